Context: an optimization exercise on an open-source flow, tuned for small area. The choices shown serve that exercise and are no tape-out recipe. Where RTL was checked, it was by simulation tests only, not by an equivalence proof against the original. Order is by start time. A run may have started before the one above it ended, and the first run may already hold edits. The series may have gaps, and a smaller design here may also do less where the tests do not look. Only the layout flow was run in runs 11 and 12; the RTL was not checked for function there. No activity file was given, so power comes from the tool's default toggle rates.

**config.mk**
```make
export PLATFORM = sky130hd
export DESIGN_NAME = array_feeder
export DESIGN_NICKNAME = array_feeder
export VERILOG_FILES = /design/flow/design.v
export SDC_FILE = /design/flow/constraint.sdc
export NUM_CORES = 4
export LEC_CHECK = 0
export CAP_MARGIN = 20
export CORE_MARGIN = 2
export CORE_UTILIZATION = 40
export SLEW_MARGIN = 20
```
**constraint.sdc**
```tcl
create_clock -name core_clock -period 4.0 [get_ports {clk}]
set_input_delay 0.8000 -clock core_clock [delete_from_list [all_inputs] [get_ports {clk}]]
set_output_delay 0.8000 -clock core_clock [all_outputs]
set_load 0.01 [all_outputs]
```
**design.v**
```verilog
module array_feeder #(
    parameter int HEIGHT = 12,
    parameter int WIDTH  = 14,
    parameter int IWIDTH = 8,
    parameter int KW     = 8
) (
    input  logic                     clk,
    input  logic                     rst,
    input  logic                     start,
    input  logic [KW-1:0]            k_len,
    output logic                     busy,
    output logic                     done,
    input  logic                     in_valid,
    output logic                     in_ready,
    input  logic [HEIGHT*IWIDTH-1:0] in_ifm,
    input  logic [WIDTH*IWIDTH-1:0]  in_wght,
    output logic [HEIGHT-1:0]        en_i,
    output logic [HEIGHT-1:0]        clr_i,
    output logic [WIDTH-1:0]         en_w,
    output logic [WIDTH-1:0]         clr_w,
    output logic [WIDTH-1:0]         en_o,
    output logic [WIDTH-1:0]         clr_o,
    output logic [HEIGHT*IWIDTH-1:0] ifm,
    output logic [WIDTH*IWIDTH-1:0]  wght
);
    localparam int FLUSH_LEN  = HEIGHT + WIDTH - 2;
    localparam int DRAIN_LAST = HEIGHT + WIDTH - 2;
    localparam int CW         = $clog2(HEIGHT + WIDTH) + 1;
    typedef enum logic [2:0] {
        S_IDLE,
        S_CLEAR,
        S_STREAM,
        S_FLUSH,
        S_DRAIN,
        S_DONE
    } state_t;
    typedef struct packed {
        logic              en;
        logic              clr;
        logic [IWIDTH-1:0] data;
    } row_lane_t;
    typedef struct packed {
        logic              en;
        logic              clr;
        logic              en_o;
        logic              clr_o;
        logic [IWIDTH-1:0] data;
    } col_lane_t;
    state_t        state_q, state_d;
    logic [KW-1:0] beats_q, beats_d;
    logic [CW-1:0] cnt_q, cnt_d;
    logic          zdone_q, zdone_d;
    logic                     b_en;
    logic                     b_clr;
    logic                     b_en_o;
    logic                     b_clr_o;
    logic [HEIGHT*IWIDTH-1:0] b_ifm;
    logic [WIDTH*IWIDTH-1:0]  b_wght;
    always_ff @(posedge clk or posedge rst) begin
        if (rst) begin
            state_q <= S_IDLE;
            beats_q <= '0;
            cnt_q   <= '0;
            zdone_q <= 1'b0;
        end else begin
            state_q <= state_d;
            beats_q <= beats_d;
            cnt_q   <= cnt_d;
            zdone_q <= zdone_d;
        end
    end
    always_comb begin
        state_d  = state_q;
        beats_d  = beats_q;
        cnt_d    = cnt_q;
        zdone_d  = 1'b0;
        b_en     = 1'b0;
        b_clr    = 1'b0;
        b_en_o   = 1'b0;
        b_clr_o  = 1'b0;
        b_ifm    = '0;
        b_wght   = '0;
        in_ready = 1'b0;
        busy     = (state_q != S_IDLE);
        done     = (state_q == S_DONE) || zdone_q;
        case (state_q)
            S_IDLE: begin
                if (start) begin
                    if (k_len != '0) begin
                        state_d = S_CLEAR;
                        beats_d = k_len;
                    end else begin
                        zdone_d = 1'b1;
                    end
                end
            end
            S_CLEAR: begin
                b_clr   = 1'b1;
                b_clr_o = 1'b1;
                state_d = S_STREAM;
            end
            S_STREAM: begin
                in_ready = (beats_q != '0);
                if (in_valid && in_ready) begin
                    b_en    = 1'b1;
                    b_ifm   = in_ifm;
                    b_wght  = in_wght;
                    beats_d = beats_q - KW'(1);
                    if (beats_q == KW'(1)) begin
                        state_d = S_FLUSH;
                        cnt_d   = '0;
                    end
                end
            end
            S_FLUSH: begin
                if (cnt_q == CW'(FLUSH_LEN - 1)) begin
                    state_d = S_DRAIN;
                    cnt_d   = '0;
                end else begin
                    cnt_d = cnt_q + CW'(1);
                end
            end
            S_DRAIN: begin
                b_en_o = (cnt_q < CW'(HEIGHT));
                if (cnt_q == CW'(DRAIN_LAST)) begin
                    state_d = S_DONE;
                    cnt_d   = '0;
                end else begin
                    cnt_d = cnt_q + CW'(1);
                end
            end
            S_DONE: begin
                state_d = S_IDLE;
            end
            default: begin
                state_d = S_IDLE;
            end
        endcase
    end
    localparam int RL = 2 + IWIDTH;   
    localparam int CL = 4 + IWIDTH;   
    for (genvar h = 0; h < HEIGHT; h++) begin : g_row
        logic [RL*(h+1)-1:0] sr_q;
        logic [RL*(h+1)-1:0] sr_d;
        row_lane_t           head;
        row_lane_t           tail;
        always_comb begin
            head.en   = b_en;
            head.clr  = b_clr;
            head.data = b_ifm[h*IWIDTH +: IWIDTH];
        end
        if (h == 0) begin : g_first
            assign sr_d = head;
        end else begin : g_rest
            assign sr_d = {sr_q[RL*h-1:0], head};
        end
        always_ff @(posedge clk or posedge rst) begin
            if (rst) begin
                sr_q <= '0;
            end else begin
                sr_q <= sr_d;
            end
        end
        assign tail                     = sr_q[RL*h +: RL];
        assign en_i[h]                  = tail.en;
        assign clr_i[h]                 = tail.clr;
        assign ifm[h*IWIDTH +: IWIDTH]  = tail.data;
    end
    for (genvar w = 0; w < WIDTH; w++) begin : g_col
        logic [CL*(w+1)-1:0] sr_q;
        logic [CL*(w+1)-1:0] sr_d;
        col_lane_t           head;
        col_lane_t           tail;
        always_comb begin
            head.en    = b_en;
            head.clr   = b_clr;
            head.en_o  = b_en_o;
            head.clr_o = b_clr_o;
            head.data  = b_wght[w*IWIDTH +: IWIDTH];
        end
        if (w == 0) begin : g_first
            assign sr_d = head;
        end else begin : g_rest
            assign sr_d = {sr_q[CL*w-1:0], head};
        end
        always_ff @(posedge clk or posedge rst) begin
            if (rst) begin
                sr_q <= '0;
            end else begin
                sr_q <= sr_d;
            end
        end
        assign tail                     = sr_q[CL*w +: CL];
        assign en_w[w]                  = tail.en;
        assign clr_w[w]                 = tail.clr;
        assign en_o[w]                  = tail.en_o;
        assign clr_o[w]                 = tail.clr_o;
        assign wght[w*IWIDTH +: IWIDTH] = tail.data;
    end
endmodule
```
**run.sh**
```bash
#!/bin/bash
# synth_recipe.tcl (not shown) runs the flow's synth.tcl, then flattens the netlist and writes it again
# the make line also repeats each setting of config.mk as NAME=value (left out here)
make -C /OpenROAD-flow-scripts/flow DESIGN_CONFIG=/design/flow/config.mk WORK_HOME=/design/flow/orfs CLKGATE_MAP_FILE= SYNTH_SCRIPT=/design/flow/synth_recipe.tcl finish
```
==> results of run 1 <==
## Yosys cell counts, drive strengths merged (5+ instances only)
cell type	count
a21oi	6
nand2	6
o21ai	9
inv	10
dfrtp	1524
and2	208
nand3	5
buf	83
nor3	8
nor2	7
o22ai	5
clkbuf	28
## logic make-up after synthesis
logic type | synth area share, %
xor+xnor | 0.0214
buf+inv | 1.88
flops | 93.2
fa+ha+maj | 0.122
mux | 0.0550
compound gates | 0.798
simple gates | 3.95
## flip-flops by register name (all words and copies together) (netlist names)
signal,flops
g_col.sr_q,859
zdone_q,1
beats_q,8
state_q,3
g_row.sr_q,647
cnt_q,6
## worst max-delay path: cells and delay by family, from the launching register on
family / cells / cell delay, ns
buffers and inverters: 2 / 0.62
DFF: 1 / 0.41
adders and majority gates: 1 / 0.23
and+or+nand+nor: 3 / 0.81
## where the power goes
part | switching, uW | leakage [uW] | internal (uW) | total [uW]
registers | 908 | 0.0201 | 18100 | 19100
logic | 1380 | 0.00309 | 1440 | 2820
clock network | 5540 | 0.00246 | 8350 | 13900
total | 7820 | 0.0257 | 27900 | 35800
## layer usage
metal | up-vias | track usage [%] | routed length, um
met5 | - | 0 | 131
met3 | 170 | 5.00 | 5020
met2 | 519 | 22.3 | 35200
met4 | 20 | 5.72 | 2220
li1 | 7235 | - | -
met1 | 8788 | 16.4 | 26500
## layout make-up
cell class	count	area, um2
Timing Repair Buffer	557	5780
Multi-Input combinational cell	310	2030
Clock inverter	42	581
Inverter	10	41.3
Antenna cell	4	10.0
Sequential cell	1524	38100
Tap cell	1368	1710
Clock buffer	220	4440
Fill cell	8002	48900
## how the worst max path moves through the flow
stage                                       from                     end  slack, ns
after floorplan                              rst  beats_q[0]$_DFFE_PP0P_     -17.91
after global placement                     start  beats_q[1]$_DFFE_PP0P_       0.99
after detailed placement                   start  beats_q[1]$_DFFE_PP0P_       0.94
after CTS                 beats_q[0]$_DFFE_PP0P_                in_ready       0.36
after global routing      beats_q[0]$_DFFE_PP0P_                in_ready       0.29
final                     beats_q[0]$_DFFE_PP0P_                in_ready       0.42
## metrics by stage
| step | total power [uW] | cell area (um2) | utilization, % | setup WS (ns) |
|---|---|---|---|---|
| after global routing | 37500 | 52700 | 51.9 | 0.290 |
| after floorplan | 20600 | 40900 | - | -17.91 |
| after global placement | 22000 | 47700 | 47.0 | 0.989 |
| after detailed placement | 22200 | 47700 | 47.0 | 0.943 |
| final | 35800 | 52700 | 51.9 | 0.418 |
| after CTS | 36400 | 52700 | 51.9 | 0.358 |
==> flow_metrics.tcl, run 1 <==
set metrics [dict create \
    status "timing/DRC/antenna clean" \
    ios 511 \
    synth_fp_nets 2179 \
    drc 0 \
    drt_pre_antenna_iters 5 \
    final_common_cell "dfrtp_1" \
    maxSlewViolCount 0 \
    rows 117 \
    area_growth_pct 28.8 \
    end_kind "primary output" \
    grt_pass1_vias 18700 \
    cpPeakStageDelay_ns 0.50 \
    synth_edf_count 0 \
    hpwl_um 44300 \
    cts.path.max_buffers 3 \
    tightest_slew_ns 1.00 \
    syn_avg_cell_area_um2 20.9 \
    max-vdd-ir-drop_v 0.000374 \
    nets 2776 \
    cp_cell_sequence "inv_1 -> ha_1 -> or3b_1 -> nor3_1 -> nor2_1 -> clkdlybuf4s50_1" \
    async_reset_ff_share_pct 100 \
    yosysUniqueCellTypes 55 \
    die_area_um2 105000 \
    synth_warnings 1 \
    insertion_delay_ns 0.73 \
    hold_class "reg -> reg" \
    final.setup.tns_ns 0 \
    min_period_ns 3.58 \
    hold_start "g_col[1].sr_q[6]$_DFF_PP0_" \
    synthTopCellsByArea "dfrtp_1, and2_1, buf_4" \
    maxCapViolCount 0 \
    crit_required_ns 3.20 \
    r2r.worst_path.cells 6 \
    cts_buffers 149 \
    critPathKind "reg -> out" \
    vias 16700 \
    power_density_nw_per_um2 678 \
    slew_headroom_pct 33.1 \
    synthCells 1955 \
    cts-root-buf "clkbuf_16" \
    whs_ns 0.334 \
    drtIter0Drc 1059 \
    cts_hold_buffers 0 \
    clock_sinks 1524 \
    die_y_um 324 \
    wl_per_cell_um 17.1 \
    post_cts_buffers 0 \
    ys_ff_latch 1524 \
    drive_gt1_share_pct 10.9 \
    grt_antenna_before_repair 14 \
    regToRegStartpoint "beats_q[0]$_DFFE_PP0P_" \
    period_share_pct 89.6 \
    cts_resized 0 \
    cts-htree-levels 4 \
    setup_violations 0 \
    crit_arrival_ns 2.78 \
    skew_ns 0.0222 \
    die_x_um 324 \
    yosys_most_used_dff "dfrtp_1" \
    drt-vias-per-instance 4.15 \
    yosysTopAreaCell "dfrtp_1" \
    max_freq_ghz 0.279 \
    r2r-end "g_col[11].sr_q[7]$_DFF_PP0_" \
    io_buffers 510 \
    netlist_area_um2 40900 \
    worstSetupStartpointType "flip-flop" \
    rsz0062_at_grt "no" \
    p_leak_uw 0.0257 \
    layoutNonFillerInstCount 4035 \
    grt_max_degree 137 \
    core-area_um2 102000 \
    postRouteAntennaNets 0 \
    synth.yosys.seq_area_share_pct 93.2 \
    place_inst 3769 \
    crit_path_max_fanout 6 \
    synth_top_area_share_pct 93.2 \
    layout_common_cells "dfrtp_1, clkdlybuf4s50_1, and2_1" \
    whs_path_depth 0 \
    globalplace.congestion 0.851 \
    drt_wl_total_um 69000 \
    hold_viol 0 \
    grt_overflow 0 \
    clk_pin_slew_ns 0.06 \
    grt_pass1_wl_um 107000 \
    start_util_pct 40.3 \
    cts_tree "done" \
    grt_usage_pct 13.6 \
    cpMaxStageDelayCell "clkdlybuf4s50_1" \
    r2r_slack_ns 1.42 \
    holdPathEnd "g_col[1].sr_q[18]$_DFF_PP0_" \
]
==> run 2: changes to the inputs <==
==> design.v (replaced) <==
module array_feeder #(
    parameter int HEIGHT = 12,
    parameter int WIDTH  = 14,
    parameter int IWIDTH = 8,
    parameter int KW     = 8
) (
    input  logic                     clk,
    input  logic                     rst,
    input  logic                     start,
    input  logic [KW-1:0]            k_len,
    output logic                     busy,
    output logic                     done,
    input  logic                     in_valid,
    output logic                     in_ready,
    input  logic [HEIGHT*IWIDTH-1:0] in_ifm,
    input  logic [WIDTH*IWIDTH-1:0]  in_wght,
    output logic [HEIGHT-1:0]        en_i,
    output logic [HEIGHT-1:0]        clr_i,
    output logic [WIDTH-1:0]         en_w,
    output logic [WIDTH-1:0]         clr_w,
    output logic [WIDTH-1:0]         en_o,
    output logic [WIDTH-1:0]         clr_o,
    output logic [HEIGHT*IWIDTH-1:0] ifm,
    output logic [WIDTH*IWIDTH-1:0]  wght
);
    localparam int FLUSH_LEN = HEIGHT + WIDTH - 2;           
    localparam int DRAIN_LEN = HEIGHT + WIDTH - 1;           
    localparam int P_DONE    = FLUSH_LEN + DRAIN_LEN;        
    localparam int NL        = (HEIGHT > WIDTH) ? HEIGHT : WIDTH;
    localparam int QW        = $clog2(NL + 2);
    localparam logic [1:0] S_IDLE   = 2'd0;
    localparam logic [1:0] S_CLEAR  = 2'd1;
    localparam logic [1:0] S_STREAM = 2'd2;
    localparam logic [1:0] S_POST   = 2'd3;
    logic [1:0]    st_q;
    logic [KW-1:0] cnt_q;
    logic          zdone_q;
    logic [QW-1:0] cq_q;      
    logic [NL-1:0] en_q;      
    logic          acc;
    logic [KW-1:0] p_neg;
    assign acc      = (st_q == S_STREAM) && in_valid;
    assign in_ready = (st_q == S_STREAM);
    assign busy     = (st_q != S_IDLE);
    assign done     = ((st_q == S_POST) && (cnt_q == KW'(-P_DONE))) || zdone_q;
    always_ff @(posedge clk or posedge rst) begin
        if (rst) begin
            st_q    <= S_IDLE;
            cnt_q   <= '0;
            zdone_q <= 1'b0;
            cq_q    <= '0;
            en_q    <= '0;
        end else begin
            zdone_q <= (st_q == S_IDLE) && start && (k_len == '0);
            en_q    <= {en_q[NL-2:0], acc};
            if (st_q == S_CLEAR) cq_q <= QW'(1);
            else if (cq_q != '0) cq_q <= cq_q + QW'(1);
            case (st_q)
                S_IDLE: begin
                    if (start && (k_len != '0)) begin
                        st_q  <= S_CLEAR;
                        cnt_q <= k_len;
                    end
                end
                S_CLEAR: st_q <= S_STREAM;
                S_STREAM: begin
                    if (in_valid) begin
                        cnt_q <= cnt_q - KW'(1);
                        if (cnt_q == KW'(1)) st_q <= S_POST;
                    end
                end
                default: begin
                    cnt_q <= cnt_q - KW'(1);
                    if (cnt_q == KW'(-P_DONE)) st_q <= S_IDLE;
                end
            endcase
        end
    end
    assign p_neg = -cnt_q;
    for (genvar k = 0; k < NL; k++) begin : g_ctl
        logic eo;
        assign eo = (st_q == S_POST) && (p_neg >= KW'(FLUSH_LEN + k + 1))
                    && (p_neg <= KW'(FLUSH_LEN + HEIGHT + k));
        if (k < HEIGHT) begin : g_r
            assign en_i[k]  = en_q[k];
            assign clr_i[k] = (cq_q == QW'(k + 1));
        end
        if (k < WIDTH) begin : g_c
            assign en_w[k]  = en_q[k];
            assign clr_w[k] = (cq_q == QW'(k + 1));
            assign clr_o[k] = (cq_q == QW'(k + 1));
            assign en_o[k]  = eo;
        end
    end
    for (genvar h = 0; h < HEIGHT; h++) begin : g_row
        logic [IWIDTH*(h+1)-1:0] sr_q;
        if (h == 0) begin : g_first
            always_ff @(posedge clk) sr_q <= in_ifm[h*IWIDTH +: IWIDTH];
        end else begin : g_rest
            always_ff @(posedge clk) sr_q <= {sr_q[IWIDTH*h-1:0], in_ifm[h*IWIDTH +: IWIDTH]};
        end
        assign ifm[h*IWIDTH +: IWIDTH] = sr_q[IWIDTH*h +: IWIDTH] & {IWIDTH{en_q[h]}};
    end
    for (genvar w = 0; w < WIDTH; w++) begin : g_col
        logic [IWIDTH*(w+1)-1:0] sr_q;
        if (w == 0) begin : g_first
            always_ff @(posedge clk) sr_q <= in_wght[w*IWIDTH +: IWIDTH];
        end else begin : g_rest
            always_ff @(posedge clk) sr_q <= {sr_q[IWIDTH*w-1:0], in_wght[w*IWIDTH +: IWIDTH]};
        end
        assign wght[w*IWIDTH +: IWIDTH] = sr_q[IWIDTH*w +: IWIDTH] & {IWIDTH{en_q[w]}};
    end
endmodule
==> run 2 against run 1 <==
  * Largest power group unchanged
  * Cell area down 16%
  * Die area decreased by 18%
  * Setup slack got worse by 0.36 ns
  * Critical endpoint is now en_o[7]
  * Sequential power decreased by 15%
==> flow_metrics.tcl, run 2 <==
set metrics [dict create \
    end_kind "primary output" \
    crit_path_max_fanout 15 \
    whs_ns 0.294 \
    layoutNonFillerInstCount 3764 \
    start_util_pct 40.5 \
    max-vdd-ir-drop_v 0.000397 \
    swShare_pct 23.2 \
    final_area_um2 44200 \
    pwr-share-comb_pct 10.6 \
    die_y_um 293 \
    internal_power_uw 25000 \
    layout_common_cells "dfxtp_1, clkdlybuf4s50_1, and2_1" \
    cts-htree-levels 4 \
    drt-vias-per-instance 3.96 \
    crit_arrival_ns 3.14 \
    grt_overflow 0 \
    utilization_pct 53.6 \
    drt_wl_total_um 55500 \
    grt_pass1_wl_um 84000 \
    cts.path.max_buffers 3 \
    grt_max_degree 30 \
    p_sw_uw 7550 \
    cts_hold_buffers 0 \
    hold_class "reg -> reg" \
    ios 511 \
    final_common_cell "dfxtp_1" \
    dpl-instance-area_um2 39400 \
    synthTopCellsByArea "dfxtp_1, and2_1, dfrtp_1" \
    die_x_um 293 \
    path_delay_family "simple AND/OR/NAND/NOR gates" \
    p_clk_share_pct 39.6 \
    async_reset_ff_share_pct 1.94 \
    core-area_um2 82400 \
    crit_required_ns 3.20 \
    status "timing/DRC/antenna clean" \
    grt_usage_pct 12.8 \
    postRouteAntennaNets 0 \
    postLayoutSetupSlackWorst_ns 0.0608 \
    drtIter0Drc 382 \
    setup_violations 0 \
    drc 0 \
    grt_antenna_before_repair 15 \
    syn_avg_cell_area_um2 16.7 \
    vias 14900 \
    wl_per_cell_um 14.7 \
    tightest_slew_ns 0.962 \
    synth_edf_count 0 \
    cpMaxStageDelayCell "or4_4" \
    drt_pre_antenna_iters 4 \
    dp_slack_ns 0.0637 \
    maxCapViolCount 0 \
    rows 105 \
    clk_pin_slew_ns 0.06 \
    p_seq_share_pct 49.8 \
    period_share_pct 98.5 \
    largest_reg_flops 840 \
    netlist_area_um2 33400 \
    p_leak_uw 0.0182 \
    yosysUniqueCellTypes 63 \
    synth_warnings 1 \
    cp_cell_sequence "buf_4 -> or4_4 -> o21a_4 -> or3_4 -> a211oi_1 -> dlygate4sd2_1" \
    maxSlewViolCount 0 \
    drive_gt1_share_pct 9.97 \
    hpwl_um 37600 \
    synth_top_area_share_pct 87.8 \
    synthTopCellsByCount "dfxtp_1, and2_1, buf_4, dfrtp_1, clkbuf_1" \
    insertion_delay_ns 0.69 \
    cpPeakStageDelay_ns 0.58 \
    area_growth_pct 32.3 \
    synth.yosys.seq_area_share_pct 89.9 \
    cts-root-buf "clkbuf_16" \
    hold_viol 0 \
    yosysTopAreaCell "dfxtp_1" \
    die_area_um2 85800 \
    synth_most_common_cell "dfxtp_1" \
    largest-register "g_col.sr_q" \
    power_density_nw_per_um2 737 \
    skew_ns 0.0415 \
    globalplace.congestion 0.844 \
    reg_top3 "g_col.sr_q x840, g_row.sr_q x624, en_q x14" \
    place_inst 3506 \
    synth_fp_nets 2233 \
    fillers 6623 \
    yosys_most_used_dff "dfxtp_1" \
    slew_headroom_pct 35.9 \
    nets 2815 \
    critPathKind "reg -> out" \
    cts_buffers 140 \
    clock_sinks 1493 \
    cts_tree "done" \
    rsz0062_at_grt "yes" \
    min_period_ns 3.94 \
    io_buffers 510 \
    max_freq_ghz 0.254 \
    cp.buffers_inverters 2 \
    synthCells 1999 \
    grt_pass1_vias 15200 \
    worstSetupStartpointType "flip-flop" \
    ys_ff_latch 1493 \
]
-- run 2: final timing paths --
kind / from / endpoint / slack [ns] / cells past startpoint
setup / recovery: cnt_q[1]$_DFFE_PP0P_ / en_o[7] / 0.06 / 6
hold / removal: g_row[9].sr_q[67]$_DFF_P_ / g_row[9].sr_q[75]$_DFF_P_ / 0.29 / 0
setup reg to reg: st_q[0]$_DFFE_PP0P_ / cnt_q[4]$_DFFE_PP0P_ / 1.59 / 7
hold reg to reg: g_row[9].sr_q[67]$_DFF_P_ / g_row[9].sr_q[75]$_DFF_P_ / 0.29 / 0
max in group asynchronous: rst / st_q[1]$_DFFE_PP0P_ / 2.76 / 2
min in group asynchronous: rst / en_q[6]$_DFF_PP0_ / 0.63 / 2
-- run 2: cell type report --
class	instances	area (um2)	area share (%)
antenna	5	12.5	0.0283
clock buffer	204	4090	9.25
clock inverter	46	602	1.36
inverter	13	48.8	0.110
multi-input combinational	406	2850	6.45
sequential	1493	30000	68.0
tap	1070	1340	3.03
timing repair buffer	527	5210	11.8
-- run 2: what timing repair did --
| item | 4_1_cts | 5_1_grt |
|---|---|---|
| pin swaps | 2 | 3 |
| gates resized for setup | 31 | 6 |
| setup buffers | 0 | 3 |
| endpoints found under the setup margin | 14 | 9 |
| gates cloned | 0 | 0 |
-- run 2: logic make-up (layout without fill, tap and decap cells) --
kind of cell	Yosys count	in the layout	synth area share, %
other cells	0	5	0
buf+inv	100	790	1.81
flops	1493	1493	89.9
mux	5	5	0.165
simple gates	303	303	5.68
xor+xnor	7	7	0.184
fa+ha+maj	14	14	0.525
compound gates	77	77	1.71
-- run 2: power groups by stage --
stage	Clock [uW]	Sequential [uW]	Combinational [uW]
detailed placement	0	16600	3360
CTS	13300	16300	3440
global route	14000	16300	3710
global placement	0	16500	3290
finish	12900	16200	3460
floorplan	0	16300	1880
-- run 2: layer usage --
layer,vias up,global-route usage [%],part of all wire (%),routed length (um)
met5,-,0,0.23,128
met1,6789,13.5,39,21500
met2,512,21.6,48,26400
li1,7434,-,-,-
met3,155,6.26,10,5760
met4,22,5.77,3.1,1700
-- run 2: stage by stage --
stage | TNS, ns | total power, uW
6_report | 0 | 32600
5_1_grt | -0.114 | 34000
4_1_cts | -0.0235 | 33000
3_5_place_dp | 0 | 19900
3_3_place_gp | 0 | 19800
2_1_floorplan | 0 | 18200
==> run 3: changes to the inputs <==
==> flow/run.sh (new file) <==
#!/bin/bash
# Standard ORFS layout with two changes: ports are buffered with the smallest
# buffer, and clock-tree synthesis uses small clock buffers without dummy loads.
set -euo pipefail
export BUFFER_PORTS_ARGS="-buffer_cell sky130_fd_sc_hd__buf_1"
export CTS_ARGS="-sink_clustering_enable -repair_clock_nets -buf_list {sky130_fd_sc_hd__clkbuf_4 sky130_fd_sc_hd__clkbuf_8} -dont_use_dummy_load"
bash standard.sh synth > log_synth.txt 2>&1
bash standard.sh floorplan > log_floorplan.txt 2>&1
bash standard.sh place > log_place.txt 2>&1
bash standard.sh cts > log_cts.txt 2>&1
bash standard.sh route > log_route.txt 2>&1
bash standard.sh finish > log_finish.txt 2>&1
==> standard.sh (new file) <==
#!/bin/bash
# synth_recipe.tcl (not shown) runs the flow's synth.tcl, then flattens the netlist and writes it again
# the make line also repeats each setting of config.mk as NAME=value (left out here)
make -C /OpenROAD-flow-scripts/flow DESIGN_CONFIG=/design/flow/config.mk WORK_HOME=/design/flow/orfs CLKGATE_MAP_FILE= SYNTH_SCRIPT=/design/flow/synth_recipe.tcl "${@:-finish}"
--- a/config.mk
+++ b/config.mk
@@ -9,3 +9,3 @@
 export CORE_MARGIN = 2
-export CORE_UTILIZATION = 40
+export CORE_UTILIZATION = 60
 export SLEW_MARGIN = 20
removed: run.sh
==> run 3 against run 2 <==
  * Clock power is 32% lower
  * Sequential cell count is the same
  * First-iteration DRC count rose by 35%
  * Sequential share of layout area grew 9.7 points
  * Combinational power shrank 26%
  * Synthesized area is the same
  * Setup slack better by 0.10 ns
  * Via count is 0.70% lower
  * Non-clock buffer count is 5 lower
==> flow_metrics.tcl, run 3 <==
set metrics [dict create \
    p_leak_uw 0.0160 \
    fillers 3875 \
    layout_common_cells "dfxtp_1, buf_1, and2_1" \
    reg_top3 "g_col.sr_q x840, g_row.sr_q x624, en_q x14" \
    ios 511 \
    end_kind "primary output" \
    die_y_um 240 \
    yosysUniqueCellTypes 63 \
    clk_pin_slew_ns 0.05 \
    final_area_um2 38600 \
    min_period_ns 3.84 \
    io_buffers 510 \
    drt_wl_total_um 51200 \
    nets 2873 \
    crit_arrival_ns 3.04 \
    multiInputGateArea_um2 2820 \
    synth_fp_nets 2233 \
    cts-htree-levels 4 \
    grt_pass1_vias 14700 \
    die_area_um2 57600 \
    grt_max_degree 30 \
    crit_required_ns 3.20 \
    hold_viol 0 \
    r2r-end "cnt_q[2]$_DFFE_PP0P_" \
    final.setup.tns_ns 0 \
    async_reset_ff_share_pct 1.94 \
    crit_end "en_o[3]" \
    internal_power_uw 21200 \
    globalplace.congestion 0.829 \
    drt_pre_antenna_iters 4 \
    drtIter0Drc 517 \
    grt_antenna_before_repair 14 \
    globalRouteMet2Util_pct 29.6 \
    synth.yosys.seq_area_share_pct 89.9 \
    vias 14800 \
    maxCapViolCount 0 \
    insertion_delay_ns 0.78 \
    slew_headroom_pct 33.4 \
    power_density_nw_per_um2 717 \
    tightest_slew_ns 0.998 \
    grt_pass1_wl_um 75600 \
    gr-usage-met1_pct 18.9 \
    cts-root-buf "clkbuf_8" \
    dpl-instance-area_um2 35800 \
    largest-register "g_col.sr_q" \
    path_common_cell "buf_4" \
    grt_usage_pct 17.6 \
    synth_most_common_cell "dfxtp_1" \
    drc 0 \
    status "timing/DRC/antenna clean" \
    ys_ff_latch 1493 \
    worstSetupStartpointType "flip-flop" \
    hold_class "in -> reg" \
    dp_slack_ns 0.550 \
    clock_sinks 1493 \
    cpPeakStageDelay_ns 0.37 \
    hpwl_um 34600 \
    max-vdd-ir-drop_v 0.000455 \
    core-area_um2 55100 \
    cp_cell_sequence "inv_1 -> ha_4 -> buf_4 -> xnor2_1 -> o41ai_2 -> buf_4 -> or3b_1 -> a21oi_1 -> buf_1" \
    pwr-share-comb_pct 9.3 \
    synthTopCellsByCount "dfxtp_1, and2_1, buf_4, dfrtp_1, clkbuf_1" \
    grt_overflow 0 \
    syn_avg_cell_area_um2 16.7 \
    largest_reg_flops 840 \
    r2r.worst_path.cells 6 \
    netlist_area_um2 33400 \
    skew_ns 0.0440 \
    cts.path.max_buffers 3 \
    drive_gt1_share_pct 9.22 \
    maxSlewViolCount 0 \
    use_met3_pct 7.55 \
    die_x_um 240 \
    setup_violations 0 \
    grt-busiest-layer "met2" \
    period_share_pct 95.9 \
    area_growth_pct 15.7 \
    postLayoutSetupSlackWorst_ns 0.164 \
    postRouteAntennaNets 0 \
    utilization_pct 70.1 \
    regArea_um2 30000 \
    critPathKind "reg -> out" \
    wl_per_cell_um 15.1 \
    synthCells 1999 \
    r2r_slack_ns 1.25 \
    synthTopCellsByArea "dfxtp_1, and2_1, dfrtp_1" \
    synth_edf_count 0 \
    cts_buffers 202 \
    yosysTopAreaCell "dfxtp_1" \
    start_util_pct 60.6 \
    p_clk_share_pct 31.9 \
    p_seq_share_pct 58.8 \
    yosys_most_used_dff "dfxtp_1" \
    final_common_cell "dfxtp_1" \
    synth_warnings 1 \
    drt-vias-per-instance 4.37 \
    swShare_pct 23.4 \
    rows 86 \
    synth_top_area_share_pct 87.8 \
    startpoint "cnt_q[0]$_DFFE_PP0P_" \
    max_freq_ghz 0.261 \
    cpMaxStageDelayCell "dfrtp_1" \
    regToRegStartpoint "st_q[0]$_DFFE_PP0P_" \
    cts_tree "done" \
    crit_path_max_fanout 15 \
    rsz0062_at_grt "no" \
    p_sw_uw 6500 \
]
[run 3: final cells by class]
class                           instances  share of cell area [%]
Antenna cell                            5                  0.0324
Clock buffer                          202                    7.19
Inverter                               13                   0.126
Multi-Input combinational cell        407                    7.30
Sequential cell                      1493                    77.7
Tap cell                              748                    2.42
Timing Repair Buffer                  522                    5.20
[run 3: worst min-delay path by stage]
| stage | start | endpoint | slack [ns] | cells past startpoint |
|---|---|---|---|---|
| after floorplan | g_col[10].sr_q[2]$_DFF_P_ | g_col[10].sr_q[10]$_DFF_P_ | 0.31 | 0 |
| after detailed placement | g_col[10].sr_q[12]$_DFF_P_ | g_col[10].sr_q[20]$_DFF_P_ | 0.31 | 0 |
| final | in_ifm[80] | g_row[10].sr_q[0]$_DFF_P_ | 0.1 | 1 |
| after global placement | g_col[10].sr_q[32]$_DFF_P_ | g_col[10].sr_q[40]$_DFF_P_ | 0.31 | 0 |
| after global routing | in_ifm[82] | g_row[10].sr_q[2]$_DFF_P_ | 0.02 | 1 |
| after CTS | in_ifm[82] | g_row[10].sr_q[2]$_DFF_P_ | 0.00004 | 1 |
[run 3: logic make-up (layout without fill, tap and decap cells)]
group	Yosys count	after routing	synth area share, %
flops	1493	1493	89.9
simple gates	303	303	5.68
buf+inv	100	737	1.81
compound gates	77	78	1.71
fa+ha+maj	14	14	0.525
xor+xnor	7	7	0.184
mux	5	5	0.165
other cells	0	5	0
[run 3: worst max-delay path: cells and delay by family, from the launching register on]
family / cells / cell delay, ns
flops: 1 / 0.37
simple gates: 1 / 0.34
xor+xnor: 1 / 0.08
compound gates: 2 / 0.42
buf+inv: 4 / 0.78
fa+ha+maj: 1 / 0.29
[run 3: timing repair]
action | 4_1_cts | 5_1_grt
endpoints found under the hold margin | 2 | 0
setup endpoints to repair | 14 | 13
hold buffers | 2 | 0
setup buffers | 0 | 2
cloned | 0 | 1
pin swaps | 0 | 2
resized for setup | 8 | 6
[run 3: through the flow]
stage | hold slack [ns] | power, uW | cells
after floorplan | 0.310 | 18200 | 1999
after global placement | 0.310 | 19000 | 3178
after detailed placement | 0.312 | 19100 | 3178
after CTS | 0.0000367 | 28000 | 3382
after global routing | 0.0170 | 29000 | 3387
final | 0.0960 | 27700 | 3390
[run 3: layer usage]
| metal | share of wire [%] | routed length, um | vias up |
|---|---|---|---|
| met1 | 39 | 20200 | 6768 |
| met4 | 3.0 | 1520 | 18 |
| met3 | 8.7 | 4430 | 126 |
| met2 | 49 | 24900 | 481 |
| met5 | 0.22 | 112 | - |
| li1 | - | - | 7414 |
[run 3: power groups by stage]
stage	Sequential (uW)	Clock, uW	Combinational (uW)
floorplan	16300	0	1880
global placement	16600	0	2460
detailed placement	16600	0	2480
CTS	16300	9180	2530
global route	16400	9790	2810
finish	16300	8830	2570
==> run 4: changes to the inputs <==
==> flow/run.sh (replaced) <==
#!/bin/bash
# Standard ORFS layout with two changes: ports are buffered with the smallest
# buffer, and clock-tree synthesis uses small clock buffers without dummy loads.
set -euo pipefail
export BUFFER_PORTS_ARGS="-buffer_cell sky130_fd_sc_hd__buf_1"
export CTS_ARGS="-sink_clustering_enable -repair_clock_nets -dont_use_dummy_load -buf_list {sky130_fd_sc_hd__clkbuf_4 sky130_fd_sc_hd__clkbuf_8} -sink_clustering_size 10 -sink_clustering_max_diameter 63"
for step in synth floorplan place cts route finish; do
  bash standard.sh $step > log_$step.txt 2>&1
done
--- a/config.mk
+++ b/config.mk
@@ -9,3 +9,4 @@
 export CORE_MARGIN = 2
-export CORE_UTILIZATION = 60
+export CORE_UTILIZATION = 80
+export PLACE_DENSITY = 0.85
 export SLEW_MARGIN = 20
==> run 4 against run 3 <==
  * The flow now stops in clock tree synthesis (4_1_cts)
  * Synthesized cell count is the same
  * Synthesized area is the same
==> flow_metrics.tcl, run 4 <==
set metrics [dict create \
    synth_fp_nets 2233 \
    die_y_um 208 \
    start_util_pct 81.4 \
    cts_hold_buffers 0 \
    io_buffers 510 \
    synth_most_common_cell "dfxtp_1" \
    syn_avg_cell_area_um2 16.7 \
    cts.path.max_buffers 3 \
    synth_warnings 1 \
    cts-htree-levels 4 \
    netlist_area_um2 33400 \
    synthCells 1999 \
    cts_buffers 167 \
    yosys_most_used_dff "dfxtp_1" \
    failed_stage "clock tree synthesis (4_1_cts)" \
    yosysTopAreaCell "dfxtp_1" \
    status "did not finish" \
    synth_edf_count 0 \
    ios 511 \
    hpwl_um 51700 \
    synth.yosys.seq_area_share_pct 89.9 \
    async_reset_ff_share_pct 1.94 \
    cts-root-buf "clkbuf_8" \
    ys_ff_latch 1493 \
    error_line "[ERROR DPL-0033] detailed placement checks failed during check placement." \
    synthTopCellsByCount "dfxtp_1, and2_1, buf_4, dfrtp_1, clkbuf_1" \
    clock_sinks 1493 \
    synthTopCellsByArea "dfxtp_1, and2_1, dfrtp_1" \
    die_x_um 208 \
    cts_resized 14 \
    yosysUniqueCellTypes 63 \
    place_inst 2966 \
    synth_top_area_share_pct 87.8 \
    rows 74 \
    post_cts_buffers 0 \
    globalplace.congestion 0.871 \
]
[run 4: cell counts after synthesis]
Identical to the previous run, type by type.
[run 4: worst max-delay path by stage]
| stage | startpoint | endpoint | slack, ns | cells past startpoint |
|---|---|---|---|---|
| after floorplan | cnt_q[0]$_DFFE_PP0P_ | en_o[6] | 0.64 | 9 |
| after global placement | cnt_q[0]$_DFFE_PP0P_ | en_o[6] | 0.75 | 6 |
| after detailed placement | cnt_q[0]$_DFFE_PP0P_ | en_o[11] | 0.51 | 7 |
[run 4: power groups by stage]
| stage | combinational, uW | sequential [uW] | clock [uW] |
|---|---|---|---|
| after floorplan | 1880 | 16300 | 0 |
| after detailed placement | 2820 | 16700 | 0 |
| after global placement | 2600 | 16500 | 0 |
[run 4: cells by family after synthesis]
family / after synthesis / share of synthesized area [%]
mux: 5 / 0.165
compound gates: 77 / 1.71
xor+xnor: 7 / 0.184
simple gates: 303 / 5.68
buf+inv: 100 / 1.81
fa+ha+maj: 14 / 0.525
flops: 1493 / 89.9
[run 4: stage by stage]
step | util, % | power (uW) | hold slack (ns) | cell area, um2 | worst slack (ns)
floorplan | - | 18200 | 0.310 | 33400 | 0.639
global placement | 86.6 | 19100 | 0.310 | 35500 | 0.754
detailed placement | 86.6 | 19600 | 0.312 | 35500 | 0.513
==> run 5: changes to the inputs <==
--- a/config.mk
+++ b/config.mk
@@ -9,4 +9,4 @@
 export CORE_MARGIN = 2
-export CORE_UTILIZATION = 80
-export PLACE_DENSITY = 0.85
+export CORE_UTILIZATION = 70
+export PLACE_DENSITY = 0.75
 export SLEW_MARGIN = 20
==> run 5 against run 4 <==
  * Now clean on timing, DRC and antenna
  * Synthesized cell count did not move
  * Synthesized area unchanged
==> flow_metrics.tcl, run 5 <==
set metrics [dict create \
    cp_cell_sequence "or4_4 -> o21a_4 -> or3b_1 -> a221oi_2 -> buf_1" \
    yosysUniqueCellTypes 63 \
    core-area_um2 47400 \
    status "timing/DRC/antenna clean" \
    min_period_ns 3.88 \
    cp.buffers_inverters 1 \
    cpPeakStageDelay_ns 0.58 \
    synth_edf_count 0 \
    cts_buffers 167 \
    largest-register "g_col.sr_q" \
    max-vdd-ir-drop_v 0.000550 \
    hpwl_um 40700 \
    tightest_slew_ns 1.08 \
    drive_gt1_share_pct 8.00 \
    layoutNonFillerInstCount 3226 \
    synth_most_common_cell "dfxtp_1" \
    final_common_cell "dfxtp_1" \
    critPathKind "reg -> out" \
    startpoint "cnt_q[2]$_DFFE_PP0P_" \
    grt_usage_pct 26.0 \
    start_util_pct 70.4 \
    period_share_pct 97.0 \
    setup_violations 0 \
    dpl-instance-area_um2 35600 \
    r2r_slack_ns 0.99 \
    synthCells 1999 \
    r2r.worst_path.cells 6 \
    cts_hold_buffers 0 \
    end_kind "primary output" \
    layout_common_cells "dfxtp_1, buf_1, and2_1" \
    grt_antenna_before_repair 12 \
    globalplace.congestion 0.823 \
    die_y_um 222 \
    p_total_uw 27200 \
    wl_per_cell_um 20.0 \
    crit_path_max_fanout 19 \
    yosys_most_used_dff "dfxtp_1" \
    cp.depth 5 \
    yosysTopAreaCell "dfxtp_1" \
    grt_pass1_wl_um 93300 \
    post_cts_buffers 0 \
    path_delay_family "simple AND/OR/NAND/NOR gates" \
    postRouteAntennaNets 0 \
    cts.path.max_buffers 3 \
    hold_class "in -> reg" \
    place_inst 3049 \
    cts_resized 4 \
    synth_warnings 1 \
    vias 15300 \
    reg_top3 "g_col.sr_q x840, g_row.sr_q x624, en_q x14" \
    grt_overflow 0 \
    netlist_area_um2 33400 \
    drtIter0Drc 711 \
    worstSetupStartpointType "flip-flop" \
    drt_pre_antenna_iters 5 \
    synthTopCellsByCount "dfxtp_1, and2_1, buf_4, dfrtp_1, clkbuf_1" \
    grt_max_degree 30 \
    cts_tree "done" \
    async_reset_ff_share_pct 1.94 \
    synth_fp_nets 2233 \
    max_freq_ghz 0.258 \
    drt_wl_total_um 64400 \
    drt-vias-per-instance 4.74 \
    io_buffers 510 \
    slew_headroom_pct 28.2 \
    ys_ff_latch 1493 \
    largest_reg_flops 840 \
    skew_ns 0.0628 \
    rows 80 \
    insertion_delay_ns 0.76 \
    grt_pass1_vias 16400 \
    final_area_um2 38000 \
    die_x_um 222 \
    postLayoutSetupSlackWorst_ns 0.120 \
    ios 511 \
    power_density_nw_per_um2 717 \
    syn_avg_cell_area_um2 16.7 \
    crit_end "en_o[5]" \
    clk_pin_slew_ns 0.07 \
    nets 2837 \
    r2r-end "cnt_q[3]$_DFFE_PP0P_" \
    hold_viol 0 \
    drc 0 \
    cts-htree-levels 4 \
    clock_sinks 1493 \
    crit_arrival_ns 3.08 \
    rsz0062_at_grt "no" \
    die_area_um2 49500 \
    area_growth_pct 13.7 \
    cpMaxStageDelayCell "dfrtp_4" \
    regToRegStartpoint "st_q[0]$_DFFE_PP0P_" \
    synth_top_area_share_pct 87.8 \
    synthTopCellsByArea "dfxtp_1, and2_1, dfrtp_1" \
    final.setup.tns_ns 0 \
    maxSlewViolCount 0 \
    dp_slack_ns 0.660 \
    p_leak_uw 0.0157 \
    maxCapViolCount 0 \
    cts-root-buf "clkbuf_8" \
    synth.yosys.seq_area_share_pct 89.9 \
    crit_required_ns 3.20 \
]
==> run 5: worst min-delay path by stage <==
stage,to,startpoint,slack [ns],cells past startpoint
6_report,g_row[5].sr_q[2]$_DFF_P_,in_ifm[42],0.11,1
5_1_grt,g_col[7].sr_q[1]$_DFF_P_,in_wght[57],0.07,1
4_1_cts,g_row[5].sr_q[2]$_DFF_P_,in_ifm[42],0.02,1
3_5_place_dp,g_col[10].sr_q[26]$_DFF_P_,g_col[10].sr_q[18]$_DFF_P_,0.31,0
3_3_place_gp,g_row[8].sr_q[45]$_DFF_P_,g_row[8].sr_q[37]$_DFF_P_,0.31,0
2_1_floorplan,g_col[10].sr_q[10]$_DFF_P_,g_col[10].sr_q[2]$_DFF_P_,0.31,0
==> run 5: kinds of logic (layout without fill, tap and decap cells) <==
group,Yosys count,in the layout,synth area share [%]
and+or+nand+nor,303,303,5.68
xor gates and xnor gates,7,7,0.184
other,0,10,0
DFF,1493,1493,89.9
buffers and inverters,100,702,1.81
adders and majority gates,14,14,0.525
muxes,5,5,0.165
AOI/OAI and AO/OA,77,77,1.71
==> run 5: layout make-up <==
cell class                      instances  area (um2)
Clock buffer                          167        2300
Sequential cell                      1493       30000
Multi-Input combinational cell        406        2780
Timing Repair Buffer                  522        2010
Tap cell                              615         769
Fill cell                            2253        9480
Antenna cell                           10        25.0
Inverter                               13        48.8
==> run 5: power by group <==
part	leakage, uW	internal [uW]	switching [uW]
Sequential	0.0127	15800	556
Combinational	0.00181	1010	1690
Clock	0.00120	3700	4480
Total	0.0157	20500	6730
==> run 5: routing by layer <==
layer / routed length, um / part of all wire (%) / vias up / global-route usage (%)
li1: - / - / 7355 / -
met1: 23600 / 37 / 7247 / 26.9
met2: 33400 / 52 / 533 / 45.8
met3: 4210 / 6.5 / 141 / 8.15
met4: 3120 / 4.8 / 6 / 16.3
met5: 41 / 0.064 / - / 0
==> run 5: metrics by stage <==
stage	utilization [%]	hold WS (ns)
6_report	80.0	0.107
5_1_grt	80.0	0.0660
4_1_cts	79.9	0.0164
3_5_place_dp	75.1	0.312
3_3_place_gp	75.1	0.310
2_1_floorplan	-	0.310
==> run 6: changes to the inputs <==
==> flow/run.sh (replaced) <==
#!/bin/bash
# Standard ORFS layout with two changes: ports are buffered with the smallest
# buffer, and clock-tree synthesis uses small clock buffers without dummy loads.
set -euo pipefail
export BUFFER_PORTS_ARGS="-buffer_cell sky130_fd_sc_hd__buf_1"
export CTS_ARGS="-sink_clustering_enable -repair_clock_nets -dont_use_dummy_load -buf_list {sky130_fd_sc_hd__clkbuf_8} -sink_clustering_size 20 -sink_clustering_max_diameter 50"
for step in synth floorplan place cts route finish; do
  bash standard.sh $step > log_$step.txt 2>&1
done
--- a/config.mk
+++ b/config.mk
@@ -9,4 +9,4 @@
 export CORE_MARGIN = 2
-export CORE_UTILIZATION = 70
-export PLACE_DENSITY = 0.75
+export CORE_UTILIZATION = 60
+export PLACE_DENSITY = 0.6
 export SLEW_MARGIN = 20
==> run 6 against run 5 <==
  * Synthesized cell count stayed put
  * Hold slack improved by 0.069 ns
  * Clock-buffer cell count down 75
  * Still clean
  * Synthesized area did not move
  * Register-to-register slack improved by 0.23 ns
==> flow_metrics.tcl, run 6 <==
set metrics [dict create \
    cts-root-buf "clkbuf_8" \
    ys_ff_latch 1493 \
    drt-vias-per-instance 4.36 \
    cts_buffers 92 \
    r2r_slack_ns 1.22 \
    power_density_nw_per_um2 668 \
    grt_max_degree 30 \
    die_y_um 240 \
    crit_path_max_fanout 15 \
    wl_per_cell_um 15.3 \
    hold_viol 0 \
    crit_arrival_ns 2.99 \
    synth_fp_nets 2233 \
    hpwl_um 34600 \
    p_leak_uw 0.0152 \
    grt_usage_pct 16.8 \
    gr-usage-met1_pct 19.3 \
    synthTopCellsByCount "dfxtp_1, and2_1, buf_4, dfrtp_1, clkbuf_1" \
    grt_pass1_wl_um 72800 \
    skew_ns 0.0577 \
    yosys_most_used_dff "dfxtp_1" \
    cts.path.max_buffers 3 \
    area_growth_pct 11.0 \
    final_common_cell "dfxtp_1" \
    hold_class "in -> reg" \
    nets 2758 \
    syn_avg_cell_area_um2 16.7 \
    largest_reg_flops 840 \
    core-area_um2 55100 \
    ios 511 \
    async_reset_ff_share_pct 1.94 \
    vias 14300 \
    maxCapViolCount 0 \
    setup_violations 0 \
    clk_pin_slew_ns 0.11 \
    cts-htree-levels 3 \
    worstSetupStartpointType "flip-flop" \
    die_area_um2 57600 \
    yosysTopAreaCell "dfxtp_1" \
    final.setup.tns_ns 0 \
    min_period_ns 3.79 \
    yosysUniqueCellTypes 63 \
    drt_pre_antenna_iters 4 \
    drc 0 \
    max_freq_ghz 0.264 \
    dpl-instance-area_um2 35800 \
    die_x_um 240 \
    final_area_um2 37100 \
    synth.yosys.seq_area_share_pct 89.9 \
    crit_required_ns 3.20 \
    reg_top3 "g_col.sr_q x840, g_row.sr_q x624, en_q x14" \
    grt_antenna_before_repair 15 \
    drt_wl_total_um 50000 \
    cts_tree "done" \
    clock_sinks 1493 \
    grt-busiest-layer "met2" \
    status "timing/DRC/antenna clean" \
    grt_overflow 0 \
    slew_headroom_pct 31.9 \
    period_share_pct 94.7 \
    critPathKind "reg -> out" \
    synth_top_area_share_pct 87.8 \
    globalplace.congestion 0.829 \
    rows 86 \
    insertion_delay_ns 0.69 \
    use_met3_pct 6.06 \
    synth_edf_count 0 \
    max-vdd-ir-drop_v 0.000451 \
    synthCells 1999 \
    end_kind "primary output" \
    grt_pass1_vias 13700 \
    drive_gt1_share_pct 5.00 \
    maxSlewViolCount 0 \
    synthTopCellsByArea "dfxtp_1, and2_1, dfrtp_1" \
    globalRouteMet2Util_pct 28.7 \
    synth_most_common_cell "dfxtp_1" \
    postRouteAntennaNets 0 \
    drtIter0Drc 643 \
    layout_common_cells "dfxtp_1, buf_1, and2_1" \
    start_util_pct 60.6 \
    io_buffers 510 \
    largest-register "g_col.sr_q" \
    synth_warnings 1 \
    netlist_area_um2 33400 \
    tightest_slew_ns 1.02 \
]
==> run 6: cell counts after synthesis <==
Identical to the previous run, type by type.
==> run 6: metrics by stage <==
step                std cells  hold WS, ns  utilization, %  power, uW  setup WS, ns
floorplan                1999        0.310               -      18200         0.639
global placement         3178        0.310            64.9      19000         0.589
detailed placement       3178        0.312            64.9      19100         0.550
CTS                      3270       0.0926            67.2      25000        0.0285
global route             3273       0.0973            67.3      25900      -0.00643
finish                   3275        0.176            67.3      24800         0.210
==> run 6: worst max-delay path, cell delays in order, from the launching register on <==
cell and delay [ns]:
dfrtp_1 0.38, buf_4 0.19, or4_4 0.60, o21a_4 0.27
or2_1 0.36, a2111oi_2 0.34, buf_1 0.20
==> run 6: area by class of cell <==
type                            count  area [um2]
Fill cell                        4016       18000
Antenna cell                        5        12.5
Inverter                           13        48.8
Timing Repair Buffer              518        1970
Multi-Input combinational cell    406        2800
Clock buffer                       92        1270
Tap cell                          748         936
Sequential cell                  1493       30000
==> run 6: timing repair <==
item                                    4_1_cts  5_1_grt
setup buffers                                 0        0
hold buffers                                  0        0
hold endpoints to repair                      0        0
endpoints found under the setup margin       14        5
gates resized for setup                       5        3
==> run 6: cells by family after synthesis <==
group / count (synthesis) / share of synthesized area (%)
and+or+nand+nor: 303 / 5.68
adders and majority gates: 14 / 0.525
AOI/OAI and AO/OA: 77 / 1.71
xor gates and xnor gates: 7 / 0.184
muxes: 5 / 0.165
DFF: 1493 / 89.9
buffers and inverters: 100 / 1.81
==> run 6: worst paths after layout <==
path / from / to / cells past startpoint
worst min register to register: g_col[9].sr_q[38]$_DFF_P_ / g_col[9].sr_q[46]$_DFF_P_ / 0
worst max-delay path: cnt_q[0]$_DFFE_PP0P_ / en_o[6] / 6
worst min-delay path: in_wght[51] / g_col[6].sr_q[3]$_DFF_P_ / 1
max in group asynchronous: rst / cnt_q[3]$_DFFE_PP0P_ / 2
worst max register to register: st_q[0]$_DFFE_PP0P_ / cnt_q[2]$_DFFE_PP0P_ / 6
min in group asynchronous: rst / en_q[8]$_DFF_PP0_ / 2
==> run 6: routing by layer <==
metal | vias up | wire length, um
li1 | 7193 | -
met1 | 6510 | 20000
met2 | 428 | 24100
met3 | 135 | 4210
met4 | 20 | 1570
met5 | - | 126
==> run 6: power breakdown <==
part / switching, uW / internal (uW) / total (uW)
sequential: 521 / 15700 / 16300
clock: 3890 / 2070 / 5960
combinational: 1550 / 977 / 2530
==> run 7: changes to the inputs <==
--- a/design.v
+++ b/design.v
@@ -39,2 +39,3 @@
     logic [NL-1:0] en_q;      
+    logic [WIDTH-1:0] eo_q;
     logic          acc;
@@ -52,2 +53,3 @@
             en_q    <= '0;
+            eo_q    <= '0;
         end else begin
@@ -55,2 +57,3 @@
             en_q    <= {en_q[NL-2:0], acc};
+            eo_q    <= {eo_q[WIDTH-2:0], (st_q == S_POST) && (p_neg >= KW'(FLUSH_LEN)) && (p_neg < KW'(FLUSH_LEN+HEIGHT))};
             if (st_q == S_CLEAR) cq_q <= QW'(1);
@@ -80,5 +83,2 @@
     for (genvar k = 0; k < NL; k++) begin : g_ctl
-        logic eo;
-        assign eo = (st_q == S_POST) && (p_neg >= KW'(FLUSH_LEN + k + 1))
-                    && (p_neg <= KW'(FLUSH_LEN + HEIGHT + k));
         if (k < HEIGHT) begin : g_r
@@ -91,3 +91,3 @@
             assign clr_o[k] = (cq_q == QW'(k + 1));
-            assign en_o[k]  = eo;
+            assign en_o[k]  = eo_q[k];
         end
--- a/flow/run.sh
+++ b/flow/run.sh
@@ -5,3 +5,3 @@
 export BUFFER_PORTS_ARGS="-buffer_cell sky130_fd_sc_hd__buf_1"
-export CTS_ARGS="-sink_clustering_enable -repair_clock_nets -dont_use_dummy_load -buf_list {sky130_fd_sc_hd__clkbuf_8} -sink_clustering_size 20 -sink_clustering_max_diameter 50"
+export CTS_ARGS="-sink_clustering_enable -repair_clock_nets -dont_use_dummy_load -buf_list {sky130_fd_sc_hd__clkbuf_8} -sink_clustering_size 18 -sink_clustering_max_diameter 40"
 for step in synth floorplan place cts route finish; do
--- a/config.mk
+++ b/config.mk
@@ -9,4 +9,4 @@
 export CORE_MARGIN = 2
-export CORE_UTILIZATION = 60
-export PLACE_DENSITY = 0.6
+export CORE_UTILIZATION = 70
+export PLACE_DENSITY = 0.75
 export SLEW_MARGIN = 20
==> run 7 against run 6 <==
  * Synthesized cell count down 5.0%
  * Cell count decreased by 5.7%
  * Non-clock buffer count decreased by 6
  * Wire length grew 10%
  * Sequential share of layout area rose by 1.4 points
  * Largest cell class unchanged
  * Clock skew rose by 0.026 ns
  * Critical path type unchanged
  * Hold slack got worse by 0.012 ns
  * Sequential cell count rose by 14
  * Core utilization grew 12 points
==> flow_metrics.tcl, run 7 <==
set metrics [dict create \
    status "timing/DRC/antenna clean" \
    regToRegStartpoint "st_q[1]$_DFFE_PP0P_" \
    drc 0 \
    synth_fa_ha_area_share_pct 0.456 \
    holdPathEnd "g_row[9].sr_q[2]$_DFF_P_" \
    dpl-instance-area_um2 35200 \
    internal_power_uw 19200 \
    grt_usage_pct 22.4 \
    cts.path.max_buffers 3 \
    startpoint "cnt_q[5]$_DFFE_PP0P_" \
    worstSetupStartpointType "flip-flop" \
    yosys_most_used_dff "dfxtp_1" \
    whs_path_depth 1 \
    grt_pass1_wl_um 81900 \
    async_reset_ff_share_pct 2.85 \
    start_util_pct 70.8 \
    maxCapViolCount 0 \
    dp_slack_ns 1.36 \
    die_y_um 221 \
    pwr-share-comb_pct 6.9 \
    nets 2706 \
    drt-vias-per-instance 4.59 \
    synthXorXnorAreaFrac_pct 0.133 \
    r2r.worst_path.cells 6 \
    largest-register "g_col.sr_q" \
    maxSlewViolCount 0 \
    postLayoutSetupSlackWorst_ns 0.983 \
    yosysUniqueCellTypes 43 \
    drt_pre_antenna_iters 4 \
    cts_tree "done" \
    max-vdd-ir-drop_v 0.000551 \
    core-area_um2 46500 \
    die_area_um2 48800 \
    synth_fp_nets 2132 \
    reg_top3 "g_col.sr_q x840, g_row.sr_q x624" \
    final_area_um2 36900 \
    synth_edf_count 0 \
    rows 79 \
    grt_overflow 0 \
    hold_start "in_ifm[74]" \
    min_period_ns 3.02 \
    hpwl_um 36500 \
    globalplace.congestion 0.912 \
    ios 511 \
    drt_wl_total_um 55200 \
    end_kind "primary output" \
    yosysTopAreaCell "dfxtp_1" \
    cts_buffers 118 \
    die_x_um 221 \
    synthTopCellsByArea "dfxtp_1, and2_1, dfrtp_1" \
    synth_top_area_share_pct 89.0 \
    layoutNonFillerInstCount 3089 \
    synth_comb_area_leader "simple AND/OR/NAND/NOR gates" \
    post_cts_buffers 0 \
    final_common_cell "dfxtp_1" \
    max_freq_ghz 0.331 \
    hold_viol 0 \
    r2r-end "cnt_q[3]$_DFFE_PP0P_" \
    ys_ff_latch 1507 \
    grt_max_degree 44 \
    cts_resized 0 \
    critPathKind "reg -> out" \
    p_sw_uw 5700 \
    largest_reg_flops 840 \
    crit_required_ns 3.20 \
    p_total_uw 24900 \
    grt_pass1_vias 14800 \
    setup_violations 0 \
    cts_hold_buffers 0 \
    drive_gt1_share_pct 5.18 \
    synth_compound_gate_area_share_pct 0.745 \
    syn_avg_cell_area_um2 17.3 \
    crit_arrival_ns 2.22 \
    tightest_slew_ns 0.881 \
    cts-htree-levels 3 \
    io_buffers 510 \
    p_leak_uw 0.0154 \
    layout_common_cells "dfxtp_1, buf_1, and2_1" \
    insertion_delay_ns 0.69 \
    crit_path_max_fanout 6 \
    period_share_pct 75.4 \
    synthTopCellsByCount "dfxtp_1, and2_1, dfrtp_1, buf_4, clkbuf_1" \
    power_density_nw_per_um2 675 \
    grt_antenna_before_repair 11 \
    area_growth_pct 12.1 \
    netlist_area_um2 32900 \
    synth.yosys.seq_area_share_pct 92.3 \
    drtIter0Drc 737 \
    r2r_slack_ns 1.62 \
    synthCells 1900 \
    final.setup.tns_ns 0 \
    cts-root-buf "clkbuf_8" \
    swShare_pct 22.9 \
    slew_headroom_pct 41.2 \
    rsz0062_at_grt "no" \
    synth-simple-area-share_pct 5.02 \
    synth_mux_area_share_pct 0.0646 \
    hold_class "in -> reg" \
    vias 14200 \
    skew_ns 0.0839 \
    clock_sinks 1507 \
    synth_most_common_cell "dfxtp_1" \
    p_clk_share_pct 27.1 \
    p_seq_share_pct 66.0 \
    postRouteAntennaNets 0 \
    wl_per_cell_um 17.9 \
    place_inst 2961 \
    clk_pin_slew_ns 0.11 \
    synth_warnings 1 \
]
==> run 7: cell count changes after synthesis, sizes merged, moves of 7 or more <==
cell,before,now
buf,63,39
dfrtp,29,43
a211oi,13,2
o21ai,15,8
==> run 7: final cells by class <==
class,count,area [um2]
flip-flops and latches,1507,30400
fillers,2427,9570
multi-input cells,322,2110
repair buffers,512,1930
clock buffers,118,1620
well taps,607,759
inverters,13,50.0
diodes,10,25.0
==> run 7: metrics by stage <==
| step | hold WS [ns] | util [%] |
|---|---|---|
| 2_1_floorplan | 0.310 | - |
| 3_3_place_gp | 0.310 | 75.8 |
| 3_5_place_dp | 0.312 | 75.8 |
| 4_1_cts | 0.0963 | 79.3 |
| 5_1_grt | 0.104 | 79.4 |
| 6_report | 0.164 | 79.4 |
==> run 7: power by group through the flow <==
stage,logic (uW),registers [uW],clock network [uW]
6_report,1730,16400,6750
3_5_place_dp,1720,16800,0
5_1_grt,1870,16500,7480
2_1_floorplan,1190,16500,0
3_3_place_gp,1710,16700,0
4_1_cts,1740,16400,6940
==> run 7: cell families after synthesis <==
| kind of cell | count (synthesis) |
|---|---|
| xor gates and xnor gates | 5 |
| DFF | 1507 |
| and+or+nand+nor | 269 |
| adders and majority gates | 12 |
| buffers and inverters | 71 |
| AOI/OAI and AO/OA | 34 |
| muxes | 2 |
==> run 7: critical path: stages, from the launching register on <==
cell	delay, ns
dfrtp_1	0.45
or2_2	0.35
o41ai_1	0.57
buf_1	0.22
==> run 7: worst max path at each step <==
stage / endpoint / slack [ns] / depth (start not counted)
after floorplan: done / 1.95 / 2
after global placement: st_q[1]$_DFFE_PP0P_ / 1.35 / 5
after detailed placement: st_q[1]$_DFFE_PP0P_ / 1.36 / 5
after CTS: done / 0.94 / 3
after global routing: done / 0.89 / 3
final: done / 0.98 / 3
==> run 7: routing by layer <==
layer,routed length (um),part of all wire [%],up-vias,GRT usage [%]
li1,-,-,6913,-
met1,19700,36,6652,23.1
met2,29400,53,450,40.8
met3,3290,6.0,150,6.27
met4,2830,5.1,4,12.5
met5,24,0.043,-,0
==> run 8: changes to the inputs <==
--- a/flow/run.sh
+++ b/flow/run.sh
@@ -5,3 +5,3 @@
 export BUFFER_PORTS_ARGS="-buffer_cell sky130_fd_sc_hd__buf_1"
-export CTS_ARGS="-sink_clustering_enable -repair_clock_nets -dont_use_dummy_load -buf_list {sky130_fd_sc_hd__clkbuf_8} -sink_clustering_size 18 -sink_clustering_max_diameter 40"
+export CTS_ARGS="-sink_clustering_enable -repair_clock_nets -dont_use_dummy_load -buf_list {sky130_fd_sc_hd__clkbuf_8} -sink_clustering_size 20 -sink_clustering_max_diameter 50"
 for step in synth floorplan place cts route finish; do
--- a/config.mk
+++ b/config.mk
@@ -9,4 +9,4 @@
 export CORE_MARGIN = 2
-export CORE_UTILIZATION = 70
-export PLACE_DENSITY = 0.75
+export CORE_UTILIZATION = 65
+export PLACE_DENSITY = 0.7
 export SLEW_MARGIN = 20
==> run 8 against run 7 <==
  * Setup slack worse by 0.14 ns
  * Register-to-register slack worse by 0.41 ns
  * First-iteration DRC count down 30%
  * Combinational power down 4%
  * Sequential share of layout area up 0.70 points
  * Highest routed layer unchanged
==> flow_metrics.tcl, run 8 <==
set metrics [dict create \
    status "timing/DRC/antenna clean" \
    dpl-instance-area_um2 35300 \
    final.setup.tns_ns 0 \
    cts-htree-levels 3 \
    drive_gt1_share_pct 4.09 \
    p_seq_share_pct 68.3 \
    insertion_delay_ns 0.69 \
    p_sw_uw 5420 \
    max-vdd-ir-drop_v 0.000564 \
    synthTopCellsByArea "dfxtp_1, and2_1, dfrtp_1" \
    cts_tree "done" \
    drtIter0Drc 517 \
    synthCells 1900 \
    grt_pass1_vias 13400 \
    syn_avg_cell_area_um2 17.3 \
    largest-register "g_col.sr_q" \
    crit_arrival_ns 2.36 \
    tightest_slew_ns 0.983 \
    cts.path.max_buffers 3 \
    crit_required_ns 3.20 \
    cts-root-buf "clkbuf_8" \
    critPathKind "reg -> out" \
    p_total_uw 24000 \
    ys_ff_latch 1507 \
    swShare_pct 22.5 \
    drt_pre_antenna_iters 4 \
    setup_violations 0 \
    min_period_ns 3.16 \
    drc 0 \
    wl_per_cell_um 15.6 \
    cts_hold_buffers 0 \
    cts_buffers 91 \
    end_kind "primary output" \
    skew_ns 0.0479 \
    reg_top3 "g_col.sr_q x840, g_row.sr_q x624" \
    fillers 3219 \
    hpwl_um 33500 \
    period_share_pct 79.0 \
    worstSetupStartpointType "flip-flop" \
    ios 511 \
    yosys_most_used_dff "dfxtp_1" \
    power_density_nw_per_um2 657 \
    dp_slack_ns 1.30 \
    die_y_um 229 \
    io_buffers 510 \
    pwr-share-comb_pct 6.9 \
    grt_pass1_wl_um 72500 \
    grt_usage_pct 18.4 \
    start_util_pct 65.7 \
    die_area_um2 52500 \
    rsz0062_at_grt "no" \
    maxSlewViolCount 0 \
    synth_most_common_cell "dfxtp_1" \
    hold_class "in -> reg" \
    crit_path_max_fanout 26 \
    nets 2678 \
    post_cts_buffers 0 \
    globalplace.congestion 0.920 \
    drt-vias-per-instance 4.40 \
    synth_top_area_share_pct 89.0 \
    yosysTopAreaCell "dfxtp_1" \
    synth_edf_count 0 \
    regArea_um2 30400 \
    internal_power_uw 18600 \
    async_reset_ff_share_pct 2.85 \
    maxCapViolCount 0 \
    die_x_um 229 \
    area_growth_pct 11.1 \
    hold_viol 0 \
    p_leak_uw 0.0152 \
    netlist_area_um2 32900 \
    final_area_um2 36600 \
    p_clk_share_pct 24.8 \
    core-area_um2 50100 \
    synth_warnings 1 \
    max_freq_ghz 0.317 \
    grt_antenna_before_repair 16 \
    cts_resized 0 \
    layout_common_cells "dfxtp_1, buf_1, and2_1" \
    multiInputGateArea_um2 2110 \
    yosysUniqueCellTypes 43 \
    slew_headroom_pct 34.5 \
    clk_pin_slew_ns 0.11 \
    postLayoutSetupSlackWorst_ns 0.841 \
    synth_fp_nets 2132 \
    largest_reg_flops 840 \
    vias 13700 \
    synthTopCellsByCount "dfxtp_1, and2_1, dfrtp_1, buf_4, clkbuf_1" \
    drt_wl_total_um 48700 \
    grt_max_degree 44 \
    grt_overflow 0 \
    postRouteAntennaNets 0 \
    utilization_pct 73.0 \
    rows 82 \
    synth.yosys.seq_area_share_pct 92.3 \
    clock_sinks 1507 \
    final_common_cell "dfxtp_1" \
]
run 8: through the flow:
stage | std cells | hold WS (ns)
global route | 3120 | 0.120
global placement | 3024 | 0.310
floorplan | 1900 | 0.310
detailed placement | 3025 | 0.312
CTS | 3116 | 0.106
finish | 3122 | 0.187
run 8: worst paths after layout:
| kind | start | endpoint | slack (ns) | cells after the start |
|---|---|---|---|---|
| hold / removal | in_ifm[92] | g_row[11].sr_q[4]$_DFF_P_ | 0.19 | 1 |
| max in group asynchronous | rst | cq_q[3]$_DFFE_PP0P_ | 3.20 | 2 |
| hold reg to reg | g_row[2].sr_q[14]$_DFF_P_ | g_row[2].sr_q[22]$_DFF_P_ | 0.28 | 0 |
| setup / recovery | st_q[0]$_DFFE_PP0P_ | busy | 0.84 | 4 |
| setup reg to reg | st_q[0]$_DFFE_PP0P_ | st_q[1]$_DFFE_PP0P_ | 1.21 | 5 |
| min in group asynchronous | rst | en_q[2]$_DFF_PP0_ | 0.25 | 2 |
run 8: metal layers:
metal	track usage [%]	up-vias	wire length, um
met5	0	-	95
met4	8.38	16	1950
met3	5.70	136	3360
met2	31.7	411	24000
met1	21.1	6326	19300
li1	-	6853	-
run 8: final cells by class:
cell class / count / share of cell area (%)
multi-input cells: 322 / 5.77
clock buffers: 91 / 3.42
inverters: 13 / 0.137
repair buffers: 511 / 5.25
diodes: 6 / 0.0411
well taps: 672 / 2.30
flip-flops and latches: 1507 / 83.1
run 8: worst max-delay path: stages (launching register included):
cell,delay [ns]
dfrtp_1,0.41
inv_1,0.12
ha_1,0.73
inv_1,0.21
buf_1,0.24
run 8: logic make-up after synthesis:
family,after synthesis,synth area share [%]
xor gates and xnor gates,5,0.133
muxes,2,0.0646
adders and majority gates,12,0.456
AOI/OAI and AO/OA,34,0.745
and+or+nand+nor,269,5.02
DFF,1507,92.3
buffers and inverters,71,1.27
run 8: power by group through the flow:
stage | Clock [uW] | Combinational (uW) | Sequential (uW)
2_1_floorplan | 0 | 1190 | 16500
3_3_place_gp | 0 | 1630 | 16700
3_5_place_dp | 0 | 1670 | 16800
4_1_cts | 6190 | 1680 | 16400
5_1_grt | 6740 | 1810 | 16500
6_report | 5950 | 1660 | 16400
==> run 9: changes to the inputs <==
--- a/flow/run.sh
+++ b/flow/run.sh
@@ -5,3 +5,3 @@
 export BUFFER_PORTS_ARGS="-buffer_cell sky130_fd_sc_hd__buf_1"
-export CTS_ARGS="-sink_clustering_enable -repair_clock_nets -dont_use_dummy_load -buf_list {sky130_fd_sc_hd__clkbuf_8} -sink_clustering_size 20 -sink_clustering_max_diameter 50"
+export CTS_ARGS="-sink_clustering_enable -repair_clock_nets -dont_use_dummy_load -buf_list {sky130_fd_sc_hd__clkbuf_8} -sink_clustering_size 20 -sink_clustering_max_diameter 70"
 for step in synth floorplan place cts route finish; do
==> run 9 against run 8 <==
  * Still clean on timing, DRC and antenna
  * Sequential cell count did not move
  * Clock power fell by 3%
  * Combinational power barely moved
  * Non-clock buffer count did not move
  * Largest power group unchanged
  * Synthesized cell count did not move
==> flow_metrics.tcl, run 9 <==
set metrics [dict create \
    max-vdd-ir-drop_v 0.000449 \
    hpwl_um 33500 \
    rows 82 \
    slew_headroom_pct 35.1 \
    skew_ns 0.0306 \
    min_period_ns 3.17 \
    clk_pin_slew_ns 0.11 \
    end_kind "primary output" \
    wl_per_cell_um 15.5 \
    max_freq_ghz 0.315 \
    netlist_area_um2 32900 \
    cts-htree-levels 3 \
    vias 13700 \
    p_leak_uw 0.0151 \
    synthTopCellsByArea "dfxtp_1, and2_1, dfrtp_1" \
    largest_reg_flops 840 \
    hold_class "in -> reg" \
    synth_edf_count 0 \
    p_total_uw 23900 \
    ios 511 \
    grt_antenna_before_repair 18 \
    status "timing/DRC/antenna clean" \
    grt_pass1_wl_um 71800 \
    drt_wl_total_um 48300 \
    drc 0 \
    post_cts_buffers 0 \
    cts.path.max_buffers 3 \
    yosysTopAreaCell "dfxtp_1" \
    drive_gt1_share_pct 3.86 \
    synth_warnings 1 \
    setup_violations 0 \
    cp_cell_sequence "inv_1 -> ha_1 -> inv_1 -> buf_1" \
    reg_top3 "g_col.sr_q x840, g_row.sr_q x624" \
    pwr-share-comb_pct 7.0 \
    die_area_um2 52500 \
    drt_pre_antenna_iters 4 \
    crit_required_ns 3.20 \
    internal_power_uw 18500 \
    synth_compound_gate_area_share_pct 0.745 \
    tightest_slew_ns 0.973 \
    whs_ns 0.187 \
    p_seq_share_pct 68.7 \
    synth-simple-area-share_pct 5.02 \
    start_util_pct 65.7 \
    die_y_um 229 \
    drt-vias-per-instance 4.40 \
    synthCells 1900 \
    synthTopCellsByCount "dfxtp_1, and2_1, dfrtp_1, buf_4, clkbuf_1" \
    grt_max_degree 44 \
    synth.yosys.seq_area_share_pct 92.3 \
    final_area_um2 36500 \
    cts_buffers 85 \
    ys_ff_latch 1507 \
    hold_start "in_ifm[54]" \
    largest-register "g_col.sr_q" \
    holdPathEnd "g_row[6].sr_q[6]$_DFF_P_" \
    nets 2672 \
    rsz0062_at_grt "no" \
    yosys_most_used_dff "dfxtp_1" \
    drtIter0Drc 581 \
    period_share_pct 79.3 \
    yosysUniqueCellTypes 43 \
    grt_usage_pct 18.3 \
    utilization_pct 72.9 \
    hold_viol 0 \
    cpMaxStageDelayCell "ha_1" \
    dpl-instance-area_um2 35300 \
    p_sw_uw 5390 \
    synth_most_common_cell "dfxtp_1" \
    cts_hold_buffers 0 \
    cts-root-buf "clkbuf_8" \
    p_clk_share_pct 24.3 \
    core-area_um2 50100 \
    synthXorXnorAreaFrac_pct 0.133 \
    r2r.worst_path.cells 5 \
    insertion_delay_ns 0.69 \
    fillers 3230 \
    grt_overflow 0 \
    r2r-end "st_q[1]$_DFFE_PP0P_" \
    path_common_cell "inv_1" \
    r2r_slack_ns 1.22 \
    power_density_nw_per_um2 654 \
    synth_fp_nets 2132 \
    cpPeakStageDelay_ns 0.72 \
    whs_path_depth 1 \
    final.setup.tns_ns 0 \
    die_x_um 229 \
    grt_pass1_vias 13300 \
    cts_tree "done" \
    cts_resized 0 \
    globalplace.congestion 0.920 \
    swShare_pct 22.6 \
    io_buffers 510 \
    synth_mux_area_share_pct 0.0646 \
    critPathKind "reg -> out" \
    synth_top_area_share_pct 89.0 \
    regToRegStartpoint "st_q[0]$_DFFE_PP0P_" \
    final_common_cell "dfxtp_1" \
    crit_arrival_ns 2.37 \
    postRouteAntennaNets 0 \
    layout_common_cells "dfxtp_1, buf_1, and2_1" \
    crit_path_max_fanout 26 \
    synth_fa_ha_area_share_pct 0.456 \
    area_growth_pct 10.9 \
    maxSlewViolCount 0 \
    worstSetupStartpointType "flip-flop" \
    maxCapViolCount 0 \
    clock_sinks 1507 \
    async_reset_ff_share_pct 2.85 \
    synth_comb_area_leader "simple AND/OR/NAND/NOR gates" \
    syn_avg_cell_area_um2 17.3 \
]
==> run 9: cell counts after synthesis <==
Identical to the previous run, type by type.
==> run 9: how the worst max path moves through the flow <==
stage | start | to | depth (start not counted) | slack (ns)
global placement | start | cnt_q[3]$_DFFE_PP0P_ | 5 | 1.32
floorplan | cnt_q[4]$_DFFE_PP0P_ | done | 2 | 1.95
detailed placement | st_q[0]$_DFFE_PP0P_ | st_q[1]$_DFFE_PP0P_ | 5 | 1.30
CTS | st_q[0]$_DFFE_PP0P_ | busy | 4 | 0.77
global route | st_q[0]$_DFFE_PP0P_ | busy | 4 | 0.59
finish | st_q[0]$_DFFE_PP0P_ | busy | 4 | 0.83
==> run 9: power by group through the flow <==
stage,combinational [uW],clock [uW],sequential [uW]
floorplan,1190,0,16500
global placement,1630,0,16700
detailed placement,1670,0,16800
CTS,1680,6040,16400
global route,1810,6580,16500
finish,1670,5800,16400
==> run 9: cell families after synthesis <==
| logic type | count (synthesis) |
|---|---|
| AOI/OAI and AO/OA | 34 |
| xor gates and xnor gates | 5 |
| adders and majority gates | 12 |
| buffers and inverters | 71 |
| DFF | 1507 |
| muxes | 2 |
| and+or+nand+nor | 269 |
==> run 9: through the flow <==
| stage | setup WS [ns] | cells |
|---|---|---|
| after floorplan | 1.95 | 1900 |
| after global placement | 1.32 | 3024 |
| after detailed placement | 1.30 | 3025 |
| after CTS | 0.768 | 3110 |
| after global routing | 0.593 | 3115 |
| final | 0.828 | 3119 |
==> run 9: per-layer routing <==
| metal | GRT usage [%] | part of all wire [%] | vias up |
|---|---|---|---|
| met2 | 31.3 | 49 | 423 |
| met3 | 5.57 | 7.0 | 144 |
| met4 | 8.71 | 4.2 | 16 |
| met5 | 0 | 0.21 | - |
| met1 | 21.0 | 39 | 6306 |
| li1 | - | - | 6842 |
==> run 9: critical path, delay by kind of cell (launching register included) <==
kind	cells	cell delay [ns]
buffers and inverters	3	0.56
DFF	1	0.42
adders and majority gates	1	0.72
==> run 9: cell type report <==
| type | instances | area, um2 | share of cell area (%) |
|---|---|---|---|
| Multi-Input combinational cell | 322 | 2110 | 5.79 |
| Antenna cell | 9 | 22.5 | 0.0617 |
| Inverter | 13 | 50.0 | 0.137 |
| Tap cell | 672 | 841 | 2.30 |
| Timing Repair Buffer | 511 | 1920 | 5.26 |
| Sequential cell | 1507 | 30400 | 83.2 |
| Clock buffer | 85 | 1170 | 3.21 |
==> run 10: changes to the inputs <==
--- a/flow/run.sh
+++ b/flow/run.sh
@@ -5,3 +5,3 @@
 export BUFFER_PORTS_ARGS="-buffer_cell sky130_fd_sc_hd__buf_1"
-export CTS_ARGS="-sink_clustering_enable -repair_clock_nets -dont_use_dummy_load -buf_list {sky130_fd_sc_hd__clkbuf_8} -sink_clustering_size 20 -sink_clustering_max_diameter 70"
+export CTS_ARGS="-sink_clustering_enable -repair_clock_nets -dont_use_dummy_load -buf_list {sky130_fd_sc_hd__clkbuf_8} -sink_clustering_size 22 -sink_clustering_max_diameter 70"
 for step in synth floorplan place cts route finish; do
==> run 10 against run 9 <==
  * Setup slack gained 0.065 ns
  * First-iteration DRC count shrank 4.3%
  * Critical endpoint unchanged
  * Global-route usage shrank 0.29 points
  * Still clean
  * Critical path type unchanged
  * Sequential power is essentially flat
  * Synthesized cell count is the same
  * Die area is the same
  * Clock power shrank 3.6%
  * Sequential share of layout area grew 0.22 points
  * Non-clock buffer count is the same
==> flow_metrics.tcl, run 10 <==
set metrics [dict create \
    status "timing/DRC/antenna clean" \
    cts_resized 0 \
    utilization_pct 72.7 \
    core-area_um2 50100 \
    synthCells 1900 \
    critPathKind "reg -> out" \
    final_common_cell "dfxtp_1" \
    startpoint "st_q[0]$_DFFE_PP0P_" \
    clock_sinks 1507 \
    min_period_ns 3.11 \
    grt_pass1_wl_um 70900 \
    rsz0062_at_grt "no" \
    cts-htree-levels 3 \
    r2r_slack_ns 1.23 \
    io_buffers 510 \
    rows 82 \
    drt_wl_total_um 47700 \
    ys_ff_latch 1507 \
    hold_viol 0 \
    drt-vias-per-instance 4.38 \
    end_kind "primary output" \
    worstSetupStartpointType "flip-flop" \
    maxCapViolCount 0 \
    ios 511 \
    power_density_nw_per_um2 650 \
    synth_fp_nets 2132 \
    period_share_pct 77.7 \
    synthTopCellsByCount "dfxtp_1, and2_1, dfrtp_1, buf_4, clkbuf_1" \
    fillers 3242 \
    skew_ns 0.0459 \
    dp_slack_ns 1.30 \
    maxSlewViolCount 0 \
    netlist_area_um2 32900 \
    yosysTopAreaCell "dfxtp_1" \
    die_area_um2 52500 \
    crit_required_ns 3.20 \
    hold_class "in -> reg" \
    r2r-end "st_q[1]$_DFFE_PP0P_" \
    synth_edf_count 0 \
    yosysUniqueCellTypes 43 \
    crit_end "busy" \
    cts-root-buf "clkbuf_8" \
    synthTopCellsByArea "dfxtp_1, and2_1, dfrtp_1" \
    largest_reg_flops 840 \
    postRouteAntennaNets 0 \
    cts_hold_buffers 0 \
    clk_pin_slew_ns 0.12 \
    drive_gt1_share_pct 3.58 \
    die_y_um 229 \
    largest-register "g_col.sr_q" \
    insertion_delay_ns 0.66 \
    yosys_most_used_dff "dfxtp_1" \
    postLayoutSetupSlackWorst_ns 0.893 \
    drt_pre_antenna_iters 4 \
    slew_headroom_pct 33.1 \
    grt_max_degree 44 \
    p_leak_uw 0.0151 \
    grt_usage_pct 18.0 \
    globalplace.congestion 0.920 \
    area_growth_pct 10.6 \
    start_util_pct 65.7 \
    regToRegStartpoint "st_q[0]$_DFFE_PP0P_" \
    crit_arrival_ns 2.31 \
    tightest_slew_ns 1.00 \
    layout_common_cells "dfxtp_1, buf_1, and2_1" \
    wl_per_cell_um 15.3 \
    hpwl_um 33500 \
    synth_most_common_cell "dfxtp_1" \
    setup_violations 0 \
    synth_warnings 1 \
    crit_path_max_fanout 26 \
    grt_antenna_before_repair 18 \
    vias 13600 \
    grt_pass1_vias 13200 \
    post_cts_buffers 0 \
    drc 0 \
    reg_top3 "g_col.sr_q x840, g_row.sr_q x624" \
    final.setup.tns_ns 0 \
    synth_top_area_share_pct 89.0 \
    r2r.worst_path.cells 5 \
    cts.path.max_buffers 3 \
    synth.yosys.seq_area_share_pct 92.3 \
    cts_tree "done" \
    cts_buffers 78 \
    drtIter0Drc 556 \
    max_freq_ghz 0.322 \
    die_x_um 229 \
    nets 2665 \
    async_reset_ff_share_pct 2.85 \
    grt_overflow 0 \
    syn_avg_cell_area_um2 17.3 \
    max-vdd-ir-drop_v 0.000623 \
]
==> run 10: routing by layer <==
metal / up-vias / part of all wire [%] / track usage (%) / routed length [um]
li1: 6822 / - / - / -
met1: 6290 / 40 / 21.0 / 19000
met4: 14 / 3.8 / 8.81 / 1810
met5: - / 0.19 / 0 / 89
met3: 120 / 7.1 / 5.07 / 3390
met2: 394 / 49 / 30.6 / 23300
==> run 10: layout make-up <==
type	instances	area (um2)	share of cell area, %
inverter	13	50.0	0.137
antenna	9	22.5	0.0619
clock buffer	78	1070	2.95
tap	672	841	2.31
timing repair buffer	511	1920	5.27
multi-input combinational	322	2110	5.80
sequential	1507	30400	83.5
==> run 10: cells by family (layout without fill, tap and decap cells) <==
kind of cell | count (synthesis) | after routing | synth area share (%)
other cells | 0 | 9 | 0
flops | 1507 | 1507 | 92.3
xor+xnor | 5 | 5 | 0.133
mux | 2 | 2 | 0.0646
simple gates | 269 | 269 | 5.02
compound gates | 34 | 34 | 0.745
buf+inv | 71 | 602 | 1.27
fa+ha+maj | 12 | 12 | 0.456
==> run 10: per-stage QoR <==
| step | instance area (um2) | total power (uW) | hold slack [ns] | instances |
|---|---|---|---|---|
| global placement | 35300 | 18400 | 0.310 | 3024 |
| detailed placement | 35300 | 18500 | 0.312 | 3025 |
| global route | 36400 | 24700 | 0.153 | 3109 |
| CTS | 36400 | 24000 | 0.127 | 3103 |
| floorplan | 32900 | 17700 | 0.310 | 1900 |
| finish | 36400 | 23700 | 0.216 | 3112 |
==> run 10: worst max-delay path: stages (launching register included) <==
cell,delay (ns)
dfrtp_1,0.41
inv_1,0.12
ha_1,0.73
inv_1,0.21
buf_1,0.24
==> run 10: worst min path at each step <==
stage,startpoint,endpoint,cells after the start
final,in_wght[83],g_col[10].sr_q[3]$_DFF_P_,1
after global routing,in_ifm[94],g_row[11].sr_q[6]$_DFF_P_,1
after CTS,in_ifm[93],g_row[11].sr_q[5]$_DFF_P_,1
after detailed placement,g_col[11].sr_q[13]$_DFF_P_,g_col[11].sr_q[21]$_DFF_P_,0
after global placement,g_row[8].sr_q[35]$_DFF_P_,g_row[8].sr_q[43]$_DFF_P_,0
after floorplan,g_col[10].sr_q[2]$_DFF_P_,g_col[10].sr_q[10]$_DFF_P_,0
==> run 10: where the power goes <==
group / total [uW] / leakage, uW / internal (uW) / switching (uW)
Clock: 5590 / 0.000561 / 1780 / 3810
Sequential: 16400 / 0.0129 / 15900 / 510
Combinational: 1670 / 0.00157 / 660 / 1010
==> run 11: changes to the inputs <==
--- a/design.v
+++ b/design.v
@@ -37,5 +37,5 @@
     logic          zdone_q;
-    logic [QW-1:0] cq_q;      
     logic [NL-1:0] en_q;      
-    logic [WIDTH-1:0] eo_q;
+    logic [WIDTH-1:0] ch_q;   
+    logic          dp;       
     logic          acc;
@@ -49,7 +49,5 @@
             st_q    <= S_IDLE;
-            cnt_q   <= '0;
             zdone_q <= 1'b0;
-            cq_q    <= '0;
             en_q    <= '0;
-            eo_q    <= '0;
+            ch_q    <= '0;
         end else begin
@@ -57,23 +55,9 @@
             en_q    <= {en_q[NL-2:0], acc};
-            eo_q    <= {eo_q[WIDTH-2:0], (st_q == S_POST) && (p_neg >= KW'(FLUSH_LEN)) && (p_neg < KW'(FLUSH_LEN+HEIGHT))};
-            if (st_q == S_CLEAR) cq_q <= QW'(1);
-            else if (cq_q != '0) cq_q <= cq_q + QW'(1);
+            ch_q    <= {ch_q[WIDTH-2:0], (st_q == S_CLEAR) ||
+                        ((st_q == S_POST) && (p_neg >= KW'(FLUSH_LEN)) && (p_neg < KW'(FLUSH_LEN+HEIGHT)))};
             case (st_q)
-                S_IDLE: begin
-                    if (start && (k_len != '0)) begin
-                        st_q  <= S_CLEAR;
-                        cnt_q <= k_len;
-                    end
-                end
-                S_CLEAR: st_q <= S_STREAM;
-                S_STREAM: begin
-                    if (in_valid) begin
-                        cnt_q <= cnt_q - KW'(1);
-                        if (cnt_q == KW'(1)) st_q <= S_POST;
-                    end
-                end
-                default: begin
-                    cnt_q <= cnt_q - KW'(1);
-                    if (cnt_q == KW'(-P_DONE)) st_q <= S_IDLE;
-                end
+                S_IDLE:   if (start && (k_len != '0)) st_q <= S_CLEAR;
+                S_CLEAR:  st_q <= S_STREAM;
+                S_STREAM: if (in_valid && (cnt_q == KW'(1))) st_q <= S_POST;
+                default:  if (cnt_q == KW'(-P_DONE)) st_q <= S_IDLE;
             endcase
@@ -81,3 +65,8 @@
     end
+    always_ff @(posedge clk) begin
+        if (st_q == S_IDLE) cnt_q <= k_len;
+        else if ((st_q == S_POST) || ((st_q == S_STREAM) && in_valid)) cnt_q <= cnt_q - KW'(1);
+    end
     assign p_neg = -cnt_q;
+    assign dp = (st_q == S_POST) && cnt_q[KW-1] && !(cnt_q[5] && cnt_q[4]);
     for (genvar k = 0; k < NL; k++) begin : g_ctl
@@ -85,3 +74,3 @@
             assign en_i[k]  = en_q[k];
-            assign clr_i[k] = (cq_q == QW'(k + 1));
+            assign clr_i[k] = ch_q[k] && !dp;
         end
@@ -89,5 +78,5 @@
             assign en_w[k]  = en_q[k];
-            assign clr_w[k] = (cq_q == QW'(k + 1));
-            assign clr_o[k] = (cq_q == QW'(k + 1));
-            assign en_o[k]  = eo_q[k];
+            assign clr_w[k] = ch_q[k] && !dp;
+            assign clr_o[k] = ch_q[k] && !dp;
+            assign en_o[k]  = ch_q[k] && dp;
         end
--- a/flow/run.sh
+++ b/flow/run.sh
@@ -5,3 +5,3 @@
 export BUFFER_PORTS_ARGS="-buffer_cell sky130_fd_sc_hd__buf_1"
-export CTS_ARGS="-sink_clustering_enable -repair_clock_nets -dont_use_dummy_load -buf_list {sky130_fd_sc_hd__clkbuf_8} -sink_clustering_size 22 -sink_clustering_max_diameter 70"
+export CTS_ARGS="-sink_clustering_enable -repair_clock_nets -dont_use_dummy_load -buf_list {sky130_fd_sc_hd__clkbuf_8} -sink_clustering_size 20 -sink_clustering_max_diameter 70"
 for step in synth floorplan place cts route finish; do
==> run 11 against run 10 <==
  * Still clean on timing, DRC and antenna
  * Fmax decreased by 1.7%
  * Sequential share of layout area decreased by 0.056 points
  * Total power decreased by 0.19%
  * Synthesized area decreased by 0.44%
  * Global-route usage decreased by 0.15 points
  * Core utilization increased by 0.054 points
  * Via count decreased by 0.77%
  * Clock power increased by 3%
  * Combinational power decreased by 13%
  * Critical endpoint is now clr_o[2]
==> flow_metrics.tcl, run 11 <==
set metrics [dict create \
    status "timing/DRC/antenna clean" \
    synth_warnings 1 \
    largest_reg_flops 840 \
    critPathKind "reg -> out" \
    clk_pin_slew_ns 0.10 \
    skew_ns 0.0738 \
    rows 82 \
    postLayoutSetupSlackWorst_ns 0.840 \
    dpl-instance-area_um2 35200 \
    min_period_ns 3.16 \
    worstSetupStartpointType "flip-flop" \
    crit_required_ns 3.20 \
    rsz0062_at_grt "no" \
    end_kind "primary output" \
    p_leak_uw 0.0150 \
    maxCapViolCount 0 \
    drt_pre_antenna_iters 4 \
    clock_sinks 1503 \
    wl_per_cell_um 15.2 \
    io_buffers 510 \
    synth_fp_nets 2107 \
    insertion_delay_ns 0.67 \
    cts_hold_buffers 0 \
    grt_antenna_before_repair 13 \
    cts_resized 0 \
    netlist_area_um2 32800 \
    hold_start "in_ifm[75]" \
    die_y_um 229 \
    synthTopCellsByArea "dfxtp_1, and2_1, dfrtp_1" \
    drt_wl_total_um 47200 \
    synth_edf_count 8 \
    hold_viol 0 \
    r2r_slack_ns 1.84 \
    globalplace.congestion 0.891 \
    ys_ff_latch 1503 \
    grt_overflow 0 \
    fillers 3199 \
    reg_top3 "g_col.sr_q x840, g_row.sr_q x624" \
    grt_pass1_vias 13200 \
    die_area_um2 52200 \
    synth_top_area_share_pct 89.4 \
    vias 13500 \
    regToRegStartpoint "st_q[0]$_DFFE_PP0P_" \
    holdPathEnd "g_row[9].sr_q[3]$_DFF_P_" \
    synthCells 1879 \
    grt_max_degree 32 \
    slew_headroom_pct 37.6 \
    cts-root-buf "clkbuf_8" \
    grt_pass1_wl_um 69900 \
    start_util_pct 65.6 \
    area_growth_pct 11.0 \
    tightest_slew_ns 0.936 \
    r2r-end "st_q[1]$_DFFE_PP0P_" \
    post_cts_buffers 0 \
    yosysTopAreaCell "dfxtp_1" \
    cts_tree "done" \
    max-vdd-ir-drop_v 0.000461 \
    layout_common_cells "dfxtp_1, buf_1, and2_1" \
    startpoint "st_q[1]$_DFFE_PP0P_" \
    power_density_nw_per_um2 650 \
    final_area_um2 36400 \
    hpwl_um 33100 \
    drtIter0Drc 546 \
    max_freq_ghz 0.316 \
    whs_ns 0.204 \
    whs_path_depth 1 \
    async_reset_ff_share_pct 2.06 \
    maxSlewViolCount 0 \
    drc 0 \
    die_x_um 229 \
    synthTopCellsByCount "dfxtp_1, and2_1, buf_4, dfrtp_1, clkbuf_1" \
    grt_usage_pct 17.8 \
    ios 511 \
    crit_arrival_ns 2.36 \
    dp_slack_ns 1.47 \
    setup_violations 0 \
    syn_avg_cell_area_um2 17.4 \
    postRouteAntennaNets 0 \
    final.setup.tns_ns 0 \
    cts-htree-levels 3 \
    synth.yosys.seq_area_share_pct 92.5 \
    synth_most_common_cell "dfxtp_1" \
    cts.path.max_buffers 3 \
    drive_gt1_share_pct 3.97 \
    hold_class "in -> reg" \
    final_common_cell "dfxtp_1" \
    yosys_most_used_dff "dfxtp_1" \
    yosysUniqueCellTypes 44 \
    largest-register "g_col.sr_q" \
    period_share_pct 79.0 \
    cts_buffers 85 \
    r2r.worst_path.cells 6 \
    drt-vias-per-instance 4.37 \
    crit_path_max_fanout 28 \
    core-area_um2 50000 \
    nets 2648 \
]
-- run 11: cell count changes in the layout (fill, tap and decap cells not counted), moves of 4 or more --
cell	delta
clkbuf_8	+7
and2_1	+4
o211ai_1	-4
nor2b_1	+11
ha_1	-4
dfrtp_1	-12
edfxtp_1	+8
nor2_1	-4
-- run 11: worst max-delay path, cell delays in order (launching register included) --
cell	delay, ns
dfrtp_1	0.41
ha_1	0.28
nand2_1	0.14
a21oi_4	0.52
nor2b_1	0.22
buf_1	0.18
-- run 11: worst max path at each step --
stage                    end  slack (ns)
global route        clr_o[2]        0.58
CTS                 clr_o[2]        0.78
detailed placement  clr_o[2]        1.47
finish              clr_o[2]        0.84
floorplan           clr_o[0]        1.76
global placement    clr_o[2]        1.56
-- run 11: metrics by stage --
step                      cells  util [%]  power [uW]
final                      3100      72.8       23600
after global placement     3005      70.4       18100
after CTS                  3090      72.7       23900
after global routing       3096      72.7       24700
after floorplan            1879         -       17600
after detailed placement   3005      70.4       18200
-- run 11: cell type report --
cell class	instances	area, um2	share of cell area [%]
Clock buffer	85	1170	3.22
Sequential cell	1503	30300	83.4
Timing Repair Buffer	510	1910	5.27
Antenna cell	10	25.0	0.0688
Multi-Input combinational cell	310	2040	5.62
Inverter	10	37.5	0.103
Tap cell	672	841	2.31
-- run 11: kinds of logic (layout without fill, tap and decap cells) --
family / after synthesis / after routing / share of synthesized area, %
AOI/OAI and AO/OA: 24 / 24 / 0.573
xor gates and xnor gates: 7 / 7 / 0.187
adders and majority gates: 8 / 8 / 0.305
buffers and inverters: 66 / 605 / 1.22
DFF: 1503 / 1503 / 92.5
muxes: 2 / 2 / 0.0802
other: 0 / 10 / 0
and+or+nand+nor: 269 / 269 / 5.09
-- run 11: report_power, final --
group	switching, uW	total, uW	internal [uW]
registers	480	16400	15900
logic	891	1450	559
clock network	3850	5770	1930
-- run 11: per-layer routing --
layer	wire, um	global-route usage, %	vias up
met5	46	0	-
li1	-	-	6759
met1	18000	19.0	6254
met2	24200	32.2	391
met3	2880	5.05	123
met4	2070	8.86	8
==> run 12: changes to the inputs <==
--- a/design.v
+++ b/design.v
@@ -37,5 +37,5 @@
     logic          zdone_q;
+    logic [QW-1:0] cq_q;      
     logic [NL-1:0] en_q;      
-    logic [WIDTH-1:0] ch_q;   
-    logic          dp;       
+    logic [WIDTH-1:0] eo_q;
     logic          acc;
@@ -50,4 +50,5 @@
             zdone_q <= 1'b0;
+            cq_q    <= '0;
             en_q    <= '0;
-            ch_q    <= '0;
+            eo_q    <= '0;
         end else begin
@@ -55,4 +56,5 @@
             en_q    <= {en_q[NL-2:0], acc};
-            ch_q    <= {ch_q[WIDTH-2:0], (st_q == S_CLEAR) ||
-                        ((st_q == S_POST) && (p_neg >= KW'(FLUSH_LEN)) && (p_neg < KW'(FLUSH_LEN+HEIGHT)))};
+            eo_q    <= {eo_q[WIDTH-2:0], (st_q == S_POST) && (p_neg >= KW'(FLUSH_LEN)) && (p_neg < KW'(FLUSH_LEN+HEIGHT))};
+            if (st_q == S_CLEAR) cq_q <= QW'(1);
+            else if (cq_q != '0) cq_q <= cq_q + QW'(1);
             case (st_q)
@@ -70,3 +72,2 @@
     assign p_neg = -cnt_q;
-    assign dp = (st_q == S_POST) && cnt_q[KW-1] && !(cnt_q[5] && cnt_q[4]);
     for (genvar k = 0; k < NL; k++) begin : g_ctl
@@ -74,3 +75,3 @@
             assign en_i[k]  = en_q[k];
-            assign clr_i[k] = ch_q[k] && !dp;
+            assign clr_i[k] = (cq_q == QW'(k + 1));
         end
@@ -78,5 +79,5 @@
             assign en_w[k]  = en_q[k];
-            assign clr_w[k] = ch_q[k] && !dp;
-            assign clr_o[k] = ch_q[k] && !dp;
-            assign en_o[k]  = ch_q[k] && dp;
+            assign clr_w[k] = (cq_q == QW'(k + 1));
+            assign clr_o[k] = (cq_q == QW'(k + 1));
+            assign en_o[k]  = eo_q[k];
         end
==> run 12 against run 11 <==
  * Critical path depth down 1
  * Die area increased by 0.18%
  * Synthesized cell count stayed put
  * Clock power barely moved
  * Highest routed layer unchanged
  * Non-clock buffer count unchanged
  * Wire length fell by 0.49%
  * Combinational power up 3%
  * First-iteration DRC count rose by 4.0%
  * Synthesized area up 0.18%
  * Largest cell class unchanged
  * Register-to-register slack gained 0.06 ns
  * Setup slack better by 0.32 ns
  * Sequential share of layout area grew 0.12 points
==> flow_metrics.tcl, run 12 <==
set metrics [dict create \
    start_util_pct 65.7 \
    synth_fp_nets 2111 \
    layoutNonFillerInstCount 3100 \
    hold_class "in -> reg" \
    synth_top_area_share_pct 89.3 \
    postLayoutSetupSlackWorst_ns 1.16 \
    grt_overflow 0 \
    drtIter0Drc 568 \
    cts_buffers 85 \
    cts_resized 0 \
    slew_headroom_pct 36.2 \
    layout_common_cells "dfxtp_1, buf_1, and2_1" \
    nets 2653 \
    core-area_um2 50000 \
    grt_max_degree 36 \
    place_inst 3006 \
    drive_gt1_share_pct 3.84 \
    regToRegStartpoint "cnt_q[0]$_DFFE_PP_" \
    grt_antenna_before_repair 12 \
    synth_most_common_cell "dfxtp_1" \
    grt_pass1_vias 12900 \
    dp_slack_ns 1.83 \
    globalRouteMet2Util_pct 30.6 \
    yosysUniqueCellTypes 36 \
    whs_path_depth 1 \
    async_reset_ff_share_pct 2.32 \
    synth_edf_count 8 \
    hold_viol 0 \
    synthCells 1879 \
    vias 13300 \
    p_leak_uw 0.0151 \
    yosys_most_used_dff "dfxtp_1" \
    end_kind "primary output" \
    final_common_cell "dfxtp_1" \
    max-vdd-ir-drop_v 0.000464 \
    cts.path.max_buffers 3 \
    reg_top3 "g_col.sr_q x840, g_row.sr_q x624" \
    wl_per_cell_um 15.2 \
    area_growth_pct 11.0 \
    yosysTopAreaCell "dfxtp_1" \
    r2r.worst_path.cells 6 \
    synth_warnings 1 \
    cts-root-buf "clkbuf_8" \
    largest-register "g_col.sr_q" \
    whs_ns 0.212 \
    min_period_ns 2.84 \
    cts-htree-levels 3 \
    setup_violations 0 \
    maxSlewViolCount 0 \
    worstSetupStartpointType "flip-flop" \
    crit_path_max_fanout 5 \
    use_met3_pct 4.78 \
    r2r-end "cnt_q[6]$_DFFE_PP_" \
    netlist_area_um2 32800 \
    crit_arrival_ns 2.04 \
    crit_end "done" \
    crit_required_ns 3.20 \
    period_share_pct 71.0 \
    clk_pin_slew_ns 0.11 \
    ios 511 \
    synthTopCellsByCount "dfxtp_1, and2_1, buf_4, dfrtp_1, clkbuf_1" \
    syn_avg_cell_area_um2 17.5 \
    die_y_um 229 \
    grt_pass1_wl_um 69900 \
    fillers 3260 \
    p_total_uw 23700 \
    synthTopCellsByArea "dfxtp_1, and2_1, dfrtp_1" \
    rows 82 \
    grt_usage_pct 17.7 \
    largest_reg_flops 840 \
    status "timing/DRC/antenna clean" \
    rsz0062_at_grt "no" \
    insertion_delay_ns 0.67 \
    drt_wl_total_um 47000 \
    postRouteAntennaNets 0 \
    die_x_um 229 \
    drt-vias-per-instance 4.30 \
    maxCapViolCount 0 \
    cts_tree "done" \
    hpwl_um 32900 \
    final.setup.tns_ns 0 \
    drt_pre_antenna_iters 4 \
    power_density_nw_per_um2 652 \
    critPathKind "reg -> out" \
    die_area_um2 52300 \
    ys_ff_latch 1507 \
    clock_sinks 1507 \
    io_buffers 510 \
    max_freq_ghz 0.352 \
    skew_ns 0.0452 \
    post_cts_buffers 0 \
    globalplace.congestion 0.933 \
    drc 0 \
    grt-busiest-layer "met2" \
    startpoint "cnt_q[4]$_DFFE_PP_" \
    tightest_slew_ns 0.957 \
    r2r_slack_ns 1.90 \
    cts_hold_buffers 0 \
    gr-usage-met1_pct 20.8 \
    synth.yosys.seq_area_share_pct 92.7 \
]
## run 12: cell count changes after synthesis, sizes merged, moves of 3 or more
| cell | before | now |
|---|---|---|
| nand2b | 1 | 4 |
| ha | 8 | 12 |
| nor4 | 2 | 5 |
| nand2 | 10 | 13 |
| nand3b | 0 | 3 |
| dfrtp | 31 | 35 |
| nor2b | 14 | 2 |
| and2 | 223 | 218 |
## run 12: worst min-delay path by stage
stage / start / to / slack (ns)
after floorplan: g_col[10].sr_q[2]$_DFF_P_ / g_col[10].sr_q[10]$_DFF_P_ / 0.31
after global placement: g_col[5].sr_q[27]$_DFF_P_ / g_col[5].sr_q[35]$_DFF_P_ / 0.31
after detailed placement: g_col[11].sr_q[86]$_DFF_P_ / g_col[11].sr_q[94]$_DFF_P_ / 0.31
after CTS: in_wght[2] / g_col[0].sr_q[2]$_DFF_P_ / 0.13
after global routing: in_ifm[81] / g_row[10].sr_q[1]$_DFF_P_ / 0.15
final: in_wght[2] / g_col[0].sr_q[2]$_DFF_P_ / 0.21
## run 12: final cells by class
cell class	instances	area (um2)	share of cell area [%]
Sequential cell	1507	30400	83.5
Multi-Input combinational cell	308	2020	5.53
Timing Repair Buffer	510	1910	5.26
Clock buffer	85	1170	3.21
Tap cell	672	841	2.31
Inverter	9	33.8	0.0928
Antenna cell	9	22.5	0.0618
## run 12: kinds of logic (layout without fill, tap and decap cells)
group,count (synthesis),in the layout,synth area share [%]
fa+ha+maj,12,12,0.457
buf+inv,64,604,1.17
other cells,0,9,0
mux,2,2,0.0686
compound gates,18,18,0.351
xor+xnor,8,8,0.213
flops,1507,1507,92.7
simple gates,268,268,5.05
## run 12: per-stage QoR
stage                     util, %  instance area (um2)
after floorplan                 -                32800
after global placement       70.5                35200
after detailed placement     70.5                35200
after CTS                    72.8                36400
after global routing         72.9                36400
final                        72.9                36400
## run 12: where the power goes
group | switching (uW) | leakage, uW | total (uW) | internal, uW
clock | 3850 | 0.000611 | 5780 | 1930
sequential | 517 | 0.0129 | 16500 | 16000
combinational | 893 | 0.00154 | 1500 | 602
## run 12: worst max-delay path, stage by stage (launching register included)
cell and delay (ns):
edfxtp_1 0.47, or2_4 0.30, nor3_1 0.32, a21o_1 0.17
buf_1 0.16
## run 12: per-layer routing
metal | routed length, um | vias up | part of all wire (%)
li1 | - | 6764 | -
met1 | 19200 | 6094 | 41
met2 | 23100 | 381 | 49
met3 | 3180 | 94 | 6.8
met4 | 1440 | 8 | 3.1
met5 | 44 | - | 0.094
==> run 13: changes to the inputs <==
--- a/design.v
+++ b/design.v
@@ -37,5 +37,6 @@
     logic          zdone_q;
-    logic [QW-1:0] cq_q;      
     logic [NL-1:0] en_q;      
-    logic [WIDTH-1:0] eo_q;
+    logic [WIDTH-1:0] ch_q;   
+    logic          dp;       
+    logic          dec;      
     logic          acc;
@@ -43,2 +44,3 @@
     assign acc      = (st_q == S_STREAM) && in_valid;
+    assign dec      = acc || (st_q == S_POST);
     assign in_ready = (st_q == S_STREAM);
@@ -50,5 +52,4 @@
             zdone_q <= 1'b0;
-            cq_q    <= '0;
             en_q    <= '0;
-            eo_q    <= '0;
+            ch_q    <= '0;
         end else begin
@@ -56,5 +57,4 @@
             en_q    <= {en_q[NL-2:0], acc};
-            eo_q    <= {eo_q[WIDTH-2:0], (st_q == S_POST) && (p_neg >= KW'(FLUSH_LEN)) && (p_neg < KW'(FLUSH_LEN+HEIGHT))};
-            if (st_q == S_CLEAR) cq_q <= QW'(1);
-            else if (cq_q != '0) cq_q <= cq_q + QW'(1);
+            ch_q    <= {ch_q[WIDTH-2:0], (st_q == S_CLEAR) ||
+                        ((st_q == S_POST) && (p_neg >= KW'(FLUSH_LEN)) && (p_neg < KW'(FLUSH_LEN+HEIGHT)))};
             case (st_q)
@@ -69,5 +69,6 @@
         if (st_q == S_IDLE) cnt_q <= k_len;
-        else if ((st_q == S_POST) || ((st_q == S_STREAM) && in_valid)) cnt_q <= cnt_q - KW'(1);
+        else                cnt_q <= cnt_q - KW'(dec);
     end
     assign p_neg = -cnt_q;
+    assign dp = (st_q == S_POST) && cnt_q[KW-1] && !(cnt_q[5] && cnt_q[4]);
     for (genvar k = 0; k < NL; k++) begin : g_ctl
@@ -75,3 +76,3 @@
             assign en_i[k]  = en_q[k];
-            assign clr_i[k] = (cq_q == QW'(k + 1));
+            assign clr_i[k] = ch_q[k] && !dp;
         end
@@ -79,5 +80,5 @@
             assign en_w[k]  = en_q[k];
-            assign clr_w[k] = (cq_q == QW'(k + 1));
-            assign clr_o[k] = (cq_q == QW'(k + 1));
-            assign en_o[k]  = eo_q[k];
+            assign clr_w[k] = ch_q[k] && !dp;
+            assign clr_o[k] = ch_q[k] && !dp;
+            assign en_o[k]  = ch_q[k] && dp;
         end
--- a/flow/run.sh
+++ b/flow/run.sh
@@ -5,3 +5,3 @@
 export BUFFER_PORTS_ARGS="-buffer_cell sky130_fd_sc_hd__buf_1"
-export CTS_ARGS="-sink_clustering_enable -repair_clock_nets -dont_use_dummy_load -buf_list {sky130_fd_sc_hd__clkbuf_8} -sink_clustering_size 20 -sink_clustering_max_diameter 70"
+export CTS_ARGS="-sink_clustering_enable -repair_clock_nets -dont_use_dummy_load -buf_list {sky130_fd_sc_hd__clkbuf_8} -sink_clustering_size 18 -sink_clustering_max_diameter 70"
 for step in synth floorplan place cts route finish; do
==> run 13 against run 12 <==
  * Critical path depth is 2 higher
  * Global-route usage is 0.71 points higher
  * First-iteration DRC count is 3.0% higher
  * Synthesized cell count is 0.59% lower
  * Register-to-register slack worse by 0.05 ns
  * Clock skew hardly changed
  * Sequential share of layout area is 0.21 points lower
  * Setup slack worse by 0.23 ns
  * Fmax is 7.6% lower
  * Sequential power hardly changed
  * Cell area is 0.35% lower
  * Critical path type unchanged
==> flow_metrics.tcl, run 13 <==
set metrics [dict create \
    netlist_area_um2 32600 \
    hold_viol 0 \
    grt_pass1_vias 13300 \
    cts_hold_buffers 0 \
    cts_resized 0 \
    ios 511 \
    regToRegStartpoint "st_q[0]$_DFFE_PP0P_" \
    hpwl_um 33700 \
    die_x_um 228 \
    cts_buffers 93 \
    p_seq_share_pct 68.7 \
    cts-root-buf "clkbuf_8" \
    synthTopCellsByArea "dfxtp_1, and2_1, dfrtp_1" \
    min_period_ns 3.08 \
    syn_avg_cell_area_um2 17.4 \
    drt_pre_antenna_iters 4 \
    maxSlewViolCount 0 \
    post_cts_buffers 0 \
    yosysUniqueCellTypes 36 \
    wl_per_cell_um 15.4 \
    dpl-instance-area_um2 35000 \
    hold_class "in -> reg" \
    max-vdd-ir-drop_v 0.000482 \
    cts_tree "done" \
    period_share_pct 76.9 \
    critPathKind "reg -> out" \
    status "timing/DRC/antenna clean" \
    synthCells 1868 \
    worstSetupStartpointType "flip-flop" \
    p_clk_share_pct 25.1 \
    grt_pass1_wl_um 71800 \
    whs_ns 0.193 \
    final_area_um2 36300 \
    r2r-end "cnt_q[7]$_DFF_P_" \
    synth_warnings 1 \
    p_leak_uw 0.0150 \
    globalplace.congestion 0.887 \
    drt-vias-per-instance 4.36 \
    die_area_um2 51900 \
    rows 82 \
    final.setup.tns_ns 0 \
    final_common_cell "dfxtp_1" \
    cp_cell_sequence "ha_1 -> nand2_1 -> a21oi_1 -> buf_4 -> nor2b_1 -> buf_1" \
    cpPeakStageDelay_ns 0.44 \
    insertion_delay_ns 0.68 \
    clock_sinks 1503 \
    crit_path_max_fanout 28 \
    internal_power_uw 18600 \
    die_y_um 228 \
    synth_most_common_cell "dfxtp_1" \
    clk_pin_slew_ns 0.10 \
    io_buffers 510 \
    ys_ff_latch 1503 \
    start_util_pct 65.3 \
    startpoint "st_q[1]$_DFFE_PP0P_" \
    tightest_slew_ns 0.921 \
    drt_wl_total_um 47700 \
    largest-register "g_col.sr_q" \
    yosys_most_used_dff "dfxtp_1" \
    largest_reg_flops 840 \
    end_kind "primary output" \
    synth_top_area_share_pct 90.5 \
    cpMaxStageDelayCell "dfrtp_1" \
    skew_ns 0.0451 \
    nets 2645 \
    layout_common_cells "dfxtp_1, buf_1, and2_1" \
    area_growth_pct 11.4 \
    cts-htree-levels 3 \
    drtIter0Drc 585 \
    power_density_nw_per_um2 656 \
    utilization_pct 72.8 \
    reg_top3 "g_col.sr_q x840, g_row.sr_q x624" \
    synthTopCellsByCount "dfxtp_1, and2_1, buf_4, dfrtp_1, clkbuf_1" \
    drive_gt1_share_pct 4.22 \
    yosysTopAreaCell "dfxtp_1" \
    crit_required_ns 3.20 \
    async_reset_ff_share_pct 2.06 \
    r2r.worst_path.cells 9 \
    vias 13500 \
    r2r_slack_ns 1.85 \
    synth.yosys.seq_area_share_pct 92.8 \
    crit_arrival_ns 2.28 \
    max_freq_ghz 0.325 \
    setup_violations 0 \
    cp.depth 6 \
    grt_usage_pct 18.5 \
    synth_edf_count 0 \
    path_delay_family "simple AND/OR/NAND/NOR gates" \
    maxCapViolCount 0 \
    grt_antenna_before_repair 14 \
    fillers 3248 \
    postRouteAntennaNets 0 \
    whs_path_depth 1 \
    rsz0062_at_grt "no" \
    core-area_um2 49900 \
    synth_fp_nets 2094 \
    cts.path.max_buffers 3 \
    p_sw_uw 5250 \
    crit_end "clr_w[8]" \
    grt_max_degree 32 \
    cp.buffers_inverters 2 \
    swShare_pct 22.1 \
    slew_headroom_pct 38.6 \
    grt_overflow 0 \
    pwr-share-comb_pct 6.2 \
    drc 0 \
]
==> run 13: cell types whose count changed after synthesis, moves of 5 or more <==
cell      change
edfxtp_1      -8
a21oi_1       -5
dfxtp_1       +8
ha_1          -6
and2_1        +5
and2b_1      +11
==> run 13: worst min-delay path by stage <==
stage	from	endpoint	slack, ns
after floorplan	g_col[10].sr_q[2]$_DFF_P_	g_col[10].sr_q[10]$_DFF_P_	0.31
after global placement	g_row[5].sr_q[23]$_DFF_P_	g_row[5].sr_q[31]$_DFF_P_	0.31
after detailed placement	g_col[1].sr_q[7]$_DFF_P_	g_col[1].sr_q[15]$_DFF_P_	0.31
after CTS	in_wght[81]	g_col[10].sr_q[1]$_DFF_P_	0.11
after global routing	in_wght[76]	g_col[9].sr_q[4]$_DFF_P_	0.14
final	in_wght[70]	g_col[8].sr_q[6]$_DFF_P_	0.19
==> run 13: kinds of logic (layout without fill, tap and decap cells) <==
family,after synthesis,count (layout),share of synthesized area (%)
flops,1503,1503,92.8
xor+xnor,5,5,0.134
simple gates,266,266,5.05
mux,1,1,0.0461
buf+inv,67,616,1.21
other cells,0,10,0
compound gates,20,20,0.484
fa+ha+maj,6,6,0.230
==> run 13: power by group through the flow <==
| stage | Combinational [uW] | Sequential, uW | Clock, uW |
|---|---|---|---|
| final | 1480 | 16400 | 5970 |
| after floorplan | 1120 | 16500 | 0 |
| after detailed placement | 1500 | 16700 | 0 |
| after global routing | 1600 | 16500 | 6790 |
| after CTS | 1500 | 16400 | 6240 |
| after global placement | 1480 | 16700 | 0 |
==> run 13: layout make-up <==
class	count	area (um2)	share of cell area [%]
well taps	672	841	2.32
inverters	12	45.0	0.124
diodes	10	25.0	0.0689
clock buffers	93	1280	3.53
flip-flops and latches	1503	30200	83.3
repair buffers	511	1920	5.30
multi-input cells	298	1940	5.34
==> run 13: routing by layer <==
| layer | routed length, um | GRT usage [%] |
|---|---|---|
| met1 | 18400 | 20.3 |
| met4 | 2410 | 10.7 |
| met5 | 52 | 0 |
| met2 | 23600 | 32.1 |
| met3 | 3210 | 5.15 |
==> run 13: per-stage QoR <==
stage	instances	worst slack [ns]	power, uW
2_1_floorplan	1868	1.61	17600
3_3_place_gp	2996	1.64	18200
3_5_place_dp	2996	1.62	18200
4_1_cts	3089	0.848	24100
5_1_grt	3096	0.807	24900
6_report	3099	0.924	23800
==> run 14: changes to the inputs <==
--- a/flow/run.sh
+++ b/flow/run.sh
@@ -5,3 +5,3 @@
 export BUFFER_PORTS_ARGS="-buffer_cell sky130_fd_sc_hd__buf_1"
-export CTS_ARGS="-sink_clustering_enable -repair_clock_nets -dont_use_dummy_load -buf_list {sky130_fd_sc_hd__clkbuf_8} -sink_clustering_size 18 -sink_clustering_max_diameter 70"
+export CTS_ARGS="-sink_clustering_enable -repair_clock_nets -dont_use_dummy_load -buf_list {sky130_fd_sc_hd__clkbuf_8} -sink_clustering_size 20 -sink_clustering_max_diameter 70"
 for step in synth floorplan place cts route finish; do
==> run 14 against run 13 <==
  * Largest cell class unchanged
  * Total power is 0.71% lower
  * Largest power group unchanged
  * Register-to-register slack worse by 0.02 ns
  * Critical endpoint unchanged
  * Sequential power hardly changed
  * Clock skew is 0.0078 ns lower
  * Core utilization is 0.23 points lower
  * Still clean
==> flow_metrics.tcl, run 14 <==
set metrics [dict create \
    status "timing/DRC/antenna clean" \
    synth_fp_nets 2094 \
    synthCells 1868 \
    max_freq_ghz 0.327 \
    crit_path_max_fanout 28 \
    drc 0 \
    cts-htree-levels 3 \
    synth_most_common_cell "dfxtp_1" \
    io_buffers 510 \
    drt_pre_antenna_iters 4 \
    cts.path.max_buffers 3 \
    largest-register "g_col.sr_q" \
    layout_common_cells "dfxtp_1, buf_1, and2_1" \
    die_y_um 228 \
    startpoint "st_q[1]$_DFFE_PP0P_" \
    postRouteAntennaNets 0 \
    grt_pass1_vias 13300 \
    hpwl_um 33700 \
    slew_headroom_pct 35.5 \
    yosys_most_used_dff "dfxtp_1" \
    cpPeakStageDelay_ns 0.44 \
    cts_tree "done" \
    synthTopCellsByCount "dfxtp_1, and2_1, buf_4, dfrtp_1, clkbuf_1" \
    start_util_pct 65.3 \
    max-vdd-ir-drop_v 0.000487 \
    core-area_um2 49900 \
    worstSetupStartpointType "flip-flop" \
    yosysUniqueCellTypes 36 \
    hold_class "in -> reg" \
    netlist_area_um2 32600 \
    tightest_slew_ns 0.968 \
    regToRegStartpoint "st_q[0]$_DFFE_PP0P_" \
    cts_buffers 85 \
    die_x_um 228 \
    drt_wl_total_um 47800 \
    post_cts_buffers 0 \
    synth.yosys.seq_area_share_pct 92.8 \
    power_density_nw_per_um2 654 \
    skew_ns 0.0374 \
    period_share_pct 76.5 \
    synth_edf_count 0 \
    grt_usage_pct 18.4 \
    critPathKind "reg -> out" \
    cp.buffers_inverters 2 \
    yosysTopAreaCell "dfxtp_1" \
    rows 82 \
    drt-vias-per-instance 4.37 \
    vias 13500 \
    clk_pin_slew_ns 0.11 \
    cpMaxStageDelayCell "dfrtp_1" \
    maxCapViolCount 0 \
    synth_top_area_share_pct 90.5 \
    nets 2637 \
    min_period_ns 3.06 \
    grt_max_degree 32 \
    insertion_delay_ns 0.68 \
    p_total_uw 23600 \
    cts_resized 0 \
    maxSlewViolCount 0 \
    syn_avg_cell_area_um2 17.4 \
    synth_warnings 1 \
    die_area_um2 51900 \
    hold_start "in_wght[86]" \
    grt_pass1_wl_um 71800 \
    cts-root-buf "clkbuf_8" \
    grt_antenna_before_repair 13 \
    grt_overflow 0 \
    area_growth_pct 11.1 \
    utilization_pct 72.6 \
    async_reset_ff_share_pct 2.06 \
    hold_viol 0 \
    drive_gt1_share_pct 3.90 \
    crit_required_ns 3.20 \
    clock_sinks 1503 \
    cp_cell_sequence "ha_1 -> nand2_1 -> a21oi_1 -> buf_4 -> nor2b_1 -> buf_1" \
    largest_reg_flops 840 \
    final.setup.tns_ns 0 \
    r2r_slack_ns 1.83 \
    globalplace.congestion 0.887 \
    path_delay_family "simple AND/OR/NAND/NOR gates" \
    reg_top3 "g_col.sr_q x840, g_row.sr_q x624" \
    end_kind "primary output" \
    ios 511 \
    ys_ff_latch 1503 \
    synthTopCellsByArea "dfxtp_1, and2_1, dfrtp_1" \
    crit_arrival_ns 2.26 \
    rsz0062_at_grt "no" \
    cts_hold_buffers 0 \
    final_common_cell "dfxtp_1" \
    whs_ns 0.184 \
    wl_per_cell_um 15.5 \
    drtIter0Drc 642 \
    p_leak_uw 0.0150 \
    setup_violations 0 \
]
run 14: cell counts after synthesis:
No cell type changed its count.
run 14: power by group:
group / switching, uW / total [uW] / leakage [uW] / internal, uW
logic: 906 / 1490 / 0.00155 / 582
clock network: 3870 / 5790 / 0.000611 / 1930
registers: 478 / 16400 / 0.0128 / 15900
run 14: through the flow:
stage          setup WS [ns]  cell area, um2  instances
2_1_floorplan           1.61           32600       1868
3_5_place_dp            1.62           35000       2996
5_1_grt                0.802           36200       3088
3_3_place_gp            1.64           35000       2996
4_1_cts                0.841           36200       3081
6_report               0.939           36200       3090
run 14: worst reg2reg max path, stage by stage (launching register included):
cell     delay [ns]
dfrtp_1        0.42
inv_1          0.12
ha_1           0.23
and2_1         0.16
or2_2          0.12
ha_1           0.16
nor3b_1        0.43
nand3_1        0.16
xor2_1         0.17
o21ai_0        0.15
run 14: layer usage:
layer  GRT usage, %  share of wire, %
met5              0             0.096
met2           32.1                49
met3           5.36               6.2
met1           20.4                39
met4           9.99               4.9
run 14: cell families (layout without fill, tap and decap cells):
kind of cell | after synthesis | after routing | synth area share (%)
flip-flops | 1503 | 1503 | 92.8
AND/OR/NAND/NOR | 266 | 266 | 5.05
buffers and inverters | 67 | 608 | 1.21
AO/OA/AOI/OAI | 20 | 20 | 0.484
adder cells (fa/ha/maj) | 6 | 6 | 0.230
XOR/XNOR | 5 | 5 | 0.134
multiplexers | 1 | 1 | 0.0461
other | 0 | 9 | 0
run 14: layout make-up:
class	count	area (um2)
Timing Repair Buffer	511	1920
Inverter	12	45.0
Tap cell	672	841
Clock buffer	85	1170
Antenna cell	9	22.5
Sequential cell	1503	30200
Multi-Input combinational cell	298	1940
Fill cell	3256	13700
run 14: final timing paths:
kind | end | depth (start not counted)
max | clr_w[8] | 6
min | g_col[10].sr_q[6]$_DFF_P_ | 1
max reg2reg | cnt_q[7]$_DFF_P_ | 9
min reg2reg | g_row[11].sr_q[49]$_DFF_P_ | 0
max in group asynchronous | ch_q[1]$_DFF_PP0_ | 2
min in group asynchronous | en_q[4]$_DFF_PP0_ | 2

[what the ideal ports hide]
The flow's constraints put no driver on any port. The routed layouts listed below were extracted and timed again, unchanged, in two steps.
Step 1 (the two cells are an assumption about what drives the block):
set clk [get_ports {clk}]
set_driving_cell -lib_cell sky130_fd_sc_hd__clkbuf_16 $clk
set_driving_cell -lib_cell sky130_fd_sc_hd__buf_2 [delete_from_list [all_inputs] $clk]
Step 2 also shifts input and output timing later by t, the mid clock arrival at the registers, as if the neighbouring blocks saw the same clock.
Slacks: no drivers / after step 1 / after step 2; pairs: no drivers / after step 1.
| run | t, ns | setup slack, ns | hold slack, ns | clock arrival spread, ns | worst slew at a driven data input, ns |
|---|---|---|---|---|---|
| run 1 | 0.775 | 0.418 / 0.357 / 0.774 | 0.334 / 0.334 / 0.334 | 0.026 / 0.026 | 0.12 |
| run 2 | 0.734 | 0.061 / -0.002 / 0.732 | 0.294 / 0.294 / 0.294 | 0.051 / 0.051 | 0.12 |
| run 3 | 0.815 | 0.164 / 0.105 / 0.920 | 0.096 / 0.059 / 0.290 | 0.083 / 0.083 | 0.10 |
| run 5 | 0.788 | 0.120 / 0.066 / 0.854 | 0.107 / 0.094 / 0.266 | 0.098 / 0.099 | 0.12 |
| run 6 | 0.709 | 0.210 / 0.153 / 0.862 | 0.176 / 0.141 / 0.279 | 0.102 / 0.102 | 0.10 |
| run 7 | 0.716 | 0.983 / 0.928 / 1.378 | 0.164 / 0.133 / 0.260 | 0.115 / 0.114 | 0.14 |
| run 8 | 0.715 | 0.841 / 0.786 / 1.209 | 0.187 / 0.160 / 0.278 | 0.066 / 0.066 | 0.11 |
| run 9 | 0.727 | 0.828 / 0.772 / 1.221 | 0.187 / 0.154 / 0.295 | 0.043 / 0.044 | 0.11 |
| run 10 | 0.684 | 0.893 / 0.836 / 1.227 | 0.216 / 0.182 / 0.295 | 0.072 / 0.072 | 0.11 |
| run 11 | 0.688 | 0.840 / 0.789 / 1.477 | 0.204 / 0.174 / 0.279 | 0.086 / 0.086 | 0.11 |
| run 12 | 0.706 | 1.158 / 1.099 / 1.804 | 0.212 / 0.178 / 0.292 | 0.051 / 0.051 | 0.14 |
| run 13 | 0.716 | 0.924 / 0.867 / 1.583 | 0.193 / 0.162 / 0.302 | 0.058 / 0.058 | 0.15 |
| run 14 | 0.717 | 0.939 / 0.882 / 1.599 | 0.184 / 0.151 / 0.289 | 0.078 / 0.078 | 0.13 |
After both steps every run listed still meets setup and hold.
